From an optimization exercise on the open Yosys and OpenROAD flow, aimed at small area, a short achievable clock period and few clock cycles; shortcuts taken in it are not production practice.
Function was checked by simulation only, so behaviour that the tests miss may differ from the original.
Runs are listed by start time; runs that overlapped did not see each other's results, and the first one shown may already differ from the original design.
Not every run is shown, and edits may drop behaviour that the tests do not exercise.

### flow/design.v
package lbfgs_pkg;
    localparam int num_elements = 4;
    localparam int frac_bits = 16;
    localparam int max_iter = 32;
    localparam int iter_w = 6;
    localparam logic [31:0] fix_one = 32'(1 << frac_bits);
    localparam logic [31:0] eps_f = 32'(1 << (frac_bits - 10));
    localparam logic [31:0] eps_g = 32'(1 << (frac_bits - 8));
    localparam logic [31:0] alpha_min = 32'(1 << (frac_bits - 12));
    localparam logic op_axpy = 1'b0;
    localparam logic op_dot = 1'b1;
    localparam logic [2:0] st_idle = 3'd0;
    localparam logic [2:0] st_grad0 = 3'd1;
    localparam logic [2:0] st_search = 3'd2;
    localparam logic [2:0] st_judge = 3'd3;
    localparam logic [2:0] st_next = 3'd4;
    localparam logic [2:0] st_done = 3'd5;
endpackage
module fix_mul (
    input  logic signed [31:0] a,
    input  logic signed [31:0] b,
    output logic signed [31:0] y
);
    logic signed [63:0] prod;
    assign prod = a * b;
    assign y    = prod[47:16];
endmodule
module objective_unit (
    input  logic          clk,
    input  logic          rst_LBFGS,
    input  logic          cfg_we,
    input  logic [1:0]    cfg_addr,
    input  logic [63:0]   cfg_data,
    input  logic [127:0]  x,
    input  logic          f_start,
    input  logic          g_start,
    output logic          f_done,
    output logic [31:0]   f_val,
    output logic          grad_valid,
    output logic          grad_last,
    output logic [31:0]   grad_val
);
    logic [127:0] w_mem;
    logic [127:0] m_mem;
    logic [127:0] x_q;
    logic [1:0]   idx;
    logic         f_busy;
    logic         g_busy;
    logic         last_elem;
    logic [31:0]  w_sel;
    logic [31:0]  diff;
    logic [31:0]  diff2;
    logic [31:0]  sq;
    logic [31:0]  term;
    assign w_sel     = w_mem[idx*32 +: 32];
    assign diff      = x_q[idx*32 +: 32] - m_mem[idx*32 +: 32];
    fix_mul sq_mul_i (.a(diff), .b(diff), .y(sq));
    fix_mul term_mul_i (.a(w_sel), .b(sq), .y(term));
    assign last_elem = (idx == 2'(lbfgs_pkg::num_elements - 1));
    assign grad_valid = g_busy;
    assign grad_last  = g_busy && last_elem;
    assign diff2      = diff + diff;
    fix_mul grad_mul_i (.a(w_sel), .b(diff2), .y(grad_val));
    always_ff @(posedge clk) begin
        if (!rst_LBFGS) begin
            f_busy <= 1'b0;
            g_busy <= 1'b0;
            f_done <= 1'b0;
            idx    <= '0;
            w_mem  <= '0;
            m_mem  <= '0;
        end else begin
            f_done <= 1'b0;
            if (cfg_we) begin
                w_mem[cfg_addr*32 +: 32] <= cfg_data[63:32];
                m_mem[cfg_addr*32 +: 32] <= cfg_data[31:0];
            end
            if (f_start || g_start) begin
                x_q    <= x;
                idx    <= '0;
                f_busy <= f_start;
                g_busy <= g_start;
                if (f_start) begin
                    f_val <= '0;
                end
            end else if (f_busy || g_busy) begin
                idx <= idx + 2'd1;
                if (f_busy) begin
                    f_val <= f_val + term;
                end
                if (last_elem) begin
                    f_busy <= 1'b0;
                    g_busy <= 1'b0;
                    f_done <= f_busy;
                end
            end
        end
    end
endmodule
module vector_unit (
    input  logic          clk,
    input  logic          rst_LBFGS,
    input  logic          start,
    input  logic          op,
    input  logic [127:0]  a,
    input  logic [127:0]  b,
    input  logic [31:0]   scale,
    output logic          done,
    output logic [127:0]  vec_out,
    output logic [31:0]   dot_out
);
    logic         op_q;
    logic [127:0] a_q;
    logic [127:0] b_q;
    logic [31:0]  scale_q;
    logic [1:0]   idx;
    logic         busy;
    logic         last_lane;
    logic [31:0]  mul_a;
    logic [31:0]  mul_b;
    logic [31:0]  prod;
    assign last_lane = (idx == 2'(lbfgs_pkg::num_elements - 1));
    assign mul_a = (op_q == lbfgs_pkg::op_axpy) ? scale_q : a_q[idx*32 +: 32];
    assign mul_b = b_q[idx*32 +: 32];
    fix_mul prod_mul_i (.a(mul_a), .b(mul_b), .y(prod));
    always_ff @(posedge clk) begin
        if (!rst_LBFGS) begin
            busy <= 1'b0;
            done <= 1'b0;
            idx  <= '0;
        end else begin
            done <= 1'b0;
            if (start) begin
                op_q    <= op;
                a_q     <= a;
                b_q     <= b;
                scale_q <= scale;
                idx     <= '0;
                busy    <= 1'b1;
                if (op == lbfgs_pkg::op_dot) begin
                    dot_out <= '0;
                end
            end else if (busy) begin
                idx <= idx + 2'd1;
                if (op_q == lbfgs_pkg::op_axpy) begin
                    vec_out[idx*32 +: 32] <= a_q[idx*32 +: 32] + prod;
                end else begin
                    dot_out <= dot_out + prod;
                end
                if (last_lane) begin
                    busy <= 1'b0;
                    done <= 1'b1;
                end
            end
        end
    end
endmodule
module line_search (
    input  logic         clk,
    input  logic         rst_LBFGS,
    input  logic         start,
    input  logic [31:0]  phi0,
    input  logic [31:0]  slope,
    input  logic         f_done,
    input  logic [31:0]  f_val,
    input  logic         axpy_done,
    output logic         f_req,
    output logic         axpy_req,
    output logic [31:0]  alpha,
    output logic         done,
    output logic         stall
);
    localparam logic [1:0] ls_idle = 2'd0;
    localparam logic [1:0] ls_axpy = 2'd1;
    localparam logic [1:0] ls_eval = 2'd2;
    logic [1:0]  state;
    logic [31:0] phi0_q;
    logic [31:0] slope_q;
    logic [31:0] alpha_half;
    logic [31:0] decr;
    logic [31:0] decr_q;
    logic [31:0] bound;
    logic        accept;
    assign alpha_half = $signed(alpha) >>> 1;
    fix_mul decr_mul_i (.a(alpha), .b(slope_q), .y(decr));
    assign decr_q = $signed(decr) >>> 2;
    assign bound  = phi0_q + decr_q;
    assign accept = ($signed(f_val) <= $signed(bound));
    always_ff @(posedge clk) begin
        if (!rst_LBFGS) begin
            state    <= ls_idle;
            f_req    <= 1'b0;
            axpy_req <= 1'b0;
            done     <= 1'b0;
        end else begin
            f_req    <= 1'b0;
            axpy_req <= 1'b0;
            done     <= 1'b0;
            case (state)
                ls_idle: begin
                    if (start) begin
                        phi0_q   <= phi0;
                        slope_q  <= slope;
                        alpha    <= lbfgs_pkg::fix_one;
                        axpy_req <= 1'b1;
                        state    <= ls_axpy;
                    end
                end
                ls_axpy: begin
                    if (axpy_done) begin
                        f_req <= 1'b1;
                        state <= ls_eval;
                    end
                end
                ls_eval: begin
                    if (f_done) begin
                        if (accept) begin
                            done  <= 1'b1;
                            stall <= 1'b0;
                            state <= ls_idle;
                        end else if ($signed(alpha_half) < $signed(lbfgs_pkg::alpha_min)) begin
                            done  <= 1'b1;
                            stall <= 1'b1;
                            state <= ls_idle;
                        end else begin
                            alpha    <= alpha_half;
                            axpy_req <= 1'b1;
                            state    <= ls_axpy;
                        end
                    end
                end
                default: begin
                    state <= ls_idle;
                end
            endcase
        end
    end
endmodule
module lbfgs_ctrl (
    input  logic          clk,
    input  logic          rst_LBFGS,
    input  logic          in_valid,
    output logic          in_ready,
    input  logic [127:0]  in_x,
    output logic          res_valid,
    input  logic          res_ready,
    output logic [166:0]  res,
    output logic [127:0]  obj_x,
    output logic          f_start,
    output logic          g_start,
    input  logic          f_done,
    input  logic [31:0]   f_val,
    input  logic          grad_valid,
    input  logic          grad_last,
    input  logic [31:0]   grad_val,
    output logic          vu_start,
    output logic          vu_op,
    output logic [127:0]  vu_a,
    output logic [127:0]  vu_b,
    output logic [31:0]   vu_scale,
    input  logic          vu_done,
    input  logic [127:0]  vu_vec,
    input  logic [31:0]   vu_dot,
    output logic          ls_start,
    output logic [31:0]   ls_phi0,
    output logic [31:0]   ls_slope,
    input  logic          ls_f_req,
    input  logic          ls_axpy_req,
    input  logic [31:0]   ls_alpha,
    input  logic          ls_done,
    input  logic          ls_stall
);
    logic [2:0]   state;
    logic         phase;
    logic         own_f_start;
    logic         own_vu_start;
    logic         ls_owns;
    logic [5:0]   iter;
    logic [127:0] x;
    logic [127:0] x_new;
    logic [127:0] g;
    logic [127:0] d;
    logic [127:0] grad_next;
    logic [127:0] neg_grad_next;
    logic [127:0] neg_g;
    logic [31:0]  f_cur;
    logic [31:0]  f_new;
    logic [31:0]  f_diff;
    logic         f_small;
    logic         grad_small;
    assign in_ready  = (state == lbfgs_pkg::st_idle);
    assign res_valid = (state == lbfgs_pkg::st_done);
    assign ls_owns  = (state == lbfgs_pkg::st_search) && phase;
    assign f_start  = ls_owns ? ls_f_req : own_f_start;
    assign vu_start = ls_owns ? ls_axpy_req : own_vu_start;
    assign vu_op    = ls_owns ? lbfgs_pkg::op_axpy : lbfgs_pkg::op_dot;
    assign vu_a     = ls_owns ? x : g;
    assign vu_b     = d;
    assign vu_scale = ls_alpha;
    assign ls_phi0  = f_cur;
    assign ls_slope = vu_dot;
    always_comb begin
        if (state == lbfgs_pkg::st_search) begin
            obj_x = vu_vec;
        end else if (state == lbfgs_pkg::st_judge) begin
            obj_x = x_new;
        end else begin
            obj_x = x;
        end
    end
    assign grad_next = {grad_val, g[127:32]};
    assign f_diff    = f_new - f_cur;
    assign f_small   = ($signed(f_diff) <= $signed(lbfgs_pkg::eps_f))
                       && ($signed(f_diff) >= -$signed(lbfgs_pkg::eps_f));
    always_comb begin
        grad_small = 1'b1;
        for (int i = 0; i < lbfgs_pkg::num_elements; i++) begin
            if ($signed(grad_next[i*32 +: 32]) > $signed(lbfgs_pkg::eps_g)
                    || $signed(grad_next[i*32 +: 32]) < -$signed(lbfgs_pkg::eps_g)) begin
                grad_small = 1'b0;
            end
        end
    end
    always_comb begin
        for (int i = 0; i < lbfgs_pkg::num_elements; i++) begin
            neg_grad_next[i*32 +: 32] = -grad_next[i*32 +: 32];
            neg_g[i*32 +: 32]         = -g[i*32 +: 32];
        end
    end
    always_ff @(posedge clk) begin
        if (!rst_LBFGS) begin
            state        <= lbfgs_pkg::st_idle;
            phase        <= 1'b0;
            own_f_start  <= 1'b0;
            own_vu_start <= 1'b0;
            g_start      <= 1'b0;
            ls_start     <= 1'b0;
        end else begin
            own_f_start  <= 1'b0;
            own_vu_start <= 1'b0;
            g_start      <= 1'b0;
            ls_start     <= 1'b0;
            if (grad_valid) begin
                g <= grad_next;
            end
            case (state)
                lbfgs_pkg::st_idle: begin
                    if (in_valid) begin
                        x           <= in_x;
                        iter        <= 6'd1;
                        own_f_start <= 1'b1;
                        state       <= lbfgs_pkg::st_grad0;
                    end
                end
                lbfgs_pkg::st_grad0: begin
                    if (f_done) begin
                        f_cur   <= f_val;
                        g_start <= 1'b1;
                    end
                    if (grad_last) begin
                        d            <= neg_grad_next;
                        phase        <= 1'b0;
                        own_vu_start <= 1'b1;
                        state        <= lbfgs_pkg::st_search;
                    end
                end
                lbfgs_pkg::st_search: begin
                    if (!phase && vu_done) begin
                        ls_start <= 1'b1;
                        phase    <= 1'b1;
                    end
                    if (phase && ls_done) begin
                        if (ls_stall) begin
                            res   <= {x, f_cur, iter, 1'b0};
                            state <= lbfgs_pkg::st_done;
                        end else begin
                            x_new   <= vu_vec;
                            f_new   <= f_val;
                            g_start <= 1'b1;
                            state   <= lbfgs_pkg::st_judge;
                        end
                    end
                end
                lbfgs_pkg::st_judge: begin
                    if (grad_last) begin
                        if (f_small || grad_small) begin
                            res   <= {x_new, f_new, iter, 1'b1};
                            state <= lbfgs_pkg::st_done;
                        end else if (iter == 6'(lbfgs_pkg::max_iter)) begin
                            res   <= {x_new, f_new, iter, 1'b0};
                            state <= lbfgs_pkg::st_done;
                        end else begin
                            state <= lbfgs_pkg::st_next;
                        end
                    end
                end
                lbfgs_pkg::st_next: begin
                    x            <= x_new;
                    f_cur        <= f_new;
                    iter         <= iter + 6'd1;
                    d            <= neg_g;
                    phase        <= 1'b0;
                    own_vu_start <= 1'b1;
                    state        <= lbfgs_pkg::st_search;
                end
                lbfgs_pkg::st_done: begin
                    if (res_ready) begin
                        state <= lbfgs_pkg::st_idle;
                    end
                end
                default: begin
                    state <= lbfgs_pkg::st_idle;
                end
            endcase
        end
    end
endmodule
module lbfgs_top (
    input  logic                  clk,
    input  logic                  rst_LBFGS,
    input  logic                  in_valid,
    output logic                  in_ready,
    input  logic [127:0]          in_x,
    input  logic                  cfg_we,
    input  logic [1:0]            cfg_addr,
    input  logic [63:0]           cfg_data,
    output logic                  res_valid,
    input  logic                  res_ready,
    output logic [166:0]          res
);
    logic [127:0]       obj_x;
    logic               f_start;
    logic               g_start;
    logic               f_done;
    logic [31:0]        f_val;
    logic               grad_valid;
    logic               grad_last;
    logic [31:0]        grad_val;
    logic               vu_start;
    logic               vu_op;
    logic [127:0]       vu_a;
    logic [127:0]       vu_b;
    logic [31:0]        vu_scale;
    logic               vu_done;
    logic [127:0]       vu_vec;
    logic [31:0]        vu_dot;
    logic               ls_start;
    logic [31:0]        ls_phi0;
    logic [31:0]        ls_slope;
    logic               ls_f_req;
    logic               ls_axpy_req;
    logic [31:0]        ls_alpha;
    logic               ls_done;
    logic               ls_stall;
    lbfgs_ctrl ctrl_i (
        .clk         (clk),
        .rst_LBFGS   (rst_LBFGS),
        .in_valid    (in_valid),
        .in_ready    (in_ready),
        .in_x        (in_x),
        .res_valid   (res_valid),
        .res_ready   (res_ready),
        .res         (res),
        .obj_x       (obj_x),
        .f_start     (f_start),
        .g_start     (g_start),
        .f_done      (f_done),
        .f_val       (f_val),
        .grad_valid  (grad_valid),
        .grad_last   (grad_last),
        .grad_val    (grad_val),
        .vu_start    (vu_start),
        .vu_op       (vu_op),
        .vu_a        (vu_a),
        .vu_b        (vu_b),
        .vu_scale    (vu_scale),
        .vu_done     (vu_done),
        .vu_vec      (vu_vec),
        .vu_dot      (vu_dot),
        .ls_start    (ls_start),
        .ls_phi0     (ls_phi0),
        .ls_slope    (ls_slope),
        .ls_f_req    (ls_f_req),
        .ls_axpy_req (ls_axpy_req),
        .ls_alpha    (ls_alpha),
        .ls_done     (ls_done),
        .ls_stall    (ls_stall)
    );
    objective_unit obj_i (
        .clk        (clk),
        .rst_LBFGS  (rst_LBFGS),
        .cfg_we     (cfg_we),
        .cfg_addr   (cfg_addr),
        .cfg_data   (cfg_data),
        .x          (obj_x),
        .f_start    (f_start),
        .g_start    (g_start),
        .f_done     (f_done),
        .f_val      (f_val),
        .grad_valid (grad_valid),
        .grad_last  (grad_last),
        .grad_val   (grad_val)
    );
    vector_unit vu_i (
        .clk       (clk),
        .rst_LBFGS (rst_LBFGS),
        .start     (vu_start),
        .op        (vu_op),
        .a         (vu_a),
        .b         (vu_b),
        .scale     (vu_scale),
        .done      (vu_done),
        .vec_out   (vu_vec),
        .dot_out   (vu_dot)
    );
    line_search ls_i (
        .clk       (clk),
        .rst_LBFGS (rst_LBFGS),
        .start     (ls_start),
        .phi0      (ls_phi0),
        .slope     (ls_slope),
        .f_done    (f_done),
        .f_val     (f_val),
        .axpy_done (vu_done),
        .f_req     (ls_f_req),
        .axpy_req  (ls_axpy_req),
        .alpha     (ls_alpha),
        .done      (ls_done),
        .stall     (ls_stall)
    );
endmodule
### flow/run.sh
#!/bin/bash
# synth_recipe.tcl (not shown) runs the flow's synth.tcl, then flattens the netlist and writes it again
# the make line also repeats each setting of config.mk as NAME=value (left out here)
make -C /OpenROAD-flow-scripts/flow DESIGN_CONFIG=/design/flow/config.mk WORK_HOME=/design/flow/orfs CLKGATE_MAP_FILE= SYNTH_SCRIPT=/design/flow/synth_recipe.tcl finish
### flow/config.mk
export PLATFORM = sky130hd
export DESIGN_NAME = lbfgs_top
export DESIGN_NICKNAME = lbfgs_top
export VERILOG_FILES = /design/flow/design.v
export SDC_FILE = /design/flow/constraint.sdc
export NUM_CORES = 4
export LEC_CHECK = 0
export CAP_MARGIN = 20
export CORE_MARGIN = 2
export CORE_UTILIZATION = 40
export SLEW_MARGIN = 20
### flow/constraint.sdc
create_clock -name core_clock -period 23.0 [get_ports {clk}]
set_input_delay 4.6000 -clock core_clock [delete_from_list [all_inputs] [get_ports {clk}]]
set_output_delay 4.6000 -clock core_clock [all_outputs]
set_load 0.01 [all_outputs]
==> flow_summary.yaml, run 1 <==
logic_synthesis:
  ys_types: 97
  synth_area_um2: 203700
  ys_async_sr_fraction_pct: 0
  synth_top_area_share_pct: 36.42
  ys.flop_type: "edfxtp_1"
  synth_edf_count: 1425
  synth_area_leader_cell: "fa_1"
  synth_seq_cells: 1703
  syn_avg_cell_area_um2: 9.870
  synth_warnings: 4
  syn_nets: 25680
  syn_inst: 20640
  ys_seq_area_share_pct: 23.74
  synth_area_leaders: "fa_1 36%, edfxtp_1 21%, inv_1 8.1%"
die:
  rows: 262
  fp.dieArea_um2: 514900
  coreArea_um2: 508100
  floorplan.initialDensity_pct: 40.09
  io_pins: 368
  die_x_um: 717.6
  die_height_um: 717.6
global_routing:
  grt.total_usage_pct: 26.55
  grt_pass1_wl_um: 1010000
  grt_antenna_before_repair: 63
  grt_pass1_vias: 153400
  grt_max_degree: 162
  overflow: 0
clock_tree:
  htreeDepth: 4
  cts_buffers: 187
  clock_latency_ps: 1000
  path_clk_slew_ps: 60
  cts-root-buf: "clkbuf_16"
  cts_buffer_depth: 4
  clock-sinks: 1703
  cts_tree: "built"
timing:
  timing.final.crit_period_ps: 21970
  period_share_pct: 95.52
  skew_ps: 122.5
  fmax_mhz: 45.52
  worst_pin_slew_ps: 1252
  slew_viol_final: 0
  setup_viol: 0
  relSlewSlack_pct: 15.78
  hold_viol: 0
  finalSetupTns_ps: 0
setup_path:
  worst-path-max-fanout: 30
  worstSetupPathType: "reg -> reg"
  slowest_stage: "dfxtp_4"
  cpLargestDelayFamily: "adder cells"
  required_ps: 23630
  slowest_delay_ps: 590
  start_kind: "register"
  end_kind: "register"
  crit_start: "obj_i.idx[1]"
  critical_path_arrival_ps: 22600
  path_buf_inv: 12
  cp_common_cell: "fa_1"
  r2r-start: "obj_i.idx[1]"
drt:
  detail_route.wirelength_um: 678200
  via_per_inst: 5.325
  drc: 0
  drt_iter0_drc: 12910
  wl_per_cell_um: 24.69
  first_pass_iters: 6
  ant_nets: 0
  num_vias: 146300
placement:
  place_congestion: 0.9737
  io_buffers: 367
  dp.cells: 27090
  hpwl_um: 526900
job:
  max_cap_viol_count: 0
layout:
  layoutNonFillerInstCount: 27470
  syn_to_final_growth_pct: 9.068
  drive_gt1_share_pct: 5.780
  final_util_pct: 43.72
  fin_nets: 25600
run_status:
  status: "timing/DRC/antenna clean"
min_path:
  min-delay-start: "ctrl_i.d[52]"
  hold_class: "reg -> reg"
-- final timing paths --
check / endpoint / slack, ps / cells after the start
worst max-delay path: obj_i.f_val[31] / 1030 / 78
worst min-delay path: vu_i.b_q[52] / 320 / 0
worst max register to register: obj_i.f_val[31] / 1030 / 78
worst min register to register: vu_i.b_q[52] / 320 / 0
-- metal layers --
layer / global-route usage [%] / vias up / wire (µm)
li1: - / 62790 / -
met1: 34.91 / 75670 / 267800
met2: 41.89 / 6483 / 308200
met3: 6.178 / 1286 / 65080
met4: 11.96 / 52 / 36760
met5: 0 / - / 352
-- placed cells by master (no fill, tap or decap), drive strengths merged, types with 72 or more instances in the layout --
cell,Yosys,final
clkbuf,911,226
o21a,72,72
o22ai,134,134
clkinv,7,84
nor2,1268,1268
buf,91,367
xnor2,371,371
mux4,134,134
inv,4423,4427
clkdlybuf4s50,0,367
nand2b,73,73
ha,1137,1137
nor3,131,131
a21o,138,138
fa,3705,3705
xor2,215,215
a21oi,385,385
edfxtp,1425,1425
mux2,203,203
nand2,3898,3898
dfxtp,278,278
a22oi,258,258
nand3,77,77
o21ai,247,247
and2,385,385
-- metrics by stage --
step / worst slack (ps) / hold WS, ps / area, µm²
3_3_place_gp: 987.8 / 401.0 / 215600
3_5_place_dp: 805.5 / 404.5 / 215600
5_1_grt: -13.91 / 321.1 / 222100
4_1_cts: 675.3 / 317.9 / 221900
2_1_floorplan: 914.0 / 400.3 / 203700
6_report: 1031 / 316.6 / 222100
-- cells in the mapped netlist, types with 214 or more instances --
cell type / number
nor2_1: 1266
clkbuf_1: 911
inv_1: 4416
o21ai_0: 236
edfxtp_1: 1425
xor2_1: 214
ha_1: 1137
xnor2_1: 366
nand2_1: 3897
dfxtp_1: 278
a21oi_1: 382
a22oi_1: 258
fa_1: 3705
and2_1: 384
-- state kept, by name, indices dropped and copies added, names as in the netlist, 128 cells and up --
register / cells
ctrl_i.x: 128
obj_i.w_mem: 128
ctrl_i.x_new: 128
ctrl_i.g: 128
vu_i.a_q: 128
ctrl_i.res: 167
vu_i.b_q: 128
vu_i.vec_out: 128
obj_i.x_q: 128
obj_i.m_mem: 128
ctrl_i.d: 128
-- repair_timing --
| action | 4_1_cts | 5_1_grt |
|---|---|---|
| gates resized for setup | 0 | 17 |
| hold buffers | 0 | 0 |
| setup buffers | 0 | 5 |
| setup endpoints to repair | 0 | 4 |
-- worst reg2reg max path, delay by kind of cell, from the launching register on --
kind	cells	cell delay, ps
adder cells (fa/ha/maj)	20	9300
AO/OA/AOI/OAI	26	6200
AND/OR/NAND/NOR	14	2250
buffers and inverters	12	2050
XOR/XNOR	5	650
flip-flops	1	590
multiplexers	1	560
-- layout make-up --
| cell class | instances | area [µm²] |
|---|---|---|
| fill | 48690 | 286000 |
| multi-input combinational | 13500 | 135800 |
| sequential | 1703 | 48370 |
| inverter | 4430 | 16650 |
| tap | 6732 | 8423 |
| timing repair buffer | 734 | 6583 |
| clock buffer | 226 | 4981 |
| clock inverter | 115 | 1275 |
| antenna | 28 | 70.07 |
-- logic make-up (layout without fill, tap and decap cells) --
family	count (synthesis)	after routing	synth area share, %
xor+xnor	597	597	2.664
simple gates	6194	6194	12.61
mux	393	393	2.879
other cells	1	29	0.001841
buf+inv	5432	5505	10.02
flops	1703	1703	23.74
compound gates	1475	1475	4.685
fa+ha+maj	4842	4842	43.40
Testbench counts, summed over its fixed seeds: cycles 130,081.
Power of run 1 is not shown: default switching activity piles up to over one toggle a cycle in this logic, so the estimate is an artifact.
--- run 2: outline of the changes from run 1 ---
flow/design.v: 531 -> 2368 lines; modules unchanged: 0
  fix_sq: new, 778 lines, not shown
  fix_mul: edited, 9 -> 1366 lines, shown in part
  objective_unit: edited, 72 -> 23 lines
  lbfgs_ctrl: edited, 179 -> 130 lines
  lbfgs_top: edited, 114 -> 58 lines
  removed: vector_unit, line_search
  code outside the modules changed too, not shown
==> module fix_mul, changes in run 2, first 37 of 1375 lines <==
@@ -1,9 +1,1366 @@
-module fix_mul (
-    input  logic signed [31:0] a,
-    input  logic signed [31:0] b,
-    output logic signed [31:0] y
-);
-    logic signed [63:0] prod;
-    assign prod = a * b;
-    assign y    = prod[47:16];
+module fix_mul (input [31:0] a, input [31:0] b, output [31:0] y);
+wire neg0 = b[1];
+wire one0 = b[0] ^ 1'b0;
+wire two0 = (b[1] & ~b[0] & ~1'b0) | (~b[1] & b[0] & 1'b0);
+wire pp0_0 = ((one0 & a[0]) | (two0 & 1'b0)) ^ neg0;
+wire pp0_1 = ((one0 & a[1]) | (two0 & a[0])) ^ neg0;
+wire pp0_2 = ((one0 & a[2]) | (two0 & a[1])) ^ neg0;
+wire pp0_3 = ((one0 & a[3]) | (two0 & a[2])) ^ neg0;
+wire pp0_4 = ((one0 & a[4]) | (two0 & a[3])) ^ neg0;
+wire pp0_5 = ((one0 & a[5]) | (two0 & a[4])) ^ neg0;
+wire pp0_6 = ((one0 & a[6]) | (two0 & a[5])) ^ neg0;
+wire pp0_7 = ((one0 & a[7]) | (two0 & a[6])) ^ neg0;
+wire pp0_8 = ((one0 & a[8]) | (two0 & a[7])) ^ neg0;
+wire pp0_9 = ((one0 & a[9]) | (two0 & a[8])) ^ neg0;
+wire pp0_10 = ((one0 & a[10]) | (two0 & a[9])) ^ neg0;
+wire pp0_11 = ((one0 & a[11]) | (two0 & a[10])) ^ neg0;
+wire pp0_12 = ((one0 & a[12]) | (two0 & a[11])) ^ neg0;
+wire pp0_13 = ((one0 & a[13]) | (two0 & a[12])) ^ neg0;
+wire pp0_14 = ((one0 & a[14]) | (two0 & a[13])) ^ neg0;
+wire pp0_15 = ((one0 & a[15]) | (two0 & a[14])) ^ neg0;
+wire pp0_16 = ((one0 & a[16]) | (two0 & a[15])) ^ neg0;
+wire pp0_17 = ((one0 & a[17]) | (two0 & a[16])) ^ neg0;
+wire pp0_18 = ((one0 & a[18]) | (two0 & a[17])) ^ neg0;
+wire pp0_19 = ((one0 & a[19]) | (two0 & a[18])) ^ neg0;
+wire pp0_20 = ((one0 & a[20]) | (two0 & a[19])) ^ neg0;
+wire pp0_21 = ((one0 & a[21]) | (two0 & a[20])) ^ neg0;
+wire pp0_22 = ((one0 & a[22]) | (two0 & a[21])) ^ neg0;
+wire pp0_23 = ((one0 & a[23]) | (two0 & a[22])) ^ neg0;
==> module objective_unit as of run 2 <==
module objective_unit (
    input  logic [31:0] x,
    input  logic [31:0] s,
    input  logic [31:0] m,
    input  logic [31:0] w,
    output logic [31:0] xt,
    output logic [31:0] term,
    output logic [31:0] grad,
    output logic [31:0] gsq_n,
    output logic        g_lo_zero
);
    logic [31:0] diff;
    logic [31:0] sq;
    logic [31:0] gsq;
    assign xt   = x + s;
    assign diff = x + s - m;
    fix_sq  sq_i   (.a(diff), .y(sq));
    fix_mul term_i (.a(sq), .b(w), .y(term));
    fix_mul grad_i (.a({diff[30:0], 1'b0}), .b(w), .y(grad));
    fix_sq  gsq_i  (.a(grad), .y(gsq));
    assign g_lo_zero = (grad[7:0] == 8'd0);
    assign gsq_n     = ~gsq;
endmodule
==> module lbfgs_ctrl as of run 2 <==
module lbfgs_ctrl (
    input  logic          clk,
    input  logic          rst_LBFGS,
    input  logic          in_valid,
    output logic          in_ready,
    input  logic [127:0]  in_x,
    input  logic          cfg_we,
    input  logic [1:0]    cfg_addr,
    input  logic [63:0]   cfg_data,
    output logic          res_valid,
    input  logic          res_ready,
    output logic [166:0]  res,
    output logic [127:0]  x,
    output logic [127:0]  s,
    output logic [127:0]  w_mem,
    output logic [127:0]  m_mem,
    input  logic [127:0]  xt,
    input  logic [127:0]  term,
    input  logic [127:0]  grad,
    input  logic [127:0]  gsq_n,
    input  logic [3:0]    g_lo_zero
);
    logic [1:0]   state;
    logic [5:0]   iter;
    logic [3:0]   k;
    logic         conv;
    logic [31:0]  f_cur;
    logic [31:0]  bnd;
    logic [31:0]  ft;
    logic [31:0]  slope;
    logic [31:0]  f_lim;
    logic [31:0]  f_diff;
    logic         accept;
    logic         f_small;
    logic         grad_small;
    logic [127:0] neg_grad;
    logic [127:0] s_half;
    assign in_ready  = (state == lbfgs_pkg::st_idle);
    assign res_valid = (state == lbfgs_pkg::st_done);
    assign res       = {x, f_cur, iter, conv};
    assign ft = term[31:0] + term[63:32] + term[95:64] + term[127:96];
    assign slope = gsq_n[31:0] + gsq_n[63:32] + gsq_n[95:64] + gsq_n[127:96]
                   + {31'd0, g_lo_zero[0]} + {31'd0, g_lo_zero[1]}
                   + {31'd0, g_lo_zero[2]} + {31'd0, g_lo_zero[3]};
    assign f_lim  = f_cur + bnd;
    assign accept = ($signed(ft) <= $signed(f_lim));
    assign f_diff = ft - f_cur;
    assign f_small = ($signed(f_diff) <= $signed(lbfgs_pkg::eps_f))
                     && ($signed(f_diff) >= -$signed(lbfgs_pkg::eps_f));
    always_comb begin
        grad_small = 1'b1;
        for (int i = 0; i < lbfgs_pkg::num_elements; i++) begin
            if ($signed(grad[i*32 +: 32]) > $signed(lbfgs_pkg::eps_g)
                    || $signed(grad[i*32 +: 32]) < -$signed(lbfgs_pkg::eps_g)) begin
                grad_small = 1'b0;
            end
        end
    end
    always_comb begin
        for (int i = 0; i < lbfgs_pkg::num_elements; i++) begin
            neg_grad[i*32 +: 32] = -grad[i*32 +: 32];
            s_half[i*32 +: 32]   = $signed(s[i*32 +: 32]) >>> 1;
        end
    end
    always_ff @(posedge clk) begin
        if (!rst_LBFGS) begin
            w_mem <= '0;
            m_mem <= '0;
        end else if (cfg_we) begin
            w_mem[cfg_addr*32 +: 32] <= cfg_data[63:32];
            m_mem[cfg_addr*32 +: 32] <= cfg_data[31:0];
        end
    end
    always_ff @(posedge clk) begin
        if (!rst_LBFGS) begin
            state <= lbfgs_pkg::st_idle;
        end else begin
            case (state)
                lbfgs_pkg::st_idle: begin
                    if (in_valid) begin
                        x     <= in_x;
                        s     <= '0;
                        iter  <= 6'd1;
                        state <= lbfgs_pkg::st_init;
                    end
                end
                lbfgs_pkg::st_init: begin
                    f_cur <= ft;
                    s     <= neg_grad;
                    bnd   <= $signed(slope) >>> 2;
                    k     <= '0;
                    state <= lbfgs_pkg::st_run;
                end
                lbfgs_pkg::st_run: begin
                    if (accept) begin
                        x     <= xt;
                        f_cur <= ft;
                        s     <= neg_grad;
                        bnd   <= $signed(slope) >>> 2;
                        k     <= '0;
                        if (f_small || grad_small) begin
                            conv  <= 1'b1;
                            state <= lbfgs_pkg::st_done;
                        end else if (iter == 6'(lbfgs_pkg::max_iter)) begin
                            conv  <= 1'b0;
                            state <= lbfgs_pkg::st_done;
                        end else begin
                            iter <= iter + 6'd1;
                        end
                    end else if (k == lbfgs_pkg::k_last) begin
                        conv  <= 1'b0;
                        state <= lbfgs_pkg::st_done;
                    end else begin
                        s   <= s_half;
                        bnd <= $signed(bnd) >>> 1;
                        k   <= k + 4'd1;
                    end
                end
                lbfgs_pkg::st_done: begin
                    if (res_ready) begin
                        state <= lbfgs_pkg::st_idle;
                    end
                end
                default: begin
                    state <= lbfgs_pkg::st_idle;
                end
            endcase
        end
    end
endmodule
==> module lbfgs_top as of run 2 <==
module lbfgs_top (
    input  logic                  clk,
    input  logic                  rst_LBFGS,
    input  logic                  in_valid,
    output logic                  in_ready,
    input  logic [127:0]          in_x,
    input  logic                  cfg_we,
    input  logic [1:0]            cfg_addr,
    input  logic [63:0]           cfg_data,
    output logic                  res_valid,
    input  logic                  res_ready,
    output logic [166:0]          res
);
    logic [127:0] x;
    logic [127:0] s;
    logic [127:0] w_mem;
    logic [127:0] m_mem;
    logic [127:0] xt;
    logic [127:0] term;
    logic [127:0] grad;
    logic [127:0] gsq_n;
    logic [3:0]   g_lo_zero;
    lbfgs_ctrl ctrl_i (
        .clk       (clk),
        .rst_LBFGS (rst_LBFGS),
        .in_valid  (in_valid),
        .in_ready  (in_ready),
        .in_x      (in_x),
        .cfg_we    (cfg_we),
        .cfg_addr  (cfg_addr),
        .cfg_data  (cfg_data),
        .res_valid (res_valid),
        .res_ready (res_ready),
        .res       (res),
        .x         (x),
        .s         (s),
        .w_mem     (w_mem),
        .m_mem     (m_mem),
        .xt        (xt),
        .term      (term),
        .grad      (grad),
        .gsq_n     (gsq_n),
        .g_lo_zero (g_lo_zero)
    );
    for (genvar i = 0; i < 4; i++) begin : lane
        objective_unit obj_i (
            .x         (x[i*32 +: 32]),
            .s         (s[i*32 +: 32]),
            .m         (m_mem[i*32 +: 32]),
            .w         (w_mem[i*32 +: 32]),
            .xt        (xt[i*32 +: 32]),
            .term      (term[i*32 +: 32]),
            .grad      (grad[i*32 +: 32]),
            .gsq_n     (gsq_n[i*32 +: 32]),
            .g_lo_zero (g_lo_zero[i])
        );
    end
endmodule
--- a/flow/config.mk
+++ b/flow/config.mk
@@ -5,6 +5,7 @@
 export SDC_FILE = /design/flow/constraint.sdc
 export NUM_CORES = 4
 export LEC_CHECK = 0
+export ABC_AREA = 1
 export CAP_MARGIN = 20
 export CORE_MARGIN = 2
 export CORE_UTILIZATION = 40
==> flow_summary.yaml, run 2 <==
drt:
  detail_route.wirelength_um: 1483000
  num_vias: 297600
  via_per_inst: 6.005
  ant_nets: 0
  drc: 0
  first_pass_iters: 13
  wl_per_cell_um: 29.93
  drt_iter0_drc: 37340
layout:
  final_common_cell: "inv_1"
  multi_input_area_um2: 260700
  final_cell_mix: "7189 x inv_1, 5812 x fa_1, 5053 x nand2_1"
  regArea_um2: 15190
  fin_nets: 47000
  drive_gt1_share_pct: 8.270
  fillers: 77670
  syn_to_final_growth_pct: 9.815
  final_util_pct: 44.03
logic_synthesis:
  synth_commonest_cells: "7224 x inv_1, 5819 x fa_1, 5183 x nand2_1"
  synth_area_um2: 309800
  ys_seq_area_share_pct: 4.875
  synth_warnings: 1
  synth_top_area_share_pct: 37.60
  syn_nets: 47000
  ys.flop_type: "edfxtp_1"
  synth_area_leader_cell: "fa_1"
  synth_edf_count: 331
  ys_async_sr_fraction_pct: 0
  synth_seq_cells: 589
  synth_most_common_cell: "inv_1"
  ys_types: 95
  synth_area_leaders: "fa_1 38%, xor2_1 11%, inv_1 8.8%"
  syn_inst: 39200
  syn_avg_cell_area_um2: 7.904
placement:
  io_buffers: 367
  dp_worst_setup_slack_ps: -1343
  place_congestion: 1.045
  hpwl_um: 1120000
clock_tree:
  cts_buffer_depth: 4
  path_clk_slew_ps: 60
  clock-sinks: 589
  cts-root-buf: "clkbuf_16"
  cts_buffers: 85
  clock_latency_ps: 940
  htreeDepth: 3
  cts_tree: "built"
  cts_hold_buf: 0
min_path:
  holdPathStages: 2
  min-delay-start: "ctrl_i.w_mem[61]"
  hold_end: "ctrl_i.w_mem[61]"
  hold_class: "reg -> reg"
setup_path:
  critical_path_arrival_ps: 22790
  end_kind: "register"
  reg2reg_to: "ctrl_i.iter[5]"
  r2r_slack_ps: 730
  worst-path-max-fanout: 7
  slowest_stage: "xor2_1"
  worstSetupPathType: "reg -> reg"
  slowest_delay_ps: 890
  rr_worst_depth: 110
  required_ps: 23530
  start_kind: "register"
  r2r-start: "ctrl_i.x[64]"
  cp_common_cell: "nand3_1"
global_routing:
  grt_antenna_before_repair: 90
  grt_pass1_wl_um: 2121000
  overflow: 0
  grt_max_degree: 85
  grt_pass1_vias: 304000
  grt.total_usage_pct: 36.81
timing:
  setup_slack_ps: 732.0
  hold_viol: 0
  skew_ps: 121.7
  hold_ws_ps: 463.8
  fmax_mhz: 44.91
  finalSetupTns_ps: 0
  period_share_pct: 96.82
  worst_pin_slew_ps: 1289
  relSlewSlack_pct: 13.81
  timing.final.crit_period_ps: 22270
  slew_viol_final: 0
  setup_viol: 0
die:
  floorplan.initialDensity_pct: 40.09
  die_x_um: 884.1
  coreArea_um2: 772700
  rows: 323
  die_height_um: 884.1
  io_pins: 368
  fp.dieArea_um2: 781600
job:
  max_cap_viol_count: 0
run_status:
  status: "timing/DRC/antenna clean"
## run 2: changes by cell type after synthesis, moves of 577 or more
cell,delta
fa_1,+2114
inv_1,+2808
o22ai_1,+3192
edfxtp_1,-1094
ha_1,+652
nor2_1,+2195
clkbuf_1,+1078
nand3_1,+692
nand2_1,+1286
xor2_1,+3768
a21oi_1,+1218
o21ai_0,+577
## run 2: worst max-delay path: cells and delay by family (launching register included)
family | cells | cell delay (ps)
AOI/OAI and AO/OA | 20 | 3730
adders and majority gates | 21 | 8720
DFF | 1 | 350
buffers and inverters | 21 | 2070
and+or+nand+nor | 42 | 4690
xor gates and xnor gates | 6 | 2250
## run 2: cell type report
| type | instances | area share [%] |
|---|---|---|
| well taps | 10240 | 3.765 |
| repair buffers | 2405 | 5.975 |
| diodes | 53 | 0.03898 |
| flip-flops and latches | 589 | 4.464 |
| repair inverters | 2 | 0.005884 |
| inverters | 7459 | 8.263 |
| multi-input cells | 28650 | 76.64 |
| clock inverters | 54 | 0.1905 |
| clock buffers | 99 | 0.6620 |
## run 2: cell families after synthesis
kind of cell / count (synthesis) / synth area share [%]
buffers and inverters: 9954 / 12.09
and+or+nand+nor: 10080 / 13.07
DFF: 589 / 4.875
muxes: 16 / 0.05169
adders and majority gates: 7608 / 44.83
AOI/OAI and AO/OA: 6613 / 12.76
xor gates and xnor gates: 4337 / 12.33
## run 2: what timing repair did
action / CTS / global route
endpoints found under the setup margin: 498 / 498
gates cloned: 0 / 9
setup buffers: 9 / 43
hold endpoints to repair: 0 / 0
resized for setup: 26 / 416
pin swaps: 5 / 64
## run 2: per-stage QoR
step | cells | instance area (µm²)
2_1_floorplan | 39200 | 309800
5_1_grt | 49500 | 340100
3_5_place_dp | 49290 | 334600
4_1_cts | 49450 | 337700
3_3_place_gp | 49280 | 334500
6_report | 49550 | 340200
## run 2: how the worst max path moves through the flow
stage	from	endpoint	slack (ps)
2_1_floorplan	ctrl_i.x[32]	ctrl_i.x[0]	420
3_3_place_gp	ctrl_i.x[96]	ctrl_i.x[13]	-1410
3_5_place_dp	ctrl_i.x[96]	ctrl_i.x[15]	-1340
4_1_cts	ctrl_i.x[64]	ctrl_i.x[84]	20
5_1_grt	ctrl_i.s[64]	ctrl_i.bnd[14]	-60
6_report	ctrl_i.x[64]	ctrl_i.iter[5]	730
## run 2: routing by layer
layer | wire, µm | vias up | global-route usage (%) | part of all wire (%)
met5 | 1120 | - | 0.7813 | 0.076
met4 | 135800 | 72 | 25.91 | 9.2
met3 | 217700 | 6044 | 15.22 | 15
met2 | 599600 | 21700 | 52.56 | 40
met1 | 528700 | 147200 | 44.81 | 36
li1 | - | 122600 | - | -
Testbench counts for the RTL of run 2, summed over its fixed seeds: cycles 8,003.
Power of run 2 is left out for the same reason.
## Run 3: large edit since run 2, in outline
flow/design.v: 2368 -> 2504 lines; modules unchanged: 1
  fix_mul: edited, 1366 -> 1318 lines, shown in part
  fix_recode: new, 50 lines
  objective_unit: edited, 23 -> 19 lines
  vector_unit: new, 16 lines
  lbfgs_ctrl: edited, 130 -> 228 lines
  lbfgs_top: edited, 58 -> 83 lines
  code outside the modules changed too, not shown
==> module fix_mul as of run 3, first 28 of 1318 lines <==
module fix_mul (input [31:0] a, input [15:0] one, input [15:0] two, input [15:0] neg, output [31:0] y);
wire pp0_0 = ((one[0] & a[0]) | (two[0] & 1'b0)) ^ neg[0];
wire pp0_1 = ((one[0] & a[1]) | (two[0] & a[0])) ^ neg[0];
wire pp0_2 = ((one[0] & a[2]) | (two[0] & a[1])) ^ neg[0];
wire pp0_3 = ((one[0] & a[3]) | (two[0] & a[2])) ^ neg[0];
wire pp0_4 = ((one[0] & a[4]) | (two[0] & a[3])) ^ neg[0];
wire pp0_5 = ((one[0] & a[5]) | (two[0] & a[4])) ^ neg[0];
wire pp0_6 = ((one[0] & a[6]) | (two[0] & a[5])) ^ neg[0];
wire pp0_7 = ((one[0] & a[7]) | (two[0] & a[6])) ^ neg[0];
wire pp0_8 = ((one[0] & a[8]) | (two[0] & a[7])) ^ neg[0];
wire pp0_9 = ((one[0] & a[9]) | (two[0] & a[8])) ^ neg[0];
wire pp0_10 = ((one[0] & a[10]) | (two[0] & a[9])) ^ neg[0];
wire pp0_11 = ((one[0] & a[11]) | (two[0] & a[10])) ^ neg[0];
wire pp0_12 = ((one[0] & a[12]) | (two[0] & a[11])) ^ neg[0];
wire pp0_13 = ((one[0] & a[13]) | (two[0] & a[12])) ^ neg[0];
wire pp0_14 = ((one[0] & a[14]) | (two[0] & a[13])) ^ neg[0];
wire pp0_15 = ((one[0] & a[15]) | (two[0] & a[14])) ^ neg[0];
wire pp0_16 = ((one[0] & a[16]) | (two[0] & a[15])) ^ neg[0];
wire pp0_17 = ((one[0] & a[17]) | (two[0] & a[16])) ^ neg[0];
wire pp0_18 = ((one[0] & a[18]) | (two[0] & a[17])) ^ neg[0];
wire pp0_19 = ((one[0] & a[19]) | (two[0] & a[18])) ^ neg[0];
wire pp0_20 = ((one[0] & a[20]) | (two[0] & a[19])) ^ neg[0];
wire pp0_21 = ((one[0] & a[21]) | (two[0] & a[20])) ^ neg[0];
wire pp0_22 = ((one[0] & a[22]) | (two[0] & a[21])) ^ neg[0];
wire pp0_23 = ((one[0] & a[23]) | (two[0] & a[22])) ^ neg[0];
wire pp0_24 = ((one[0] & a[24]) | (two[0] & a[23])) ^ neg[0];
wire pp0_25 = ((one[0] & a[25]) | (two[0] & a[24])) ^ neg[0];
wire pp0_26 = ((one[0] & a[26]) | (two[0] & a[25])) ^ neg[0];
==> module fix_recode as of run 3 <==
module fix_recode (input [31:0] b, output [15:0] one, output [15:0] two, output [15:0] neg);
assign neg[0] = b[1];
assign one[0] = b[0] ^ 1'b0;
assign two[0] = (b[1] & ~b[0] & ~1'b0) | (~b[1] & b[0] & 1'b0);
assign neg[1] = b[3];
assign one[1] = b[2] ^ b[1];
assign two[1] = (b[3] & ~b[2] & ~b[1]) | (~b[3] & b[2] & b[1]);
assign neg[2] = b[5];
assign one[2] = b[4] ^ b[3];
assign two[2] = (b[5] & ~b[4] & ~b[3]) | (~b[5] & b[4] & b[3]);
assign neg[3] = b[7];
assign one[3] = b[6] ^ b[5];
assign two[3] = (b[7] & ~b[6] & ~b[5]) | (~b[7] & b[6] & b[5]);
assign neg[4] = b[9];
assign one[4] = b[8] ^ b[7];
assign two[4] = (b[9] & ~b[8] & ~b[7]) | (~b[9] & b[8] & b[7]);
assign neg[5] = b[11];
assign one[5] = b[10] ^ b[9];
assign two[5] = (b[11] & ~b[10] & ~b[9]) | (~b[11] & b[10] & b[9]);
assign neg[6] = b[13];
assign one[6] = b[12] ^ b[11];
assign two[6] = (b[13] & ~b[12] & ~b[11]) | (~b[13] & b[12] & b[11]);
assign neg[7] = b[15];
assign one[7] = b[14] ^ b[13];
assign two[7] = (b[15] & ~b[14] & ~b[13]) | (~b[15] & b[14] & b[13]);
assign neg[8] = b[17];
assign one[8] = b[16] ^ b[15];
assign two[8] = (b[17] & ~b[16] & ~b[15]) | (~b[17] & b[16] & b[15]);
assign neg[9] = b[19];
assign one[9] = b[18] ^ b[17];
assign two[9] = (b[19] & ~b[18] & ~b[17]) | (~b[19] & b[18] & b[17]);
assign neg[10] = b[21];
assign one[10] = b[20] ^ b[19];
assign two[10] = (b[21] & ~b[20] & ~b[19]) | (~b[21] & b[20] & b[19]);
assign neg[11] = b[23];
assign one[11] = b[22] ^ b[21];
assign two[11] = (b[23] & ~b[22] & ~b[21]) | (~b[23] & b[22] & b[21]);
assign neg[12] = b[25];
assign one[12] = b[24] ^ b[23];
assign two[12] = (b[25] & ~b[24] & ~b[23]) | (~b[25] & b[24] & b[23]);
assign neg[13] = b[27];
assign one[13] = b[26] ^ b[25];
assign two[13] = (b[27] & ~b[26] & ~b[25]) | (~b[27] & b[26] & b[25]);
assign neg[14] = b[29];
assign one[14] = b[28] ^ b[27];
assign two[14] = (b[29] & ~b[28] & ~b[27]) | (~b[29] & b[28] & b[27]);
assign neg[15] = b[31];
assign one[15] = b[30] ^ b[29];
assign two[15] = (b[31] & ~b[30] & ~b[29]) | (~b[31] & b[30] & b[29]);
endmodule
==> module objective_unit as of run 3 <==
module objective_unit (
    input  logic [31:0] e,
    input  logic [31:0] sr,
    input  logic        sneg,
    input  logic [15:0] w_one,
    input  logic [15:0] w_two,
    input  logic [15:0] w_neg,
    output logic [31:0] step,
    output logic [31:0] diff,
    output logic [31:0] sq,
    output logic [31:0] grad
);
    logic [31:0] sx;
    assign sx   = sneg ? ~sr : sr;
    assign step = sx + {31'd0, sneg};
    assign diff = e + sx + {31'd0, sneg};
    fix_sq  sq_i   (.a(diff), .y(sq));
    fix_mul grad_i (.a({diff[30:0], 1'b0}), .one(w_one), .two(w_two), .neg(w_neg), .y(grad));
endmodule
==> module vector_unit as of run 3 <==
module vector_unit (
    input  logic [31:0] sq,
    input  logic [31:0] grad,
    input  logic [15:0] w_one,
    input  logic [15:0] w_two,
    input  logic [15:0] w_neg,
    output logic [31:0] term,
    output logic [31:0] gsq_n,
    output logic        g_lo_zero
);
    logic [31:0] gsq;
    fix_mul term_i (.a(sq), .one(w_one), .two(w_two), .neg(w_neg), .y(term));
    fix_sq  gsq_i  (.a(grad), .y(gsq));
    assign g_lo_zero = (grad[7:0] == 8'd0);
    assign gsq_n     = ~gsq;
endmodule
==> module lbfgs_ctrl as of run 3 <==
module lbfgs_ctrl (
    input  logic          clk,
    input  logic          rst_LBFGS,
    input  logic          in_valid,
    output logic          in_ready,
    input  logic [127:0]  in_x,
    input  logic          cfg_we,
    input  logic [1:0]    cfg_addr,
    input  logic [63:0]   cfg_data,
    output logic          res_valid,
    input  logic          res_ready,
    output logic [166:0]  res,
    output logic [63:0]   w_one,
    output logic [63:0]   w_two,
    output logic [63:0]   w_neg,
    output logic [127:0]  m_mem,
    output logic [127:0]  e1,
    output logic [127:0]  sr1,
    output logic          sneg1,
    input  logic [127:0]  step1,
    input  logic [127:0]  diff1,
    input  logic [127:0]  sq1,
    input  logic [127:0]  grad1,
    output logic [127:0]  sq2,
    output logic [127:0]  grad2,
    input  logic [127:0]  term2,
    input  logic [127:0]  gsq_n2,
    input  logic [3:0]    g_lo_zero2
);
    logic [1:0]   state;
    logic [5:0]   iter;
    logic         conv;
    logic [127:0] x;
    logic [31:0]  f_cur;
    logic [31:0]  bdir;
    logic [3:0]   k1;
    logic         init1;
    logic         v2;
    logic [3:0]   k2;
    logic         init2;
    logic [127:0] step2;
    logic         v3;
    logic [3:0]   k3;
    logic         init3;
    logic [127:0] step3;
    logic [127:0] term3;
    logic [127:0] gsq_n3;
    logic [3:0]   g_lo_zero3;
    logic [127:0] grad3;
    logic [127:0] xt3;
    logic [31:0]  ft;
    logic [31:0]  slope;
    logic [31:0]  f_lim3;
    logic [31:0]  f_lim2;
    logic [31:0]  b_new;
    logic [31:0]  b2;
    logic [31:0]  f_diff;
    logic         accept;
    logic         f_small;
    logic         grad_small;
    logic         guess1;
    logic         guess3;
    logic         mispred;
    logic         finish;
    logic [127:0] e_ok;
    logic [127:0] sr_ok;
    logic         sneg_ok;
    logic [3:0]   k_ok;
    logic [127:0] e_mp;
    logic [127:0] sr_mp;
    logic         sneg_mp;
    logic [3:0]   k_mp;
    logic [63:0]  cfg_one;
    logic [63:0]  cfg_two;
    logic [63:0]  cfg_neg;
    assign in_ready  = (state == lbfgs_pkg::st_idle);
    assign res_valid = (state == lbfgs_pkg::st_done);
    assign res       = {x, f_cur, iter, conv};
    assign guess1 = init1 || (k1 != 4'd0);
    assign guess3 = init3 || (k3 != 4'd0);
    assign ft = term3[31:0] + term3[63:32] + term3[95:64] + term3[127:96];
    assign slope = gsq_n3[31:0] + gsq_n3[63:32] + gsq_n3[95:64] + gsq_n3[127:96]
                   + {31'd0, g_lo_zero3[0]} + {31'd0, g_lo_zero3[1]}
                   + {31'd0, g_lo_zero3[2]} + {31'd0, g_lo_zero3[3]};
    assign accept = init3 || ($signed(ft) <= $signed(f_lim3));
    assign b_new = $signed(slope) >>> 2;
    assign b2    = $signed(bdir) >>> k2;
    always_comb begin
        if (v3 && accept) begin
            f_lim2 = ft + b_new;
        end else begin
            f_lim2 = f_cur + b2;
        end
    end
    assign f_diff = ft - f_cur;
    assign f_small = ($signed(f_diff) <= $signed(lbfgs_pkg::eps_f))
                     && ($signed(f_diff) >= -$signed(lbfgs_pkg::eps_f));
    always_comb begin
        grad_small = 1'b1;
        for (int i = 0; i < lbfgs_pkg::num_elements; i++) begin
            if ($signed(grad3[i*32 +: 32]) > $signed(lbfgs_pkg::eps_g)
                    || $signed(grad3[i*32 +: 32]) < -$signed(lbfgs_pkg::eps_g)) begin
                grad_small = 1'b0;
            end
        end
    end
    assign mispred = v3 && (accept != guess3);
    assign finish  = v3 && ((accept && !init3 && (f_small || grad_small
                                                  || iter == 6'(lbfgs_pkg::max_iter)))
                            || (!accept && k3 == lbfgs_pkg::k_last));
    always_comb begin
        for (int i = 0; i < lbfgs_pkg::num_elements; i++) begin
            xt3[i*32 +: 32] = x[i*32 +: 32] + step3[i*32 +: 32];
            if (guess1) begin
                e_ok[i*32 +: 32]  = diff1[i*32 +: 32];
                sr_ok[i*32 +: 32] = grad1[i*32 +: 32];
            end else begin
                e_ok[i*32 +: 32]  = e1[i*32 +: 32];
                sr_ok[i*32 +: 32] = $signed(step1[i*32 +: 32]) >>> 1;
            end
            if (!guess3) begin
                e_mp[i*32 +: 32]  = x[i*32 +: 32] + step3[i*32 +: 32] - m_mem[i*32 +: 32];
                sr_mp[i*32 +: 32] = grad3[i*32 +: 32];
            end else begin
                e_mp[i*32 +: 32]  = x[i*32 +: 32] - m_mem[i*32 +: 32];
                sr_mp[i*32 +: 32] = $signed(step3[i*32 +: 32]) >>> 1;
            end
        end
    end
    assign sneg_ok = guess1;
    assign k_ok    = guess1 ? 4'd0 : k1 + 4'd1;
    assign sneg_mp = !guess3;
    assign k_mp    = guess3 ? k3 + 4'd1 : 4'd0;
    fix_recode cfg_rec_i (.b(cfg_data[63:32]), .one(cfg_one[15:0]), .two(cfg_two[15:0]),
                          .neg(cfg_neg[15:0]));
    always_ff @(posedge clk) begin
        if (!rst_LBFGS) begin
            w_one <= '0;
            w_two <= '0;
            w_neg <= '0;
            m_mem <= '0;
        end else if (cfg_we) begin
            w_one[cfg_addr*16 +: 16] <= cfg_one[15:0];
            w_two[cfg_addr*16 +: 16] <= cfg_two[15:0];
            w_neg[cfg_addr*16 +: 16] <= cfg_neg[15:0];
            m_mem[cfg_addr*32 +: 32] <= cfg_data[31:0];
        end
    end
    assign cfg_one[63:16] = '0;
    assign cfg_two[63:16] = '0;
    assign cfg_neg[63:16] = '0;
    always_ff @(posedge clk) begin
        sq2        <= sq1;
        grad2      <= grad1;
        step2      <= step1;
        k2         <= k1;
        init2      <= init1;
        term3      <= term2;
        gsq_n3     <= gsq_n2;
        g_lo_zero3 <= g_lo_zero2;
        grad3      <= grad2;
        step3      <= step2;
        k3         <= k2;
        init3      <= init2;
        f_lim3     <= f_lim2;
    end
    always_ff @(posedge clk) begin
        if (!rst_LBFGS) begin
            state <= lbfgs_pkg::st_idle;
            v2    <= 1'b0;
            v3    <= 1'b0;
        end else begin
            case (state)
                lbfgs_pkg::st_idle: begin
                    if (in_valid) begin
                        x     <= in_x;
                        for (int i = 0; i < lbfgs_pkg::num_elements; i++) begin
                            e1[i*32 +: 32] <= in_x[i*32 +: 32] - m_mem[i*32 +: 32];
                        end
                        sr1   <= '0;
                        sneg1 <= 1'b0;
                        k1    <= '0;
                        init1 <= 1'b1;
                        v2    <= 1'b0;
                        v3    <= 1'b0;
                        iter  <= 6'd1;
                        state <= lbfgs_pkg::st_run;
                    end
                end
                lbfgs_pkg::st_run: begin
                    if (v3 && accept) begin
                        x     <= xt3;
                        f_cur <= ft;
                        bdir  <= b_new;
                    end
                    if (finish) begin
                        conv  <= accept && (f_small || grad_small);
                        state <= lbfgs_pkg::st_done;
                    end else if (v3 && accept && !init3) begin
                        iter <= iter + 6'd1;
                    end
                    init1 <= 1'b0;
                    if (mispred) begin
                        e1    <= e_mp;
                        sr1   <= sr_mp;
                        sneg1 <= sneg_mp;
                        k1    <= k_mp;
                    end else begin
                        e1    <= e_ok;
                        sr1   <= sr_ok;
                        sneg1 <= sneg_ok;
                        k1    <= k_ok;
                    end
                    v2 <= !mispred;
                    v3 <= !mispred && v2;
                end
                lbfgs_pkg::st_done: begin
                    if (res_ready) begin
                        state <= lbfgs_pkg::st_idle;
                    end
                end
                default: begin
                    state <= lbfgs_pkg::st_idle;
                end
            endcase
        end
    end
endmodule
==> module lbfgs_top as of run 3 <==
module lbfgs_top (
    input  logic                  clk,
    input  logic                  rst_LBFGS,
    input  logic                  in_valid,
    output logic                  in_ready,
    input  logic [127:0]          in_x,
    input  logic                  cfg_we,
    input  logic [1:0]            cfg_addr,
    input  logic [63:0]           cfg_data,
    output logic                  res_valid,
    input  logic                  res_ready,
    output logic [166:0]          res
);
    logic [63:0]  w_one;
    logic [63:0]  w_two;
    logic [63:0]  w_neg;
    logic [127:0] m_mem;
    logic [127:0] e1;
    logic [127:0] sr1;
    logic         sneg1;
    logic [127:0] step1;
    logic [127:0] diff1;
    logic [127:0] sq1;
    logic [127:0] grad1;
    logic [127:0] sq2;
    logic [127:0] grad2;
    logic [127:0] term2;
    logic [127:0] gsq_n2;
    logic [3:0]   g_lo_zero2;
    lbfgs_ctrl ctrl_i (
        .clk        (clk),
        .rst_LBFGS  (rst_LBFGS),
        .in_valid   (in_valid),
        .in_ready   (in_ready),
        .in_x       (in_x),
        .cfg_we     (cfg_we),
        .cfg_addr   (cfg_addr),
        .cfg_data   (cfg_data),
        .res_valid  (res_valid),
        .res_ready  (res_ready),
        .res        (res),
        .w_one      (w_one),
        .w_two      (w_two),
        .w_neg      (w_neg),
        .m_mem      (m_mem),
        .e1         (e1),
        .sr1        (sr1),
        .sneg1      (sneg1),
        .step1      (step1),
        .diff1      (diff1),
        .sq1        (sq1),
        .grad1      (grad1),
        .sq2        (sq2),
        .grad2      (grad2),
        .term2      (term2),
        .gsq_n2     (gsq_n2),
        .g_lo_zero2 (g_lo_zero2)
    );
    for (genvar i = 0; i < 4; i++) begin : lane
        objective_unit s1_i (
            .e     (e1[i*32 +: 32]),
            .sr    (sr1[i*32 +: 32]),
            .sneg  (sneg1),
            .w_one (w_one[i*16 +: 16]),
            .w_two (w_two[i*16 +: 16]),
            .w_neg (w_neg[i*16 +: 16]),
            .step  (step1[i*32 +: 32]),
            .diff  (diff1[i*32 +: 32]),
            .sq    (sq1[i*32 +: 32]),
            .grad  (grad1[i*32 +: 32])
        );
        vector_unit s2_i (
            .sq        (sq2[i*32 +: 32]),
            .grad      (grad2[i*32 +: 32]),
            .w_one     (w_one[i*16 +: 16]),
            .w_two     (w_two[i*16 +: 16]),
            .w_neg     (w_neg[i*16 +: 16]),
            .term      (term2[i*32 +: 32]),
            .gsq_n     (gsq_n2[i*32 +: 32]),
            .g_lo_zero (g_lo_zero2[i])
        );
    end
endmodule
==> flow_summary.yaml, run 3 <==
logic_synthesis:
  syn_nets: 54530
  ys_types: 82
  syn_avg_cell_area_um2: 7.860
  ys.flop_type: "dfxtp_1"
  syn_inst: 46440
  ys_seq_area_share_pct: 10.72
  synth_area_leader_cell: "fa_1"
  ys_async_sr_fraction_pct: 0
  synth_top_area_share_pct: 31.96
  synth_area_um2: 365000
  synth_seq_cells: 1725
  synth_area_leaders: "fa_1 32%, xor2_1 10%, inv_1 9.4%"
  synth_commonest_cells: "9142 x inv_1, 7165 x nand2_1, 5828 x fa_1"
  synth_edf_count: 459
  synth_warnings: 1
  synth_most_common_cell: "inv_1"
timing:
  finalSetupTns_ps: 0
  fmax_mhz: 85.40
  slew_viol_final: 16
  hold_viol: 0
  period_share_pct: 50.91
  rsz0062_at_grt: "no"
  setup_viol: 0
  timing.final.crit_period_ps: 11710
  relSlewSlack_pct: -1.139
  skew_ps: 180.8
  worst_pin_slew_ps: 1510
setup_path:
  required_ps: 23980
  start_kind: "register"
  end_kind: "register"
  critical_path_arrival_ps: 12690
  worstSetupPathType: "reg -> reg"
  worst-path-max-fanout: 41
  cp_common_cell: "inv_1"
  slowest_delay_ps: 710
  slowest_stage: "buf_4"
drt:
  drc: 0
  first_pass_iters: 10
  detail_route.wirelength_um: 1876000
  wl_per_cell_um: 32.39
  ant_nets: 0
  drt_iter0_drc: 45200
  via_per_inst: 6.016
  num_vias: 348400
clock_tree:
  cts_hold_buf: 0
  htreeDepth: 4
  cts_buffer_depth: 4
  cts-root-buf: "clkbuf_16"
  post_cts_buffers: 0
  path_clk_slew_ps: 60
  ctsResizeCount: 0
  clock-sinks: 1725
  cts_tree: "built"
  cts_buffers: 228
  clock_latency_ps: 1180
global_routing:
  grt_pass1_vias: 351600
  grt.total_usage_pct: 39.47
  grt_max_degree: 136
  grt_antenna_before_repair: 264
  overflow: 0
  grt_pass1_wl_um: 2619000
layout:
  syn_to_final_growth_pct: 7.017
  final_cell_mix: "9062 x inv_1, 7073 x nand2_1, 5825 x fa_1"
  fin_nets: 53390
  final_common_cell: "inv_1"
  drive_gt1_share_pct: 4.501
  fillers: 92190
min_path:
  hold_class: "reg -> reg"
die:
  floorplan.initialDensity_pct: 40.15
  rows: 350
  die_x_um: 959.3
  io_pins: 368
  coreArea_um2: 909100
  fp.dieArea_um2: 920200
  die_height_um: 959.3
placement:
  hpwl_um: 1390000
  place_congestion: 1.060
  io_buffers: 367
job:
  max_cap_viol_count: 1
run_status:
  status: "failed layout checks"
  so.violations: "capacitance limit, slew limit"
==> run 3: cell count changes after synthesis, moves of 97 or more <==
cell,previous run,this run
nor2_1,3461,2825
xor2_1,3982,4351
xnor2_1,334,568
inv_1,7224,9142
a21oi_1,1600,2217
o22ai_1,3326,3423
nand2_1,5183,7165
edfxtp_1,331,459
o21ai_0,813,1464
dfxtp_1,258,1266
clkbuf_1,1989,2140
ha_1,1789,2062
==> run 3: area by class of cell <==
| type | instances | area (µm²) | area share [%] |
|---|---|---|---|
| inverters | 9366 | 35210 | 9.015 |
| repair buffers | 1359 | 11270 | 2.886 |
| flip-flops and latches | 1725 | 39180 | 10.03 |
| well taps | 12140 | 15190 | 3.890 |
| clock inverters | 143 | 1593 | 0.4077 |
| diodes | 264 | 660.6 | 0.1691 |
| multi-input cells | 32620 | 281200 | 71.97 |
| clock buffers | 286 | 6366 | 1.630 |
==> run 3: cell families (layout without fill, tap and decap cells) <==
logic type | after synthesis | in the layout | share of synthesized area (%)
buffers and inverters | 12090 | 11150 | 12.48
AND/OR/NAND/NOR | 11680 | 11680 | 12.89
flip-flops | 1725 | 1725 | 10.72
adder cells (fa/ha/maj) | 7890 | 7890 | 39.03
XOR/XNOR | 4929 | 4929 | 11.85
AO/OA/AOI/OAI | 8076 | 8076 | 12.90
multiplexers | 46 | 46 | 0.1289
other | 0 | 264 | 0
==> run 3: worst max-delay path, delay by kind of cell, from the launching register on <==
kind,cells,cell delay [ps]
AO/OA/AOI/OAI,3,920
buffers and inverters,13,3130
adder cells (fa/ha/maj),8,3990
AND/OR/NAND/NOR,15,2510
multiplexers,1,120
XOR/XNOR,2,450
flip-flops,1,340
==> run 3: final timing paths <==
| path | from | end | slack (ps) | cells past startpoint |
|---|---|---|---|---|
| hold reg to reg | ctrl_i.step2[114] | ctrl_i.step3[114] | 260 | 0 |
| setup / recovery | ctrl_i.sneg1 | ctrl_i.sr1[26] | 11290 | 42 |
| setup reg to reg | ctrl_i.sneg1 | ctrl_i.sr1[26] | 11290 | 42 |
| hold / removal | ctrl_i.step2[114] | ctrl_i.step3[114] | 260 | 0 |
==> run 3: per-layer routing <==
layer,part of all wire (%),vias to the layer above,global-route usage [%]
li1,-,143000,-
met1,38,173200,49.92
met5,0.049,-,0.3186
met2,40,25450,55.36
met3,14,6543,16.58
met4,8.0,140,24.84
==> run 3: per-stage QoR <==
step                      std cells  instance area (µm²)  hold slack, ps  util [%]  setup WS [ps]
after floorplan               46440               365000           309.6         -           5095
after CTS                     57640               389800           264.1     42.88          11560
after global placement        57210               381800           309.7     42.00          11430
after global routing          57710               390100           254.1     42.91          10750
after detailed placement      57220               381900           312.1     42.00          11590
final                         57910               390600           260.6     42.97          11290
Testbench counts for the RTL of run 3, summed over its fixed seeds: cycles 11,025.
Power of run 3 is left out for the same reason.
==> run 4, diff against run 3 <==
--- a/flow/design.v
+++ b/flow/design.v
@@ -2159,7 +2159,7 @@
 module objective_unit (
     input  logic [31:0] e,
     input  logic [31:0] sr,
-    input  logic        sneg,
+    input  logic        cin,
     input  logic [15:0] w_one,
     input  logic [15:0] w_two,
     input  logic [15:0] w_neg,
@@ -2168,12 +2168,12 @@
     output logic [31:0] sq,
     output logic [31:0] grad
 );
-    logic [31:0] sx;
-    assign sx   = sneg ? ~sr : sr;
-    assign step = sx + {31'd0, sneg};
-    assign diff = e + sx + {31'd0, sneg};
+    logic [31:0] diff2;
+    assign step  = sr + {31'd0, cin};
+    assign diff  = e + sr + {31'd0, cin};
+    assign diff2 = {e[30:0], 1'b0} + {sr[30:0], 1'b0} + {30'd0, cin, 1'b0};
     fix_sq  sq_i   (.a(diff), .y(sq));
-    fix_mul grad_i (.a({diff[30:0], 1'b0}), .one(w_one), .two(w_two), .neg(w_neg), .y(grad));
+    fix_mul grad_i (.a(diff2), .one(w_one), .two(w_two), .neg(w_neg), .y(grad));
 endmodule
 module vector_unit (
     input  logic [31:0] sq,
@@ -2209,7 +2209,7 @@
     output logic [127:0]  m_mem,
     output logic [127:0]  e1,
     output logic [127:0]  sr1,
-    output logic          sneg1,
+    output logic          cin1,
     input  logic [127:0]  step1,
     input  logic [127:0]  diff1,
     input  logic [127:0]  sq1,
@@ -2257,11 +2257,11 @@
     logic         finish;
     logic [127:0] e_ok;
     logic [127:0] sr_ok;
-    logic         sneg_ok;
+    logic         cin_ok;
     logic [3:0]   k_ok;
     logic [127:0] e_mp;
     logic [127:0] sr_mp;
-    logic         sneg_mp;
+    logic         cin_mp;
     logic [3:0]   k_mp;
     logic [63:0]  cfg_one;
     logic [63:0]  cfg_two;
@@ -2306,23 +2306,23 @@
             xt3[i*32 +: 32] = x[i*32 +: 32] + step3[i*32 +: 32];
             if (guess1) begin
                 e_ok[i*32 +: 32]  = diff1[i*32 +: 32];
-                sr_ok[i*32 +: 32] = grad1[i*32 +: 32];
+                sr_ok[i*32 +: 32] = ~grad1[i*32 +: 32];
             end else begin
                 e_ok[i*32 +: 32]  = e1[i*32 +: 32];
                 sr_ok[i*32 +: 32] = $signed(step1[i*32 +: 32]) >>> 1;
             end
             if (!guess3) begin
                 e_mp[i*32 +: 32]  = x[i*32 +: 32] + step3[i*32 +: 32] - m_mem[i*32 +: 32];
-                sr_mp[i*32 +: 32] = grad3[i*32 +: 32];
+                sr_mp[i*32 +: 32] = ~grad3[i*32 +: 32];
             end else begin
                 e_mp[i*32 +: 32]  = x[i*32 +: 32] - m_mem[i*32 +: 32];
                 sr_mp[i*32 +: 32] = $signed(step3[i*32 +: 32]) >>> 1;
             end
         end
     end
-    assign sneg_ok = guess1;
+    assign cin_ok  = guess1;
     assign k_ok    = guess1 ? 4'd0 : k1 + 4'd1;
-    assign sneg_mp = !guess3;
+    assign cin_mp  = !guess3;
     assign k_mp    = guess3 ? k3 + 4'd1 : 4'd0;
     fix_recode cfg_rec_i (.b(cfg_data[63:32]), .one(cfg_one[15:0]), .two(cfg_two[15:0]),
                           .neg(cfg_neg[15:0]));
@@ -2371,7 +2371,7 @@
                             e1[i*32 +: 32] <= in_x[i*32 +: 32] - m_mem[i*32 +: 32];
                         end
                         sr1   <= '0;
-                        sneg1 <= 1'b0;
+                        cin1  <= 1'b0;
                         k1    <= '0;
                         init1 <= 1'b1;
                         v2    <= 1'b0;
@@ -2396,12 +2396,12 @@
                     if (mispred) begin
                         e1    <= e_mp;
                         sr1   <= sr_mp;
-                        sneg1 <= sneg_mp;
+                        cin1  <= cin_mp;
                         k1    <= k_mp;
                     end else begin
                         e1    <= e_ok;
                         sr1   <= sr_ok;
-                        sneg1 <= sneg_ok;
+                        cin1  <= cin_ok;
                         k1    <= k_ok;
                     end
                     v2 <= !mispred;
@@ -2438,7 +2438,7 @@
     logic [127:0] m_mem;
     logic [127:0] e1;
     logic [127:0] sr1;
-    logic         sneg1;
+    logic         cin1;
     logic [127:0] step1;
     logic [127:0] diff1;
     logic [127:0] sq1;
@@ -2466,7 +2466,7 @@
         .m_mem      (m_mem),
         .e1         (e1),
         .sr1        (sr1),
-        .sneg1      (sneg1),
+        .cin1       (cin1),
         .step1      (step1),
         .diff1      (diff1),
         .sq1        (sq1),
@@ -2481,7 +2481,7 @@
         objective_unit s1_i (
             .e     (e1[i*32 +: 32]),
             .sr    (sr1[i*32 +: 32]),
-            .sneg  (sneg1),
+            .cin   (cin1),
             .w_one (w_one[i*16 +: 16]),
             .w_two (w_two[i*16 +: 16]),
             .w_neg (w_neg[i*16 +: 16]),
==> flow_summary.yaml, run 4 <==
run_status:
  status: "timing/DRC/antenna clean"
setup_path:
  cp_common_cell: "nand2_1"
  slowest_stage: "o21ai_0"
  worst-path-max-fanout: 31
  cpLargestDelayFamily: "adder cells"
  end_kind: "register"
  path_buf_inv: 10
  critical_path_arrival_ps: 11840
  required_ps: 23720
  start_kind: "register"
  worstSetupPathType: "reg -> reg"
  slowest_delay_ps: 1000
drt:
  detail_route.wirelength_um: 1792000
  num_vias: 345200
  first_pass_iters: 10
  ant_nets: 0
  drt_iter0_drc: 42390
  wl_per_cell_um: 30.91
  via_per_inst: 5.955
  drc: 0
min_path:
  hold_class: "reg -> reg"
timing:
  period_share_pct: 48.35
  finalSetupTns_ps: 0
  worst_pin_slew_ps: 1317
  hold_viol: 0
  slew_viol_final: 0
  fmax_mhz: 89.92
  timing.final.crit_period_ps: 11120
  skew_ps: 138.3
  setup_viol: 0
  relSlewSlack_pct: 11.54
  rsz0062_at_grt: "no"
logic_synthesis:
  synth_commonest_cells: "9057 x inv_1, 7229 x nand2_1, 5951 x fa_1"
  synth_edf_count: 459
  ys_seq_area_share_pct: 10.63
  synth_seq_cells: 1725
  syn_inst: 46390
  synth_area_leader_cell: "fa_1"
  ys.flop_type: "dfxtp_1"
  ys_async_sr_fraction_pct: 0
  synth_most_common_cell: "inv_1"
  syn_avg_cell_area_um2: 7.938
  synth_area_um2: 368200
  synth_top_area_share_pct: 32.35
  synth_area_leaders: "fa_1 32%, xor2_1 10%, inv_1 9.2%"
  synth_warnings: 1
  syn_nets: 54720
  ys_types: 88
global_routing:
  grt_antenna_before_repair: 173
  overflow: 0
  grt_max_degree: 81
  grt_pass1_vias: 352900
  grt_pass1_wl_um: 2538000
  grt.total_usage_pct: 37.60
clock_tree:
  cts_hold_buf: 0
  cts_tree: "built"
  clock-sinks: 1725
  htreeDepth: 4
  cts_buffer_depth: 4
  path_clk_slew_ps: 70
  post_cts_buffers: 0
  ctsResizeCount: 0
  cts-root-buf: "clkbuf_16"
  clock_latency_ps: 1070
  cts_buffers: 224
layout:
  final_common_cell: "inv_1"
  syn_to_final_growth_pct: 7.122
  fin_nets: 53740
  final_cell_mix: "8994 x inv_1, 7205 x nand2_1, 5950 x fa_1"
  drive_gt1_share_pct: 4.511
die:
  rows: 352
  coreArea_um2: 918300
  die_height_um: 963.5
  die_x_um: 963.5
  io_pins: 368
  fp.dieArea_um2: 928300
  floorplan.initialDensity_pct: 40.10
placement:
  io_buffers: 367
  place_congestion: 1.008
  hpwl_um: 1321000
job:
  max_cap_viol_count: 0
-- run 4: final cells by class --
type                            instances  area [µm²]
Tap cell                            12210       15280
Inverter                             9316       35030
Clock inverter                        123        1420
Fill cell                           92660      523800
Multi-Input combinational cell      32730      285100
Sequential cell                      1725       39190
Clock buffer                          295        6534
Timing Repair Buffer                 1411       11520
Antenna cell                          158       395.4
-- run 4: cell families (layout without fill, tap and decap cells) --
group | count (synthesis) | after routing | synth area share [%]
buf+inv | 11930 | 11150 | 12.19
simple gates | 11520 | 11520 | 12.61
compound gates | 8151 | 8151 | 13.04
fa+ha+maj | 8129 | 8129 | 39.75
xor+xnor | 4911 | 4911 | 11.73
flops | 1725 | 1725 | 10.63
mux | 18 | 18 | 0.05165
other cells | 0 | 158 | 0
-- run 4: worst paths after layout --
check	startpoint	to	slack (ps)	depth (start not counted)
max	ctrl_i.cin1	ctrl_i.sr1[25]	11880	43
max reg2reg	ctrl_i.cin1	ctrl_i.sr1[25]	11880	43
min	ctrl_i.step2[45]	ctrl_i.step3[45]	290	0
min reg2reg	ctrl_i.step2[45]	ctrl_i.step3[45]	290	0
-- run 4: worst reg2reg max path: cells and delay by family (launching register included) --
kind,cells,cell delay (ps)
adder cells (fa/ha/maj),10,4870
AO/OA/AOI/OAI,6,1830
AND/OR/NAND/NOR,15,1660
buffers and inverters,10,1480
flip-flops,1,530
XOR/XNOR,2,490
-- run 4: per-layer routing --
metal | part of all wire (%) | GRT usage, % | vias up
li1 | - | - | 143600
met1 | 37 | 47.17 | 170800
met2 | 41 | 54.22 | 24190
met3 | 14 | 13.61 | 6531
met4 | 8.5 | 25.03 | 88
met5 | 0.035 | 0.2415 | -
-- run 4: through the flow --
stage               setup slack, ps  cell area [µm²]  std cells  utilization (%)  hold slack, ps
floorplan                      5075           368200      46390                -           309.6
global placement              12090           386000      57390            42.04           310.0
detailed placement            12280           386100      57390            42.04           312.1
CTS                           12240           394000      57810            42.91           288.6
global route                  11580           394300      57890            42.93           302.0
finish                        11880           394500      57970            42.96           293.7
Testbench counts for the RTL of run 4, summed over its fixed seeds: cycles 11,025.
Power of run 4 is left out for the same reason.
## Run 5: large edit since run 4, in outline
flow/design.v: 2504 -> 3830 lines; modules unchanged: 1
  fix_sq: edited, 778 -> 778 lines, not shown
  fix_mul: edited, 1318 -> 1318 lines, not shown
  fix_mul_neg: new, 1318 lines, shown in part
  objective_unit: edited, 19 -> 18 lines
  vector_unit: edited, 16 -> 16 lines
  lbfgs_ctrl: edited, 228 -> 240 lines
  lbfgs_top: edited, 83 -> 80 lines
==> module fix_mul_neg as of run 5, first 28 of 1318 lines <==
module fix_mul_neg (input [31:0] a, input [15:0] one, input [15:0] two, input [15:0] neg, output [31:0] y);
wire pp0_0 = ((one[0] & a[0]) | (two[0] & 1'b0)) ^ neg[0];
wire pp0_1 = ((one[0] & a[1]) | (two[0] & a[0])) ^ neg[0];
wire pp0_2 = ((one[0] & a[2]) | (two[0] & a[1])) ^ neg[0];
wire pp0_3 = ((one[0] & a[3]) | (two[0] & a[2])) ^ neg[0];
wire pp0_4 = ((one[0] & a[4]) | (two[0] & a[3])) ^ neg[0];
wire pp0_5 = ((one[0] & a[5]) | (two[0] & a[4])) ^ neg[0];
wire pp0_6 = ((one[0] & a[6]) | (two[0] & a[5])) ^ neg[0];
wire pp0_7 = ((one[0] & a[7]) | (two[0] & a[6])) ^ neg[0];
wire pp0_8 = ((one[0] & a[8]) | (two[0] & a[7])) ^ neg[0];
wire pp0_9 = ((one[0] & a[9]) | (two[0] & a[8])) ^ neg[0];
wire pp0_10 = ((one[0] & a[10]) | (two[0] & a[9])) ^ neg[0];
wire pp0_11 = ((one[0] & a[11]) | (two[0] & a[10])) ^ neg[0];
wire pp0_12 = ((one[0] & a[12]) | (two[0] & a[11])) ^ neg[0];
wire pp0_13 = ((one[0] & a[13]) | (two[0] & a[12])) ^ neg[0];
wire pp0_14 = ((one[0] & a[14]) | (two[0] & a[13])) ^ neg[0];
wire pp0_15 = ((one[0] & a[15]) | (two[0] & a[14])) ^ neg[0];
wire pp0_16 = ((one[0] & a[16]) | (two[0] & a[15])) ^ neg[0];
wire pp0_17 = ((one[0] & a[17]) | (two[0] & a[16])) ^ neg[0];
wire pp0_18 = ((one[0] & a[18]) | (two[0] & a[17])) ^ neg[0];
wire pp0_19 = ((one[0] & a[19]) | (two[0] & a[18])) ^ neg[0];
wire pp0_20 = ((one[0] & a[20]) | (two[0] & a[19])) ^ neg[0];
wire pp0_21 = ((one[0] & a[21]) | (two[0] & a[20])) ^ neg[0];
wire pp0_22 = ((one[0] & a[22]) | (two[0] & a[21])) ^ neg[0];
wire pp0_23 = ((one[0] & a[23]) | (two[0] & a[22])) ^ neg[0];
wire pp0_24 = ((one[0] & a[24]) | (two[0] & a[23])) ^ neg[0];
wire pp0_25 = ((one[0] & a[25]) | (two[0] & a[24])) ^ neg[0];
wire pp0_26 = ((one[0] & a[26]) | (two[0] & a[25])) ^ neg[0];
==> module objective_unit as of run 5 <==
module objective_unit (
    input  logic [31:0] e,
    input  logic [31:0] sr,
    input  logic [15:0] w_one,
    input  logic [15:0] w_two,
    input  logic [15:0] w_neg,
    output logic [31:0] step,
    output logic [31:0] diff,
    output logic [31:0] sq,
    output logic [31:0] ngrad
);
    logic [31:0] diff2;
    assign step  = sr;
    assign diff  = e + sr;
    assign diff2 = {e[30:0], 1'b0} + {sr[30:0], 1'b0};
    fix_sq      sq_i   (.a(diff), .y(sq));
    fix_mul_neg grad_i (.a(diff2), .one(w_one), .two(w_two), .neg(w_neg), .y(ngrad));
endmodule
==> module vector_unit as of run 5 <==
module vector_unit (
    input  logic [31:0] sq,
    input  logic [31:0] ngrad,
    input  logic [15:0] w_one,
    input  logic [15:0] w_two,
    input  logic [15:0] w_neg,
    output logic [31:0] term,
    output logic [31:0] gsq_n,
    output logic        g_lo_zero
);
    logic [31:0] gsq;
    fix_mul term_i (.a(sq), .one(w_one), .two(w_two), .neg(w_neg), .y(term));
    fix_sq  gsq_i  (.a(ngrad), .y(gsq));
    assign g_lo_zero = (ngrad[7:0] == 8'd0);
    assign gsq_n     = ~gsq;
endmodule
==> module lbfgs_ctrl, changes in run 5 <==
@@ -16,7 +16,6 @@
     output logic [127:0]  m_mem,
     output logic [127:0]  e1,
     output logic [127:0]  sr1,
-    output logic          cin1,
     input  logic [127:0]  step1,
     input  logic [127:0]  diff1,
     input  logic [127:0]  sq1,
@@ -49,6 +48,15 @@
     logic [127:0] grad3;
     logic [127:0] xt3;
     logic [31:0]  ft;
+    logic [31:0]  cs_s1;
+    logic [31:0]  cs_c1;
+    logic [31:0]  ft_a;
+    logic [31:0]  ft_b;
+    logic [31:0]  lim_x;
+    logic [31:0]  ftb_x;
+    logic [32:0]  sum_ab;
+    logic [33:0]  sum_abl;
+    logic         le;
     logic [31:0]  slope;
     logic [31:0]  f_lim3;
     logic [31:0]  f_lim2;
@@ -64,11 +72,9 @@
     logic         finish;
     logic [127:0] e_ok;
     logic [127:0] sr_ok;
-    logic         cin_ok;
     logic [3:0]   k_ok;
     logic [127:0] e_mp;
     logic [127:0] sr_mp;
-    logic         cin_mp;
     logic [3:0]   k_mp;
     logic [63:0]  cfg_one;
     logic [63:0]  cfg_two;
@@ -78,11 +84,22 @@
     assign res       = {x, f_cur, iter, conv};
     assign guess1 = init1 || (k1 != 4'd0);
     assign guess3 = init3 || (k3 != 4'd0);
-    assign ft = term3[31:0] + term3[63:32] + term3[95:64] + term3[127:96];
+    assign cs_s1 = term3[31:0] ^ term3[63:32] ^ term3[95:64];
+    assign cs_c1 = {((term3[30:0] & term3[62:32]) | (term3[30:0] & term3[94:64])
+                     | (term3[62:32] & term3[94:64])), 1'b0};
+    assign ft_a  = cs_s1 ^ cs_c1 ^ term3[127:96];
+    assign ft_b  = {((cs_s1[30:0] & cs_c1[30:0]) | (cs_s1[30:0] & term3[126:96])
+                     | (cs_c1[30:0] & term3[126:96])), 1'b0};
+    assign ft    = ft_a + ft_b;
+    assign ftb_x   = ft_b ^ 32'h8000_0000;
+    assign lim_x   = ~(f_lim3 ^ 32'h8000_0000);
+    assign sum_ab  = {1'b0, ft_a} + {1'b0, ftb_x};
+    assign sum_abl = {2'b0, ft_a} + {2'b0, ftb_x} + {2'b0, lim_x};
+    assign le      = (sum_abl[33:32] == 2'd0) || (sum_abl[33:32] == 2'd1 && sum_ab[32]);
     assign slope = gsq_n3[31:0] + gsq_n3[63:32] + gsq_n3[95:64] + gsq_n3[127:96]
                    + {31'd0, g_lo_zero3[0]} + {31'd0, g_lo_zero3[1]}
                    + {31'd0, g_lo_zero3[2]} + {31'd0, g_lo_zero3[3]};
-    assign accept = init3 || ($signed(ft) <= $signed(f_lim3));
+    assign accept = init3 || le;
     assign b_new = $signed(slope) >>> 2;
     assign b2    = $signed(bdir) >>> k2;
     always_comb begin
@@ -113,23 +130,21 @@
             xt3[i*32 +: 32] = x[i*32 +: 32] + step3[i*32 +: 32];
             if (guess1) begin
                 e_ok[i*32 +: 32]  = diff1[i*32 +: 32];
-                sr_ok[i*32 +: 32] = ~grad1[i*32 +: 32];
+                sr_ok[i*32 +: 32] = grad1[i*32 +: 32];
             end else begin
                 e_ok[i*32 +: 32]  = e1[i*32 +: 32];
                 sr_ok[i*32 +: 32] = $signed(step1[i*32 +: 32]) >>> 1;
             end
             if (!guess3) begin
                 e_mp[i*32 +: 32]  = x[i*32 +: 32] + step3[i*32 +: 32] - m_mem[i*32 +: 32];
-                sr_mp[i*32 +: 32] = ~grad3[i*32 +: 32];
+                sr_mp[i*32 +: 32] = grad3[i*32 +: 32];
             end else begin
                 e_mp[i*32 +: 32]  = x[i*32 +: 32] - m_mem[i*32 +: 32];
                 sr_mp[i*32 +: 32] = $signed(step3[i*32 +: 32]) >>> 1;
             end
         end
     end
-    assign cin_ok  = guess1;
     assign k_ok    = guess1 ? 4'd0 : k1 + 4'd1;
-    assign cin_mp  = !guess3;
     assign k_mp    = guess3 ? k3 + 4'd1 : 4'd0;
     fix_recode cfg_rec_i (.b(cfg_data[63:32]), .one(cfg_one[15:0]), .two(cfg_two[15:0]),
                           .neg(cfg_neg[15:0]));
@@ -178,7 +193,6 @@
                             e1[i*32 +: 32] <= in_x[i*32 +: 32] - m_mem[i*32 +: 32];
                         end
                         sr1   <= '0;
-                        cin1  <= 1'b0;
                         k1    <= '0;
                         init1 <= 1'b1;
                         v2    <= 1'b0;
@@ -203,12 +217,10 @@
                     if (mispred) begin
                         e1    <= e_mp;
                         sr1   <= sr_mp;
-                        cin1  <= cin_mp;
                         k1    <= k_mp;
                     end else begin
                         e1    <= e_ok;
                         sr1   <= sr_ok;
-                        cin1  <= cin_ok;
                         k1    <= k_ok;
                     end
                     v2 <= !mispred;
==> module lbfgs_top, changes in run 5 <==
@@ -17,7 +17,6 @@
     logic [127:0] m_mem;
     logic [127:0] e1;
     logic [127:0] sr1;
-    logic         cin1;
     logic [127:0] step1;
     logic [127:0] diff1;
     logic [127:0] sq1;
@@ -45,7 +44,6 @@
         .m_mem      (m_mem),
         .e1         (e1),
         .sr1        (sr1),
-        .cin1       (cin1),
         .step1      (step1),
         .diff1      (diff1),
         .sq1        (sq1),
@@ -60,18 +58,17 @@
         objective_unit s1_i (
             .e     (e1[i*32 +: 32]),
             .sr    (sr1[i*32 +: 32]),
-            .cin   (cin1),
             .w_one (w_one[i*16 +: 16]),
             .w_two (w_two[i*16 +: 16]),
             .w_neg (w_neg[i*16 +: 16]),
             .step  (step1[i*32 +: 32]),
             .diff  (diff1[i*32 +: 32]),
             .sq    (sq1[i*32 +: 32]),
-            .grad  (grad1[i*32 +: 32])
+            .ngrad (grad1[i*32 +: 32])
         );
         vector_unit s2_i (
             .sq        (sq2[i*32 +: 32]),
-            .grad      (grad2[i*32 +: 32]),
+            .ngrad     (grad2[i*32 +: 32]),
             .w_one     (w_one[i*16 +: 16]),
             .w_two     (w_two[i*16 +: 16]),
             .w_neg     (w_neg[i*16 +: 16]),
==> flow_summary.yaml, run 5 <==
timing:
  skew_ps: 143.0
  rsz0062_at_grt: "no"
  finalSetupTns_ps: 0
  timing.final.crit_period_ps: 10540
  fmax_mhz: 94.85
  hold_viol: 0
  slew_viol_final: 0
  period_share_pct: 45.84
  setup_viol: 0
  relSlewSlack_pct: 13.36
  worst_pin_slew_ps: 1298
setup_path:
  end_kind: "register"
  worst-path-max-fanout: 42
  critical_path_arrival_ps: 11330
  slowest_stage: "buf_4"
  cp_common_cell: "nand2_1"
  worstSetupPathType: "reg -> reg"
  start_kind: "register"
  required_ps: 23790
  slowest_delay_ps: 820
logic_synthesis:
  synth_most_common_cell: "inv_1"
  synth_top_area_share_pct: 32.73
  synth_commonest_cells: "7981 x inv_1, 6403 x nand2_1, 5844 x fa_1"
  syn_inst: 44310
  synth_area_um2: 357500
  syn_avg_cell_area_um2: 8.067
  synth_warnings: 1
  synth_area_leaders: "fa_1 33%, xor2_1 10%, inv_1 8.4%"
  synth_edf_count: 458
  ys.flop_type: "dfxtp_1"
  ys_seq_area_share_pct: 10.94
  ys_async_sr_fraction_pct: 0
  synth_seq_cells: 1724
  synth_area_leader_cell: "fa_1"
  ys_types: 85
  syn_nets: 52600
drt:
  detail_route.wirelength_um: 1746000
  via_per_inst: 6.010
  first_pass_iters: 10
  drt_iter0_drc: 41710
  wl_per_cell_um: 31.51
  num_vias: 333000
  ant_nets: 0
  drc: 0
clock_tree:
  clock_latency_ps: 1130
  cts_hold_buf: 0
  cts_buffer_depth: 4
  cts_buffers: 220
  cts-root-buf: "clkbuf_16"
  htreeDepth: 4
  ctsResizeCount: 0
  cts_tree: "built"
  clock-sinks: 1724
  post_cts_buffers: 0
  path_clk_slew_ps: 70
die:
  die_x_um: 949.3
  coreArea_um2: 891800
  rows: 347
  floorplan.initialDensity_pct: 40.08
  io_pins: 368
  fp.dieArea_um2: 901200
  die_height_um: 949.3
layout:
  final_cell_mix: "7913 x inv_1, 6320 x nand2_1, 5842 x fa_1"
  drive_gt1_share_pct: 4.515
  syn_to_final_growth_pct: 6.784
  fin_nets: 51450
  multi_input_area_um2: 277700
  finish.instance_area_um2: 381700
  regArea_um2: 39140
  fillers: 89670
  final_util_pct: 42.80
  final_common_cell: "inv_1"
min_path:
  hold_class: "reg -> reg"
placement:
  place_congestion: 1.034
  io_buffers: 367
  hpwl_um: 1281000
  placed_cell_area_um2: 373600
run_status:
  status: "timing/DRC/antenna clean"
job:
  max_cap_viol_count: 0
global_routing:
  grt_antenna_before_repair: 174
  grt_pass1_wl_um: 2469000
  overflow: 0
  grt_pass1_vias: 339900
  grt_max_degree: 162
  grt.total_usage_pct: 37.76
run 5: cells by family (layout without fill, tap and decap cells):
kind of cell	count (synthesis)	after routing	share of synthesized area [%]
simple gates	10920	10920	12.29
compound gates	7918	7918	13.01
buf+inv	10930	9964	11.54
mux	23	23	0.06861
other cells	0	196	0
xor+xnor	4702	4702	11.54
flops	1724	1724	10.94
fa+ha+maj	8094	8094	40.61
run 5: path summary, 6_finish.rpt:
check | cells past startpoint | from | to | slack, ps
hold reg to reg | 0 | ctrl_i.step2[118] | ctrl_i.step3[118] | 280
hold / removal | 0 | ctrl_i.step2[118] | ctrl_i.step3[118] | 280
setup / recovery | 35 | ctrl_i.term3[4] | ctrl_i.e1[125] | 12460
setup reg to reg | 35 | ctrl_i.term3[4] | ctrl_i.e1[125] | 12460
run 5: final cells by class:
class | instances | share of cell area, %
Tap cell | 11870 | 3.890
Inverter | 8211 | 8.089
Multi-Input combinational cell | 31650 | 72.75
Clock buffer | 296 | 1.657
Clock inverter | 113 | 0.3376
Timing Repair Buffer | 1344 | 2.899
Antenna cell | 196 | 0.1285
Sequential cell | 1724 | 10.25
run 5: per-layer routing:
metal	vias to the layer above	part of all wire [%]	global-route usage [%]
li1	137700	-	-
met1	164600	37	46.88
met2	23940	40	53.90
met3	6584	14	14.47
met4	104	9.0	26.19
met5	-	0.094	0.5449
run 5: critical path: cells and delay by family (launching register included):
kind / cells / cell delay (ps)
and+or+nand+nor: 14 / 2720
buffers and inverters: 6 / 2520
AOI/OAI and AO/OA: 10 / 2290
adders and majority gates: 4 / 1560
xor gates and xnor gates: 1 / 580
DFF: 1 / 320
run 5: metrics by stage:
stage          instances  setup slack, ps  hold WS (ps)
3_3_place_gp       54790            12570         309.6
5_1_grt            55220            12240         305.8
2_1_floorplan      44310             5428         309.6
6_report           55400            12460         279.4
3_5_place_dp       54800            12730         312.1
4_1_cts            55210            12730         282.4
Testbench counts for the RTL of run 5, summed over its fixed seeds: cycles 11,025.
Power of run 5 is left out for the same reason.
==> run 6, diff against run 5 <==
--- a/flow/config.mk
+++ b/flow/config.mk
@@ -6,7 +6,7 @@
 export NUM_CORES = 4
 export LEC_CHECK = 0
 export ABC_AREA = 1
-export CAP_MARGIN = 20
+export CAP_MARGIN = 35
 export CORE_MARGIN = 2
 export CORE_UTILIZATION = 40
-export SLEW_MARGIN = 20
+export SLEW_MARGIN = 35
==> flow_summary.yaml, run 6 <==
global_routing:
  grt.total_usage_pct: 37.76
  grt_pass1_wl_um: 2470000
  overflow: 0
  grt_pass1_vias: 340600
  grt_max_degree: 162
  grt_antenna_before_repair: 176
layout:
  final_common_cell: "inv_1"
  fillers: 89620
  final_cell_mix: "7906 x inv_1, 6320 x nand2_1, 5841 x fa_1"
  fin_nets: 51460
  syn_to_final_growth_pct: 7.021
  regArea_um2: 39150
  multi_input_area_um2: 277800
  drive_gt1_share_pct: 4.650
setup_path:
  rr_worst_depth: 30
  start_kind: "register"
  worstSetupPathType: "reg -> reg"
  worst-path-max-fanout: 42
  cpLargestDelayFamily: "adder cells"
  required_ps: 23760
  cp.depth: 30
  end_kind: "register"
  slowest_stage: "buf_4"
  critical_path_arrival_ps: 11060
  cp_common_cell: "fa_1"
  path_buf_inv: 3
  slowest_delay_ps: 620
logic_synthesis:
  synthAdderAreaFrac_pct: 40.61
  ys_seq_area_share_pct: 10.94
  synth_most_common_cell: "inv_1"
  synth-compound-area-share_pct: 13.01
  synth_xor_area_share_pct: 11.54
  syn_avg_cell_area_um2: 8.067
  synth_commonest_cells: "7981 x inv_1, 6403 x nand2_1, 5844 x fa_1"
  synth_warnings: 1
  yosys.area_share.simple_pct: 12.29
  syn_inst: 44310
  synth_edf_count: 458
  synth_comb_area_leader: "adder cells"
  synth_top_area_share_pct: 32.73
  synth_mux_area_share_pct: 0.06861
  synth_area_um2: 357500
  synth_area_leaders: "fa_1 33%, xor2_1 10%, inv_1 8.4%"
  ys_async_sr_fraction_pct: 0
  synth_seq_cells: 1724
  ys_types: 85
  ys.flop_type: "dfxtp_1"
  syn_nets: 52600
  synth_area_leader_cell: "fa_1"
drt:
  wl_met2_um: 697100
  detail_route.wirelength_um: 1745000
  ant_nets: 0
  via_per_inst: 5.999
  num_vias: 332700
  first_pass_iters: 10
  wl_met1_um: 644000
  drc: 0
  wl_met3_um: 240900
  wl_per_cell_um: 31.46
  drt_iter0_drc: 41930
  highest_layer: "met5"
timing:
  fmax_mhz: 97.16
  worst_pin_slew_ps: 1101
  finalSetupTns_ps: 0
  period_share_pct: 44.75
  timing.final.crit_period_ps: 10290
  skew_ps: 186.9
  rsz0062_at_grt: "no"
  relSlewSlack_pct: 26.53
  setup_viol: 0
  hold_viol: 0
  slew_viol_final: 0
die:
  die_height_um: 949.3
  die_x_um: 949.3
  io_pins: 368
  floorplan.initialDensity_pct: 40.08
  fp.dieArea_um2: 901200
  rows: 347
  coreArea_um2: 891800
clock_tree:
  cts-root-buf: "clkbuf_16"
  cts_hold_buf: 0
  htreeDepth: 4
  cts_buffer_depth: 4
  cts_tree: "built"
  post_cts_buffers: 0
  ctsResizeCount: 0
  path_clk_slew_ps: 70
  clock-sinks: 1724
  cts_buffers: 221
  clock_latency_ps: 1130
run_status:
  status: "timing/DRC/antenna clean"
job:
  max_cap_viol_count: 0
placement:
  place_congestion: 1.034
  io_buffers: 367
  hpwl_um: 1281000
min_path:
  hold_class: "reg -> reg"
  holdPathStages: 0
[run 6: changes by cell type in the layout (fill, tap and decap cells not counted), moves of 7 or more]
cell | before | now
diode_2 | 196 | 233
buf_2 | 14 | 23
buf_6 | 0 | 9
clkdlybuf4s50_1 | 349 | 340
dfxtp_1 | 1234 | 1225
dfxtp_2 | 32 | 41
buf_12 | 7 | 15
buf_4 | 969 | 961
clkinvlp_4 | 14 | 6
inv_1 | 7913 | 7906
inv_4 | 9 | 16
o21ai_0 | 1345 | 1338
o21ai_1 | 90 | 97
[run 6: final timing paths]
check | from | end | slack [ps]
worst max register to register | ctrl_i.e1[56] | ctrl_i.sr1[58] | 12710
worst max-delay path | ctrl_i.e1[56] | ctrl_i.sr1[58] | 12710
worst min register to register | ctrl_i.step2[116] | ctrl_i.step3[116] | 300
worst min-delay path | ctrl_i.step2[116] | ctrl_i.step3[116] | 300
[run 6: metal layers]
layer | vias up | track usage (%)
li1 | 137900 | -
met1 | 164300 | 46.79
met2 | 23780 | 53.56
met3 | 6601 | 14.68
met4 | 88 | 26.55
met5 | - | 1.846
[run 6: logic make-up after synthesis]
| logic type | count (synthesis) |
|---|---|
| buf+inv | 10930 |
| simple gates | 10920 |
| fa+ha+maj | 8094 |
| compound gates | 7918 |
| xor+xnor | 4702 |
| flops | 1724 |
| mux | 23 |
[run 6: area by class of cell]
cell class              count  share of cell area, %
clock inverters           114                 0.3801
inverters                8211                  8.075
diodes                    233                 0.1524
clock buffers             297                  1.685
flip-flops and latches   1724                  10.23
multi-input cells       31650                  72.62
well taps               11870                  3.881
repair buffers           1360                  2.977
[run 6: metrics by stage]
stage,instances,hold WS [ps],setup slack [ps],util (%),cell area [µm²]
finish,55460,300.9,12710,42.90,382500
detailed placement,54800,312.1,12850,41.91,373800
global placement,54790,309.6,12570,41.88,373500
floorplan,44310,309.6,5428,-,357500
global route,55290,312.5,12250,42.85,382100
CTS,55210,305.7,12860,42.80,381700
Power of run 6 is left out for the same reason.

==> port drivers added, routing unchanged <==
In the flow no input, the clock included, has a driving cell. The finished layouts below were timed again as built, in two steps.
Step 1, drivers: a clkbuf_16 drives clk and a buf_2 each remaining input, both assumed.
Step 2 times the ports against the registers' clock, not the clock port: input delays grow and output delays shrink by t, the midpoint of the rising clock arrivals with the driver on.
Slacks: no drivers / after step 1 / after step 2; pairs: no drivers / after step 1.
run	t (ns)	setup slack, ns	hold WS [ns]	worst register clock-pin slew, ns	worst data-port slew with drivers (ns)
run 1	1.028	1.031 / 1.031 / 1.031	0.317 / 0.317 / 0.317	0.08 / 0.08	0.20
run 2	1.008	0.732 / 0.732 / 0.732	0.464 / 0.464 / 0.464	0.08 / 0.08	0.33
run 3	1.243	11.290 / 11.290 / 11.290	0.261 / 0.261 / 0.261	0.08 / 0.08	0.51
run 4	1.152	11.879 / 11.879 / 11.879	0.294 / 0.294 / 0.294	0.09 / 0.09	0.46
run 5	1.216	12.457 / 12.457 / 12.457	0.279 / 0.279 / 0.279	0.09 / 0.09	0.47
run 6	1.187	12.708 / 12.708 / 12.708	0.301 / 0.301 / 0.301	0.09 / 0.09	0.48
